Source: an optimization exercise on an open RTL-to-GDS flow (aim: small area). Production flows keep margins and buffers that such runs may drop.
The RTL was checked by simulation tests, not by an equivalence proof against the original design.
Order is by start time. A run may have started before the one above it ended, and the first run may already hold edits.
The series may have gaps, and a smaller design here may also do less where the tests do not look.
Power and IR drop assume default switching activity.

### design.v
module id_stage #(
   parameter int NREGS = 32,
   parameter int IMMW  = 14
) (
   input  logic        clk,
   input  logic        rst_n,
   input  logic        InValid,
   output logic        InReady,
   input  logic [31:0] Instr,
   input  logic        WbEn,
   input  logic [4:0]  WbAddr,
   input  logic [31:0] WbData,
   output logic        OutValid,
   input  logic        OutReady,
   output logic [31:0] InputA,
   output logic [31:0] InputB,
   output logic [2:0]  ALUop,
   output logic [4:0]  OutRd,
   output logic        OutWrEn
);
   logic [31:0] rf_q [NREGS];
   logic [2:0]  op;
   logic [4:0]  rd, rs, rt;
   logic [31:0] imm_ext;
   logic [31:0] rs_val, rt_val;
   logic [31:0] a_d, b_d, a_q, b_q;
   logic [2:0]  op_d, op_q;
   logic [4:0]  rd_d, rd_q;
   logic        we_d, we_q;
   logic        valid_q;
   logic        load;
   assign op      = Instr[31:29];
   assign rd      = Instr[28:24];
   assign rs      = Instr[23:19];
   assign rt      = Instr[18:14];
   assign imm_ext = {{(32-IMMW){Instr[IMMW-1]}}, Instr[IMMW-1:0]};
   assign InReady = !valid_q || OutReady;
   assign load    = InValid && InReady;
   always_ff @(posedge clk or negedge rst_n) begin
      if (!rst_n) begin
         for (int i = 0; i < NREGS; i++) rf_q[i] <= '0;
      end else if (WbEn && (WbAddr != 5'd0)) begin
         rf_q[WbAddr] <= WbData;
      end
   end
   always_comb begin
      rs_val = (rs == 5'd0) ? 32'd0 : rf_q[rs];
      rt_val = (rt == 5'd0) ? 32'd0 : rf_q[rt];
   end
   always_comb begin
      a_d  = 32'd0;
      b_d  = 32'd0;
      op_d = op;
      rd_d = 5'd0;
      we_d = 1'b0;
      case (op)
         3'b000, 3'b001: begin
         end
         3'b110, 3'b111: begin
            a_d  = rs_val;
            b_d  = imm_ext;
            rd_d = rd;
            we_d = (rd != 5'd0);
         end
         default: begin
            a_d  = rs_val;
            b_d  = rt_val;
            rd_d = rd;
            we_d = (rd != 5'd0);
         end
      endcase
   end
   always_ff @(posedge clk or negedge rst_n) begin
      if (!rst_n) begin
         valid_q <= 1'b0;
         a_q     <= '0;
         b_q     <= '0;
         op_q    <= '0;
         rd_q    <= '0;
         we_q    <= 1'b0;
      end else if (load) begin
         valid_q <= 1'b1;
         a_q     <= a_d;
         b_q     <= b_d;
         op_q    <= op_d;
         rd_q    <= rd_d;
         we_q    <= we_d;
      end else if (OutReady) begin
         valid_q <= 1'b0;
      end
   end
   assign OutValid = valid_q;
   assign InputA   = a_q;
   assign InputB   = b_q;
   assign ALUop    = op_q;
   assign OutRd    = rd_q;
   assign OutWrEn  = we_q;
endmodule
### run.sh
#!/bin/bash
# synth_recipe.tcl (not shown) runs the flow's synth.tcl, then flattens the netlist and writes it again
# the make line also repeats each setting of config.mk as NAME=value (left out here)
make -C /OpenROAD-flow-scripts/flow DESIGN_CONFIG=/design/flow/config.mk WORK_HOME=/design/flow/orfs CLKGATE_MAP_FILE= SYNTH_SCRIPT=/design/flow/synth_recipe.tcl finish
### config.mk
export PLATFORM = sky130hd
export DESIGN_NAME = id_stage
export DESIGN_NICKNAME = id_stage
export VERILOG_FILES = /design/flow/design.v
export SDC_FILE = /design/flow/constraint.sdc
export NUM_CORES = 4
export LEC_CHECK = 0
export CAP_MARGIN = 20
export CORE_MARGIN = 2
export CORE_UTILIZATION = 40
export SLEW_MARGIN = 20
### constraint.sdc
create_clock -name core_clock -period 5.0 [get_ports {clk}]
set_input_delay 1.0000 -clock core_clock [delete_from_list [all_inputs] [get_ports {clk}]]
set_output_delay 1.0000 -clock core_clock [all_outputs]
set_load 0.01 [all_outputs]
==> qor.yml, run 1 <==
first_iter_violations: 9535
nFillCells: 12010
clk_latency_ps: 780
syn-cell-area_um2: 53320
area_delta_synth_final_pct: 16.99
startpoint_type: "input port"
cts_root_buf: "clkbuf_16"
fin_nets: 4760
holdBufCountCts: 0
tns_ps: 0
whs_ps: 209.9
vias: 48710
cts_sinks: 1066
ys_async_sr_fraction_pct: 100.0
finalHoldViolCount: 0
num_rows: 133
coreArea_um2: 132000
yosysUniqueCellTypes: 71
cts_max_level: 3
ys.warnings.count: 2
fp.dieW_um: 369.1
post_cts_buffers: 0
cp_num_buf_inv: 3
grt_pass1_vias: 46080
cp_slowest_cell: "clkdlybuf4s50_1"
cts_buffers: 116
gp_congestion: 1.012
ys_seq_area_share_pct: 50.03
pre_cts_slack_ps: 500.2
drc: 0
portBuffers: 148
fin_skew_ps: 35.54
cts-resized-gates: 0
synthFlopType: "dfrtp_1"
power.share.sequential_pct: 48.7
seq_area_um2: 26680
rsz0062_at_grt: "false"
clkTransAtPathRegs_ps: 70
period_minus_slack_ps: 3921
power_switching_mw: 7.519
synth_edf_count: 0
ys_seq_elements: 1066
antenna_left: 0
start_util_pct: 40.41
vdd_ir_drop_max_uv: 273.3
via_per_inst: 7.416
endpoint_kind: "register"
placedCellCount: 6316
die_y_um: 369.1
antenna_found_initial: 20
ios: 149
die_area_um2: 136200
relSlewSlack_pct: 8.978
final_cells: 6568
maxSlewViolCount: 0
powerDensity_nw_per_um2: 397.9
overflow: 0
p_leak_nw: 27.70
cts_tree: "done"
crit_type: "in -> reg"
cp.arrival_ps: 4560
path_common_cell: "buf_4"
grt_pass1_wl_um: 388000
synth_nets: 4677
required_ps: 5640
grt_use_total_pct: 41.07
crit_chain: "clkdlybuf4s50_1 > buf_4 > or3b_1 > nor2_4 > buf_4 > a22oi_1 > nand3_1 > nor4_1 > a221oi_1"
cpPeakStageDelay_ps: 660
p_sw_share_pct: 30.29
routed_wl_um: 286000
hpwl_um: 174700
drv_cap: 0
drive_gt1_share_pct: 33.19
finalSetupViolations: 0
critPathTopFamily: "buffers and inverters"
multi_input_area_um2: 25210
max_clock_freq_mhz: 255.1
fin_crit_sh_pct: 78.41
crit_fanout: 24
drtPass1Iterations: 10
grt_max_degree: 140
wl_per_cell_um: 43.55
pwr-share-comb_pct: 14.5
hp-class: "in -> async"
setup_slack_ps: 1079
postSynthCellCount: 4601
clkPwrFrac_pct: 36.8
cts_buffer_depth: 3
syn_area_per_cell_um2: 11.59
worstMarginPinSlew_ps: 1359
status: "complete, no violations"
internal_power_mw: 17.30
## synth_stat cells, types with 28 or more instances
library cell     n  area [um^2]
a22oi_1        640         4805
a2111oi_0       87        762.0
nand4_1         87        544.3
buf_2          149        745.7
o21ai_1         30        150.1
nand3_1        140        700.7
mux2_2         968        10900
a221oi_1        33        289.0
and3_1         295         1846
buf_1           43        161.4
nor4_1          51        319.1
o21ai_0         81        405.4
a21oi_1         54        270.3
nor3_1          40        200.2
nand2_1        207        777.0
nor2_2          28        175.2
clkbuf_1       232        870.8
nor2_1          93        349.1
dfrtp_1       1066        26680
## kinds of logic after synthesis
logic type	Yosys count	synth area share (%)
adder cells (fa/ha/maj)	2	0.04692
multiplexers	1003	21.16
AO/OA/AOI/OAI	1018	14.09
buffers and inverters	457	3.780
AND/OR/NAND/NOR	1055	10.90
flip-flops	1066	50.03
## flip-flops by register name, indices dropped and copies added (netlist names)
| register | count |
|---|---|
| b_q | 32 |
| rf_q | 992 |
| a_q | 32 |
| we_q | 1 |
| valid_q | 1 |
| rd_q | 5 |
| op_q | 3 |
## cell type report
cell class                      count  area share [%]
Antenna cell                       29          0.1163
Sequential cell                  1066           42.76
Timing Repair Buffer              414           6.762
Multi-Input combinational cell   3078           40.42
Inverter                            8         0.04814
Clock buffer                      162           5.354
Clock inverter                     56           1.017
Tap cell                         1755           3.520
## worst paths after layout
check	end	from	slack, ps	cells after the start
hold reg to reg	rd_q[1]	rd_q[1]	480	2
min in group core_clock	rd_q[1]	rd_q[1]	480	2
setup reg to reg	a_q[28]	rf_q[10][28]	2380	5
hold / removal	rf_q[14][28]	rst_n	210	1
setup / recovery	b_q[13]	Instr[17]	1080	9
max in group asynchronous	rf_q[23][23]	rst_n	3350	2
## cells in the final DEF, fill, tap and decap left out, types with 33 or more instances in the layout
cell / netlist / routed
a22oi_1: 640 / 640
nor3_1: 40 / 36
nor4_1: 51 / 51
a221oi_1: 33 / 33
o21ai_0: 81 / 81
clkdlybuf4s50_1: 0 / 130
nand3_1: 140 / 138
nor2_4: 7 / 68
clkbuf_16: 0 / 119
dfrtp_1: 1066 / 1066
a2111oi_0: 87 / 87
buf_12: 0 / 55
a21oi_1: 54 / 53
and3_1: 295 / 294
mux2_2: 968 / 968
buf_4: 18 / 203
nand2_1: 207 / 193
nor2_1: 93 / 55
nand4_1: 87 / 87
## layer usage
layer  global-route usage (%)  share of wire (%)  vias to the layer above
li1                         -                  -                    17820
met1                    53.04                 37                    24640
met2                    56.44                 40                     4781
met3                    16.89                 15                     1451
met4                    26.26                8.2                       16
met5                        0              0.036                        -
## worst register-to-register path, cell delays in order (launching register included)
cell and delay (ps):
dfrtp_1 440, and3_1 170, a2111oi_0 590, o2111ai_1 300, nor4_1 800, o21ai_1 150
## power groups by stage
stage                     clock network (mW)  logic [mW]  registers (mW)
final                                   9.14        3.59            12.1
after global routing                    9.46        3.77            12.2
after CTS                               9.14        3.51            11.9
after detailed placement                   0        3.50            12.1
after global placement                     0        3.41            12.1
after floorplan                            0        2.14            11.3
## metrics by stage
step                      util, %  total power [mW]  instance area (um^2)
after floorplan                 -             13.48                 53320
after global placement      44.10             15.46                 58190
final                       47.27             24.82                 62380
after detailed placement    44.15             15.57                 58260
after CTS                   47.16             24.58                 62240
after global routing        47.22             25.39                 62310
==> run 2: changes to the inputs <==
==> design.v (replaced) <==
module idst_ao22 (
   input  logic a0, b0, a1, b1,
   output logic y
);
   assign y = (a0 & b0) | (a1 & b1);
endmodule
module idst_aoi22 (
   input  logic a0, b0, a1, b1,
   output logic y
);
   assign y = ~((a0 & b0) | (a1 & b1));
endmodule
module idst_aoi222 (
   input  logic a0, b0, a1, b1, a2, b2,
   output logic y
);
   assign y = ~((a0 & b0) | (a1 & b1) | (a2 & b2));
endmodule
module idst_nand4 (
   input  logic [3:0] a,
   output logic       y
);
   assign y = ~&a;
endmodule
module idst_nand3 (
   input  logic [2:0] a,
   output logic       y
);
   assign y = ~&a;
endmodule
module idst_or3 (
   input  logic [2:0] a,
   output logic       y
);
   assign y = |a;
endmodule
module idst_rdbit #(
   parameter int N = 32
) (
   input  logic [N-1:0] s,
   input  logic [N-1:0] d,
   output logic         y
);
   localparam int NG = (N + 2) / 3;           
   logic [NG-1:0] g;                          
   logic [2:0]    h;
   for (genvar k = 0; k < NG; k++) begin : grp
      if (3*k + 2 < N) begin : g3
         idst_aoi222 u (.a0(s[3*k]), .b0(d[3*k]), .a1(s[3*k+1]), .b1(d[3*k+1]),
                        .a2(s[3*k+2]), .b2(d[3*k+2]), .y(g[k]));
      end else begin : g2
         idst_aoi22 u (.a0(s[3*k]), .b0(d[3*k]), .a1(s[3*k+1]), .b1(d[3*k+1]),
                       .y(g[k]));
      end
   end
   idst_nand4 n0 (.a(g[3:0]),  .y(h[0]));
   idst_nand4 n1 (.a(g[7:4]),  .y(h[1]));
   idst_nand3 n2 (.a(g[10:8]), .y(h[2]));
   idst_or3   o  (.a(h),       .y(y));
endmodule
module id_stage (
   input  logic        clk,
   input  logic        rst_n,
   input  logic        InValid,
   output logic        InReady,
   input  logic [31:0] Instr,
   input  logic        WbEn,
   input  logic [4:0]  WbAddr,
   input  logic [31:0] WbData,
   output logic        OutValid,
   input  logic        OutReady,
   output logic [31:0] InputA,
   output logic [31:0] InputB,
   output logic [2:0]  ALUop,
   output logic [4:0]  OutRd,
   output logic        OutWrEn
);
   logic [2:0]  op;
   logic [4:0]  rd, rs, rt;
   logic        is_nop, is_imm, is_reg;
   assign op     = Instr[31:29];
   assign rd     = Instr[28:24];
   assign rs     = Instr[23:19];
   assign rt     = Instr[18:14];
   assign is_nop = (op[2:1] == 2'b00);
   assign is_imm = (op[2:1] == 2'b11);
   assign is_reg = !is_nop && !is_imm;
   logic valid_q;
   logic hold;
   assign InReady = !valid_q || OutReady;
   assign hold    = !InReady;
   always_ff @(posedge clk or negedge rst_n) begin
      if (!rst_n)       valid_q <= 1'b0;
      else if (InReady) valid_q <= InValid;
   end
   logic [31:0] rf_q [32];    
   logic [31:0] rf_d [32];
   logic [31:1] rv_q;         
   logic [31:1] wsel, wkeep;
   always_comb begin
      for (int i = 1; i < 32; i++) begin
         wsel[i]  = WbEn && (WbAddr == 5'(i));
         wkeep[i] = !wsel[i];
      end
   end
   always_ff @(posedge clk or negedge rst_n) begin
      if (!rst_n) rv_q <= '0;
      else        rv_q <= rv_q | wsel;
   end
   for (genvar i = 1; i < 32; i++) begin : row
      for (genvar b = 0; b < 32; b++) begin : col
         idst_ao22 wr (.a0(wsel[i]), .b0(WbData[b]), .a1(wkeep[i]), .b1(rf_q[i][b]),
                       .y(rf_d[i][b]));
      end
      always_ff @(posedge clk) rf_q[i] <= rf_d[i];
   end
   logic [31:1] sel_a, sel_b;
   logic        imm_en;
   always_comb begin
      for (int i = 1; i < 32; i++) begin
         sel_a[i] = (rs == 5'(i)) && rv_q[i] && !is_nop && InReady;
         sel_b[i] = (rt == 5'(i)) && rv_q[i] && is_reg  && InReady;
      end
   end
   assign imm_en = is_imm && InReady;
   logic [31:0] a_q, b_q, a_d, b_d;
   for (genvar b = 0; b < 32; b++) begin : rdp
      logic [31:0] da, db;
      logic [32:0] sb, dbx;
      for (genvar i = 1; i < 32; i++) begin : r
         assign da[i-1] = rf_q[i][b];
      end
      assign da[31] = a_q[b];
      assign sb     = {imm_en, hold, sel_b};
      assign dbx    = {Instr[b < 14 ? b : 13], b_q[b], da[30:0]};
      idst_rdbit #(.N(32)) ua (.s({hold, sel_a}), .d(da),  .y(a_d[b]));
      idst_rdbit #(.N(33)) ub (.s(sb),            .d(dbx), .y(b_d[b]));
   end
   always_ff @(posedge clk) begin
      a_q <= a_d;
      b_q <= b_d;
   end
   logic [2:0] op_q, op_d;
   logic [4:0] rd_q, rd_d;
   logic       ld_rd;
   assign ld_rd = InReady && !is_nop;
   for (genvar k = 0; k < 3; k++) begin : opb
      idst_ao22 u (.a0(InReady), .b0(op[k]), .a1(hold), .b1(op_q[k]), .y(op_d[k]));
   end
   for (genvar k = 0; k < 5; k++) begin : rdb
      idst_ao22 u (.a0(ld_rd), .b0(rd[k]), .a1(hold), .b1(rd_q[k]), .y(rd_d[k]));
   end
   always_ff @(posedge clk) begin
      op_q <= op_d;
      rd_q <= rd_d;
   end
   assign OutValid = valid_q;
   assign InputA   = a_q;
   assign InputB   = b_q;
   assign ALUop    = op_q;
   assign OutRd    = rd_q;
   assign OutWrEn  = |rd_q;
endmodule
--- a/config.mk
+++ b/config.mk
@@ -11 +11,2 @@
 export SLEW_MARGIN = 20
+export SYNTH_HIERARCHICAL = 1
==> qor.yml, run 2 <==
dr_wl_met2_um: 74860  # -35%
gp_congestion: 0.9379  # -7.4%
cts-resized-gates: 0  # unchanged
rr_worst_depth: 7  # +2
clk_latency_ps: 730  # -50 ps
rsz0062_at_grt: "false"
finalSetupViolations: 0  # unchanged
drive_gt1_share_pct: 13.91  # -19 points
cpPeakStageDelay_ps: 530  # -130 ps
grt_use_total_pct: 33.91  # -7.2 points
layout_commonest_cell: "dfxtp_1"
synth_nets: 3465  # -26%
fin_crit_sh_pct: 80.81  # +2.4 points
max_clock_freq_mhz: 247.5  # -3.0%
cts_max_level: 3  # unchanged
tns_ps: 0  # unchanged
vdd_ir_drop_max_uv: 277.0  # +1.4%
yosysTopAreaCell: "dfxtp_1"
dr_wl_met3_um: 29780  # -30%
critPathTopFamily: "buffers and inverters"
ys_top_cells_by_area: "dfxtp_1 51%, a22o_1 21%, a222oi_1 16%"
clkTransAtPathRegs_ps: 60  # about the same
maxSlewViolCount: 0  # unchanged
startpoint_type: "input port"
wl_met1_um: 74490  # -29%
cp_slowest_cell: "buf_4"
r2r-start: "valid_q"
cp_num_buf_inv: 5  # +2
endpoint_kind: "output pin"
portBuffers: 148  # unchanged
fin_nets: 3832  # -19%
fp.dieW_um: 326.9  # -11%
cts_buffer_depth: 3  # unchanged
crit_start: "OutReady"
timing.reg2reg.setup_slack_ps: 1830  # -550 ps
holdBufCountCts: 0  # unchanged
ys_seq_elements: 1096  # +2.8%
grt_pass1_vias: 38460  # -17%
period_minus_slack_ps: 4040  # +119.6 ps
cts_root_buf: "clkbuf_16"
via_per_inst: 7.818  # +5.4%
path_depth: 6  # -3
layout_common_cells: "1,064 x dfxtp_1, 1,000 x a22o_1, 672 x a222oi_1, 181 x buf_4, 147 x clkdlybuf4s50_1"
top_regs: "rf_q (992), a_q (32), b_q (32)"
largest_reg_flops: 992  # unchanged
fin_skew_ps: 26.68  # -8.866 ps
crit_chain: "clkdlybuf4s50_1 > nor2b_4 > buf_4 > buf_4 > inv_2 > clkdlybuf4s50_1"
highest_layer: "met5"
first_iter_violations: 11500  # +21%
setup_slack_ps: 959.7  # -119.6 ps
synth.most_common_cell: "dfxtp_1"
cts_tree: "done"
num_rows: 118  # -11%
top_register: "rf_q"
p_total_mw: 23.58  # -5.0%
cts_buffers: 113  # -2.6%
worst_r2r_endpoint: "b_q[5]"
ys.warnings.count: 10  # +8
whs_ps: 470.7  # +260.8 ps
status: "complete, no violations"
drv_cap: 0  # unchanged
wl_per_cell_um: 36.64  # -16%
cts_sinks: 1096  # +2.8%
die_y_um: 326.9  # -11%
post_cts_buffers: 0  # unchanged
syn-cell-area_um2: 41690  # -22%
yosysUniqueCellTypes: 34  # -52%
drc: 0  # unchanged
drtPass1Iterations: 14  # +4
overflow: 0  # unchanged
synth_edf_count: 0  # unchanged
routed_wl_um: 192000  # -33%
ys_top_cells_by_count: "1,064 x dfxtp_1, 1,000 x a22o_1, 672 x a222oi_1"
grt_max_degree: 53  # -62%
start_util_pct: 40.29  # -0.12 points
p_leak_nw: 19.96  # -28%
ios: 149  # unchanged
crit_fanout: 35  # +46%
finalHoldViolCount: 0  # unchanged
grt_pass1_wl_um: 271000  # -30%
hpwl_um: 106100  # -39%
die_area_um2: 106800  # -22%
relSlewSlack_pct: 20.35  # +11 points
ys_seq_area_share_pct: 53.01  # +3.0 points
hp-class: "reg -> reg"
cp.arrival_ps: 3040  # -1520 ps
antenna_found_initial: 7  # -65%
pre_cts_slack_ps: 597.6  # +97.42 ps
ys_async_sr_fraction_pct: 2.920  # -97 points
antenna_left: 0  # unchanged
crit_end: "InReady"
synthFlopType: "dfxtp_1"
vias: 40970  # -16%
area_delta_synth_final_pct: 21.71
coreArea_um2: 103500  # -22%
crit_type: "in -> out"
yosysTopAreaCellShare_pct: 51.09  # +1.1 points
fin_util_pct: 49.03  # +1.8 points
worstMarginPinSlew_ps: 1191  # -168.8 ps
syn_area_per_cell_um2: 12.30  # +6.2%
powerDensity_nw_per_um2: 464.6  # +17%
required_ps: 4000  # -1640 ps
postSynthCellCount: 3389  # -26%
[run 2: power breakdown]
group	total (mW)	internal, mW	switching (mW)
Sequential	11.9	10.5	1.47
Combinational	2.42	1.41	1.01
Clock	9.23	5.44	3.79
[run 2: logic make-up after synthesis]
group | count (synthesis) | share of synthesized area (%)
adder cells (fa/ha/maj) | 2 | 0.06001
buffers and inverters | 86 | 1.113
flip-flops | 1096 | 53.01
AND/OR/NAND/NOR | 470 | 7.163
AO/OA/AOI/OAI | 1735 | 38.66
[run 2: area by class of cell]
| class | instances | area, um^2 |
|---|---|---|
| Tap cell | 1380 | 1727 |
| Clock inverter | 58 | 823.3 |
| Timing Repair Buffer | 335 | 2955 |
| Antenna cell | 6 | 15.01 |
| Clock buffer | 155 | 3247 |
| Sequential cell | 1096 | 22100 |
| Fill cell | 9093 | 52750 |
| Inverter | 3 | 11.26 |
| Multi-Input combinational cell | 2207 | 19870 |
[run 2: routing by layer]
layer  vias to the layer above  GRT usage, %
met5                         -             0
met4                         2         20.78
met3                       642         10.20
met2                      3928         45.38
met1                     19960         47.33
li1                      16440             -
[run 2: how the worst min path moves through the flow]
stage / endpoint / startpoint / slack, ps / depth (start not counted)
after detailed placement: op_q[1] / op_q[1] / 460 / 1
final: rv_q[17] / rv_q[17] / 470 / 1
after CTS: rv_q[17] / rv_q[17] / 480 / 1
after global routing: rv_q[17] / rv_q[17] / 500 / 1
after floorplan: rv_q[12] / rv_q[12] / 430 / 1
after global placement: rv_q[17] / rv_q[17] / 450 / 1
[run 2: worst reg2reg max path, delay by kind of cell (launching register included)]
family	cells	cell delay (ps)
and+or+nand+nor	4	1350
buffers and inverters	2	880
AOI/OAI and AO/OA	1	470
DFF	1	360
[run 2: modules after synthesis (local to each module, per instance), a selection]
module	copies in the design	cells	flops+latches
idst_aoi22	32	1	0
idst_ao22	1000	1	0
idst_aoi222	672	1	0
idst_nand3	64	1	0
id_stage	1	1429	1096
idst_nand4	128	1	0
idst_or3	64	1	0
[run 2: metrics by stage]
stage / instance area, um^2 / instances
final: 50750 / 5240
after detailed placement: 46660 / 5021
after CTS: 50730 / 5234
after global placement: 46660 / 5021
after global routing: 50730 / 5234
after floorplan: 41700 / 3389
==> run 3: changes to the inputs <==
==> flow/run.sh (new file) <==
#!/bin/bash
# Layout flow: the standard flow (standard synthesis unchanged), with
#  * port buffers of the smallest buffer cell instead of the resizer's pick,
#  * clock tree synthesis without dummy balancing loads and with small
#    clock buffers.
# make's full output goes to flow.log in this folder; ORFS's per-step logs
# stay under orfs/logs/.
set -euo pipefail
cd "$(dirname "$0")/.."
bash standard.sh \
  "BUFFER_PORTS_ARGS=-buffer_cell sky130_fd_sc_hd__buf_1" \
  "CTS_ARGS=-sink_clustering_enable -repair_clock_nets -dont_use_dummy_load -buf_list {sky130_fd_sc_hd__clkbuf_4 sky130_fd_sc_hd__clkbuf_8}" \
  finish > flow.log 2>&1
==> standard.sh (new file) <==
#!/bin/bash
# synth_recipe.tcl (not shown) runs the flow's synth.tcl, then flattens the netlist and writes it again
# the make line also repeats each setting of config.mk as NAME=value (left out here)
make -C /OpenROAD-flow-scripts/flow DESIGN_CONFIG=/design/flow/config.mk WORK_HOME=/design/flow/orfs CLKGATE_MAP_FILE= SYNTH_SCRIPT=/design/flow/synth_recipe.tcl "${@:-finish}"
removed: run.sh
==> qor.yml, run 3 <==
crit_chain: "nor2b_4 > buf_4 > buf_4 > nor4_2 > buf_4 > a222oi_1 > nand3_1 > or3_1"
p_sw_share_pct: 28.17  # +1.6 points
p_leak_nw: 18.81  # -5.8%
power_switching_mw: 5.815  # -7.2%
die_y_um: 326.9  # unchanged
critPathTopFamily: "simple AND/OR/NAND/NOR gates"
endpoint_kind: "register"
synth_edf_count: 0  # unchanged
grt_max_degree: 38  # -28%
grt_use_total_pct: 35.11  # +1.2 points
ys_top_cells_by_area: "dfxtp_1 51%, a22o_1 21%, a222oi_1 16%"
ys_async_sr_fraction_pct: 2.920  # unchanged
cts_root_buf: "clkbuf_8"
yosysTopAreaCellShare_pct: 51.09  # unchanged
grt_pass1_wl_um: 276900  # +2.2%
antenna_found_initial: 3  # -4
cts_max_level: 4  # +1
power.share.sequential_pct: 57.9  # +7.3 points
crit_type: "reg -> reg"
cp_num_buf_inv: 3  # -2
synth_nets: 3465  # unchanged
cts_tree: "done"
overflow: 0  # unchanged
drc: 0  # unchanged
yosysTopAreaCell: "dfxtp_1"
synthFlopType: "dfxtp_1"
clk_latency_ps: 900  # +170 ps
post_cts_buffers: 0  # unchanged
finalHoldViolCount: 0  # unchanged
top_regs: "rf_q (992), a_q (32), b_q (32)"
required_ps: 5770  # +1770 ps
rsz0062_at_grt: "false"
cpPeakStageDelay_ps: 770  # +240 ps
clkPwrFrac_pct: 31.0  # -8.1 points
internal_power_mw: 14.83  # -14%
first_iter_violations: 11330  # -1.4%
vias: 41480  # +1.2%
yosysUniqueCellTypes: 34  # unchanged
clkTransAtPathRegs_ps: 50  # about the same
syn_area_per_cell_um2: 12.30  # unchanged
portBuffers: 148  # unchanged
postSynthCellCount: 3389  # unchanged
worstMarginPinSlew_ps: 1229  # +38.83 ps
ys_seq_elements: 1096  # unchanged
fp.dieW_um: 326.9  # unchanged
drive_gt1_share_pct: 13.67  # -0.23 points
die_area_um2: 106800  # unchanged
largest_reg_flops: 992  # unchanged
syn-cell-area_um2: 41690  # unchanged
max_clock_freq_mhz: 270.0  # +9.1%
area_delta_synth_final_pct: 15.43
antenna_left: 0  # unchanged
setup_slack_ps: 1296  # +336.4 ps
path_common_cell: "buf_4"
layout_common_cells: "1,064 x dfxtp_1, 1,000 x a22o_1, 672 x a222oi_1, 176 x clkbuf_8, 174 x buf_4"
synth.most_common_cell: "dfxtp_1"
wl_per_cell_um: 38.26  # +4.4%
ys_top_cells_by_count: "1,064 x dfxtp_1, 1,000 x a22o_1, 672 x a222oi_1"
ys.warnings.count: 10  # unchanged
top_register: "rf_q"
tns_ps: 0  # unchanged
finalSetupViolations: 0  # unchanged
holdBufCountCts: 0  # unchanged
drtPass1Iterations: 14  # unchanged
cts_buffer_depth: 3  # unchanged
hp-class: "in -> async"
startpoint_type: "register"
hpwl_um: 113500  # +7.0%
ys_seq_area_share_pct: 53.01  # unchanged
maxSlewViolCount: 0  # unchanged
cts_sinks: 1096  # unchanged
routed_wl_um: 198900  # +3.6%
crit_fanout: 32  # -8.6%
vdd_ir_drop_max_uv: 226.9  # -18%
status: "complete, no violations"
layout_commonest_cell: "dfxtp_1"
drv_cap: 0  # unchanged
num_rows: 118  # unchanged
fin_skew_ps: 79.23  # +52.55 ps
period_minus_slack_ps: 3704  # -336.4 ps
cts-resized-gates: 0  # unchanged
cp.arrival_ps: 4470  # +1430 ps
cts_buffers: 176  # +56%
ios: 149  # unchanged
fin_nets: 3888  # +1.5%
pre_cts_slack_ps: 766.6  # +169.1 ps
pwr-share-comb_pct: 11.1  # +0.8 points
powerDensity_nw_per_um2: 428.9  # -7.7%
grt_pass1_vias: 38740  # +0.73%
relSlewSlack_pct: 17.75  # -2.6 points
fin_crit_sh_pct: 74.08  # -6.7 points
coreArea_um2: 103500  # unchanged
via_per_inst: 7.976  # +2.0%
gp_congestion: 0.9330  # -0.52%
start_util_pct: 40.29  # unchanged
cp_slowest_cell: "a222oi_1"
[run 3: cell counts after synthesis]
Identical to the previous run, type by type.
[run 3: power by group through the flow]
stage          clock network, mW  registers (mW)  logic, mW
2_1_floorplan                  0            11.6       1.62
3_3_place_gp                   0            12.0       2.15
3_5_place_dp                   0            12.0       2.24
4_1_cts                     6.41            11.8       2.23
5_1_grt                     6.79            12.1       2.44
6_report                    6.40            12.0       2.29
[run 3: stage by stage]
| step | instance area [um^2] | cells | total power, mW | util, % | hold WS (ps) |
|---|---|---|---|---|---|
| finish | 48130 | 5200 | 20.64 | 46.50 | 230.0 |
| global route | 48110 | 5191 | 21.32 | 46.48 | 270.6 |
| CTS | 48090 | 5189 | 20.48 | 46.47 | 233.0 |
| detailed placement | 45670 | 5013 | 14.21 | 44.13 | 454.4 |
| global placement | 45660 | 5012 | 14.14 | 44.12 | 456.2 |
| floorplan | 41700 | 3389 | 13.19 | - | 433.0 |
[run 3: cell families (layout without fill, tap and decap cells)]
kind of cell,count (synthesis),in the layout,synth area share (%)
fa+ha+maj,2,2,0.06001
other cells,0,10,0
buf+inv,86,507,1.113
compound gates,1735,1735,38.66
simple gates,470,470,7.163
flops,1096,1096,53.01
[run 3: final timing paths]
kind                                from  cells past startpoint  slack [ps]       end
worst max-delay path             valid_q                      8        1300    a_q[7]
worst min-delay path               rst_n                      1         230   rv_q[8]
worst max register to register   valid_q                      8        1300    a_q[7]
worst min register to register  rv_q[12]                      1         480  rv_q[12]
max in group asynchronous          rst_n                      1        4240  rv_q[17]
min in group core_clock          InValid                      2         330   valid_q
[run 3: worst register-to-register path: cells and delay by family (launching register included)]
kind            cells  cell delay, ps
flops               1             350
simple gates        4            1420
compound gates      1             800
buf+inv             3            1070
[run 3: per-module statistics from Yosys, one instance, submodules excluded, excerpt]
| module | cells inside | flip-flops and latches | copies in the design |
|---|---|---|---|
| id_stage | 1429 | 1096 | 1 |
| idst_ao22 | 1 | 0 | 1000 |
| idst_aoi22 | 1 | 0 | 32 |
| idst_aoi222 | 1 | 0 | 672 |
| idst_nand3 | 1 | 0 | 64 |
| idst_nand4 | 1 | 0 | 128 |
| idst_or3 | 1 | 0 | 64 |
[run 3: layout make-up]
cell class	instances	area (um^2)
tap	1380	1727
clock buffer	176	2422
fill	9406	55370
timing repair buffer	328	1974
multi-input combinational	2207	19870
inverter	3	11.26
sequential	1096	22100
antenna	10	25.02
[run 3: routing by layer]
| metal | track usage, % | part of all wire, % | wire length [um] | vias to the layer above |
|---|---|---|---|---|
| met2 | 47.41 | 39 | 77760 | 4205 |
| met3 | 12.01 | 16 | 31600 | 789 |
| met4 | 21.80 | 7.1 | 14140 | 2 |
| met5 | 0.2662 | 0.021 | 42 | - |
| li1 | - | - | - | 16430 |
| met1 | 47.60 | 38 | 75410 | 20050 |
==> run 4: changes to the inputs <==
--- a/design.v
+++ b/design.v
@@ -5,8 +5,2 @@
    assign y = (a0 & b0) | (a1 & b1);
-endmodule
-module idst_aoi22 (
-   input  logic a0, b0, a1, b1,
-   output logic y
-);
-   assign y = ~((a0 & b0) | (a1 & b1));
 endmodule
@@ -36,2 +30,15 @@
 endmodule
+module idst_nand2 (
+   input  logic a, b,
+   output logic y
+);
+   assign y = ~(a & b);
+endmodule
+module idst_ao2111 (
+   input  logic       a, b,
+   input  logic [2:0] c,
+   output logic       y
+);
+   assign y = (a & b) | (|c);
+endmodule
 module idst_rdbit #(
@@ -43,18 +50,20 @@
 );
-   localparam int NG = (N + 2) / 3;           
-   logic [NG-1:0] g;                          
-   logic [2:0]    h;
-   for (genvar k = 0; k < NG; k++) begin : grp
-      if (3*k + 2 < N) begin : g3
-         idst_aoi222 u (.a0(s[3*k]), .b0(d[3*k]), .a1(s[3*k+1]), .b1(d[3*k+1]),
-                        .a2(s[3*k+2]), .b2(d[3*k+2]), .y(g[k]));
-      end else begin : g2
-         idst_aoi22 u (.a0(s[3*k]), .b0(d[3*k]), .a1(s[3*k+1]), .b1(d[3*k+1]),
-                       .y(g[k]));
-      end
+   logic [10:0] g;                            
+   logic [2:0]  h;
+   for (genvar k = 0; k < 10; k++) begin : grp
+      idst_aoi222 u (.a0(s[3*k]), .b0(d[3*k]), .a1(s[3*k+1]), .b1(d[3*k+1]),
+                     .a2(s[3*k+2]), .b2(d[3*k+2]), .y(g[k]));
    end
-   idst_nand4 n0 (.a(g[3:0]),  .y(h[0]));
-   idst_nand4 n1 (.a(g[7:4]),  .y(h[1]));
-   idst_nand3 n2 (.a(g[10:8]), .y(h[2]));
-   idst_or3   o  (.a(h),       .y(y));
+   idst_nand4 n0 (.a(g[3:0]), .y(h[0]));
+   idst_nand4 n1 (.a(g[7:4]), .y(h[1]));
+   if (N == 33) begin : n33
+      idst_aoi222 u (.a0(s[30]), .b0(d[30]), .a1(s[31]), .b1(d[31]),
+                     .a2(s[32]), .b2(d[32]), .y(g[10]));
+      idst_nand3 n2 (.a(g[10:8]), .y(h[2]));
+      idst_or3   o  (.a(h),       .y(y));
+   end else begin : n32
+      idst_nand2 u (.a(s[30]), .b(d[30]), .y(g[10]));
+      idst_nand3 n2 (.a(g[10:8]), .y(h[2]));
+      idst_ao2111 o (.a(s[31]), .b(d[31]), .c(h), .y(y));
+   end
 endmodule
==> flow/run.sh (replaced) <==
#!/bin/bash
# Layout flow: the standard flow (standard synthesis unchanged), with
#  * port buffers of the smallest buffer cell instead of the resizer's pick,
#  * clock tree synthesis without dummy balancing loads, with clkbuf_8
#    buffers and leaf clusters of up to 12 flip-flops within 80 um.
# make's full output goes to flow.log in this folder; ORFS's per-step logs
# stay under orfs/logs/.
set -euo pipefail
cd "$(dirname "$0")/.."
bash standard.sh \
  "BUFFER_PORTS_ARGS=-buffer_cell sky130_fd_sc_hd__buf_1" \
  "CTS_ARGS=-sink_clustering_enable -repair_clock_nets -dont_use_dummy_load -sink_clustering_size 12 -sink_clustering_max_diameter 80 -buf_list {sky130_fd_sc_hd__clkbuf_8}" \
  finish > flow.log 2>&1
==> qor.yml, run 4 <==
fin_crit_sh_pct: 73.96  # -0.12 points
layout_common_cells: "1,064 x dfxtp_1, 1,000 x a22o_1, 672 x a222oi_1, 164 x buf_4, 145 x buf_1"
ys_top_cells_by_count: "1,064 x dfxtp_1, 1,000 x a22o_1, 672 x a222oi_1"
worstMarginPinSlew_ps: 1231  # +1.209 ps
routed_wl_um: 191800  # -3.6%
fin_skew_ps: 60.63  # -18.59 ps
startpoint_type: "input port"
ios: 149  # unchanged
pwr-share-comb_pct: 12.0  # +0.9 points
powerDensity_nw_per_um2: 403.3  # -6.0%
r2r-start: "valid_q"
fin_util_pct: 45.34  # -1.2 points
cts_root_buf: "clkbuf_8"
largest_reg_flops: 992  # unchanged
yosysTopAreaCellShare_pct: 51.23  # +0.15 points
yosysUniqueCellTypes: 34  # unchanged
cp.arrival_ps: 4390  # -80 ps
synth_edf_count: 0  # unchanged
finalSetupViolations: 0  # unchanged
cts-resized-gates: 0  # unchanged
endpoint_kind: "register"
crit_type: "in -> reg"
num_rows: 118  # unchanged
ys.warnings.count: 10  # unchanged
grt_pass1_wl_um: 269200  # -2.8%
required_ps: 5690  # -80 ps
start_util_pct: 40.23  # -0.059 points
clk_latency_ps: 790  # -110 ps
p_sw_share_pct: 28.52  # +0.35 points
grt_max_degree: 59  # +55%
hp-class: "in -> async"
antenna_found_initial: 1  # -2
antenna_left: 0  # unchanged
cts_tree: "done"
status: "complete, no violations"
clkPwrFrac_pct: 25.2  # -5.8 points
crit_fanout: 27  # -16%
synth_comb_area_leader: "compound AO/OA/AOI/OAI gates"
vdd_ir_drop_max_uv: 203.5  # -10%
synth_xor_area_share_pct: 0  # unchanged
synth_fa_ha_area_share_pct: 0.06019  # +0.00017 points
cts_buffers: 101  # -43%
muxShareOfSynthArea_pct: 0  # unchanged
portBuffers: 148  # unchanged
drc: 0  # unchanged
yosysTopAreaCell: "dfxtp_1"
post_cts_buffers: 0  # unchanged
maxSlewViolCount: 0  # unchanged
gp_congestion: 0.8698  # -6.8%
power.share.sequential_pct: 62.8  # +4.9 points
synthFlopType: "dfxtp_1"
drv_cap: 0  # unchanged
cts_max_level: 3  # -1
fp.dieW_um: 326.4  # -0.14%
top_register: "rf_q"
crit_start: "Instr[31]"
fin_nets: 3801  # -2.2%
coreArea_um2: 103300  # -0.14%
die_area_um2: 106500  # -0.29%
tns_ps: 0  # unchanged
synth-compound-area-share_pct: 38.67  # about the same
holdBufCountCts: 0  # unchanged
syn-cell-area_um2: 41570  # -0.29%
ys_async_sr_fraction_pct: 2.920  # unchanged
layout_commonest_cell: "dfxtp_1"
ys_seq_elements: 1096  # unchanged
wl_per_cell_um: 37.56  # -1.8%
cts_buffer_depth: 3  # unchanged
ys_top_cells_by_area: "dfxtp_1 51%, a22o_1 21%, a222oi_1 16%"
relSlewSlack_pct: 17.67  # -0.081 points
synth.most_common_cell: "dfxtp_1"
synthSimpleGateAreaFrac_pct: 6.991  # -0.17 points
area_delta_synth_final_pct: 12.70
first_iter_violations: 9826  # -13%
rsz0062_at_grt: "false"
drtPass1Iterations: 12  # -2
finalHoldViolCount: 0  # unchanged
whs_ps: 335.3  # +105.3 ps
max_clock_freq_mhz: 270.4  # +0.16%
via_per_inst: 7.918  # -0.73%
vias: 40440  # -2.5%
ys_seq_area_share_pct: 53.16  # +0.15 points
postSynthCellCount: 3389  # unchanged
clkTransAtPathRegs_ps: 90  # +40 ps
syn_area_per_cell_um2: 12.27  # -0.29%
top_regs: "rf_q (992), a_q (32), b_q (32)"
drive_gt1_share_pct: 10.66  # -3.0 points
period_minus_slack_ps: 3698  # -5.930 ps
hpwl_um: 106400  # -6.3%
grt_pass1_vias: 37810  # -2.4%
die_y_um: 326.4  # -0.14%
p_leak_nw: 18.30  # -2.7%
power_switching_mw: 5.389  # -7.3%
cts_sinks: 1096  # unchanged
overflow: 0  # unchanged
internal_power_mw: 13.51  # -8.9%
synth_nets: 3465  # unchanged
grt_use_total_pct: 33.94  # -1.2 points
-- run 4: logic make-up (layout without fill, tap and decap cells) --
| family | after synthesis | after routing |
|---|---|---|
| DFF | 1096 | 1096 |
| AOI/OAI and AO/OA | 1735 | 1735 |
| buffers and inverters | 86 | 420 |
| and+or+nand+nor | 470 | 470 |
| other | 0 | 4 |
| adders and majority gates | 2 | 2 |
-- run 4: metrics by stage --
stage	cell area (um^2)	cells	worst slack [ps]	total power, mW
6_report	46860	5107	1302	18.90
5_1_grt	46850	5105	1314	19.57
4_1_cts	46810	5101	1315	18.78
3_5_place_dp	45420	5000	504.6	14.15
3_3_place_gp	45420	5000	552.1	14.06
2_1_floorplan	41570	3389	18.42	13.17
-- run 4: metal layers --
layer	share of wire [%]	track usage, %
met1	39	47.23
met2	38	44.44
met3	16	11.39
met4	7.0	21.34
met5	0	0.08873
-- run 4: layout make-up --
cell class	instances	area [um^2]
clock buffer	101	1390
tap	1380	1727
inverter	3	11.26
fill	9601	56490
antenna	4	10.01
sequential	1096	22100
multi-input combinational	2207	19750
timing repair buffer	316	1869
-- run 4: critical path, cell delays in order --
cell and delay, ps:
buf_1 150, inv_1 60, ha_1 370, buf_4 160, nand4bb_1 320, nor4b_2 1010, buf_4 590, a222oi_1 240
nand4_1 300, or3_1 160
-- run 4: modules after synthesis, one instance, submodules excluded, a selection --
module | cells | times used | flip-flops and latches | cell area (um^2)
id_stage | 1429 | 1 | 1096 | 24290
idst_ao2111 | 1 | 32 | 0 | 11.26
idst_aoi222 | 1 | 672 | 0 | 10.01
idst_ao22 | 1 | 1000 | 0 | 8.758
idst_nand4 | 1 | 128 | 0 | 6.256
idst_or3 | 1 | 32 | 0 | 6.256
idst_nand3 | 1 | 64 | 0 | 5.005
idst_nand2 | 1 | 32 | 0 | 3.754
-- run 4: power by group through the flow --
stage               Combinational (mW)  Clock (mW)  Sequential, mW
floorplan                         1.61           0            11.6
global placement                  2.13           0            11.9
detailed placement                2.22           0            11.9
CTS                               2.21        4.80            11.8
global route                      2.42        5.11            12.0
finish                            2.26        4.76            11.9
-- run 4: path summary, 6_finish.rpt --
kind | end | slack, ps | depth (start not counted)
max | b_q[22] | 1300 | 10
min | rv_q[5] | 340 | 1
max reg2reg | b_q[22] | 1650 | 7
min reg2reg | rv_q[4] | 480 | 1
max in group asynchronous | rv_q[23] | 4130 | 1
min in group core_clock | valid_q | 450 | 2
==> run 5: changes to the inputs <==
--- a/design.v
+++ b/design.v
@@ -29,2 +29,8 @@
    assign y = |a;
+endmodule
+module idst_and3 (
+   input  logic a, b, c,
+   output logic y
+);
+   assign y = a & b & c;
 endmodule
@@ -108,5 +114,9 @@
    logic [31:1] wsel, wkeep;
+   logic [3:0] whi;
+   logic [7:0] wlo;
    always_comb begin
+      for (int j = 0; j < 4; j++) whi[j] = WbEn && (WbAddr[4:3] == 2'(j));
+      for (int k = 0; k < 8; k++) wlo[k] = (WbAddr[2:0] == 3'(k));
       for (int i = 1; i < 32; i++) begin
-         wsel[i]  = WbEn && (WbAddr == 5'(i));
+         wsel[i]  = whi[i/8] && wlo[i%8];
          wkeep[i] = !wsel[i];
@@ -127,7 +137,17 @@
    logic        imm_en;
+   logic [3:0] ahi, bhi;
+   logic [7:0] alo, blo;
    always_comb begin
-      for (int i = 1; i < 32; i++) begin
-         sel_a[i] = (rs == 5'(i)) && rv_q[i] && !is_nop && InReady;
-         sel_b[i] = (rt == 5'(i)) && rv_q[i] && is_reg  && InReady;
+      for (int j = 0; j < 4; j++) begin
+         ahi[j] = (rs[4:3] == 2'(j)) && !is_nop && InReady;
+         bhi[j] = (rt[4:3] == 2'(j)) && is_reg  && InReady;
       end
+      for (int k = 0; k < 8; k++) begin
+         alo[k] = (rs[2:0] == 3'(k));
+         blo[k] = (rt[2:0] == 3'(k));
+      end
+   end
+   for (genvar i = 1; i < 32; i++) begin : rsel
+      idst_and3 ua (.a(ahi[i/8]), .b(alo[i%8]), .c(rv_q[i]), .y(sel_a[i]));
+      idst_and3 ub (.a(bhi[i/8]), .b(blo[i%8]), .c(rv_q[i]), .y(sel_b[i]));
    end
--- a/config.mk
+++ b/config.mk
@@ -7,6 +7,6 @@
 export LEC_CHECK = 0
-export CAP_MARGIN = 20
+export CAP_MARGIN = 10
 export CORE_MARGIN = 2
 export CORE_UTILIZATION = 40
-export SLEW_MARGIN = 20
+export SLEW_MARGIN = 10
 export SYNTH_HIERARCHICAL = 1
==> qor.yml, run 5 <==
ys_top_cells_by_area: "dfxtp_1 52%, a22o_1 21%, a222oi_1 16%"
crit_chain: "buf_1 > inv_1 > ha_1 > nor4bb_1 > and3_2 > buf_4 > a222oi_1 > nand4_1 > or3_1"
cts_sinks: 1096  # unchanged
pre_cts_slack_ps: 520.1  # +15.55 ps
num_rows: 117  # -0.85%
routed_wl_um: 202400  # +5.5%
fin_nets: 3742  # -1.6%
ys_async_sr_fraction_pct: 2.920  # unchanged
postSynthCellCount: 3327  # -1.8%
max_clock_freq_mhz: 250.5  # -7.4%
grt_max_degree: 41  # -31%
clkPwrFrac_pct: 25.4  # +0.2 points
antenna_found_initial: 6  # +5
syn-cell-area_um2: 41080  # -1.2%
required_ps: 5730  # +40 ps
cts_root_buf: "clkbuf_8"
start_util_pct: 40.37  # +0.15 points
wl_per_cell_um: 40.18  # +7.0%
synth_edf_count: 0  # unchanged
finalSetupViolations: 0  # unchanged
placed_cell_area_um2: 44570  # -1.9%
maxSlewViolCount: 0  # unchanged
cts_buffer_depth: 3  # unchanged
fin_area_um2: 45990  # -1.9%
yosysUniqueCellTypes: 36  # +5.9%
cts_max_level: 3  # unchanged
layout_commonest_cell: "dfxtp_1"
top_regs: "rf_q (992), a_q (32), b_q (32)"
crit_fanout: 19  # -30%
yosysTopAreaCellShare_pct: 51.86  # +0.62 points
holdBufCountCts: 0  # unchanged
finalHoldViolCount: 0  # unchanged
cpPeakStageDelay_ps: 1190  # +180 ps
portBuffers: 148  # unchanged
fp.dieW_um: 324.5  # -0.59%
drv_cap: 0  # unchanged
final_cells: 5037  # -1.4%
syn_area_per_cell_um2: 12.35  # +0.64%
clk_latency_ps: 790  # about the same
cp.arrival_ps: 4720  # +330 ps
pwr-share-comb_pct: 11.7  # -0.3 points
drc: 0  # unchanged
overflow: 0  # unchanged
p_sw_share_pct: 29.03  # +0.51 points
synth.most_common_cell: "dfxtp_1"
powerDensity_nw_per_um2: 413.0  # +2.4%
top_register: "rf_q"
whs_ps: 363.4  # +28.12 ps
ios: 149  # unchanged
via_per_inst: 8.084  # +2.1%
endpoint_kind: "register"
relSlewSlack_pct: 3.238  # -14 points
setup_slack_ps: 1008  # -294.1 ps
hpwl_um: 116700  # +9.7%
synth_nets: 3403  # -1.8%
drive_gt1_share_pct: 10.23  # -0.43 points
first_iter_violations: 11920  # +21%
grt_use_total_pct: 36.15  # +2.2 points
tns_ps: 0  # unchanged
layout_common_cells: "1,064 x dfxtp_1, 1,000 x a22o_1, 672 x a222oi_1, 145 x buf_1, 133 x buf_4"
clkTransAtPathRegs_ps: 90  # about the same
cts_buffers: 101  # unchanged
fin_crit_sh_pct: 79.84  # +5.9 points
startpoint_type: "input port"
cts_tree: "done"
placedCellCount: 4931  # -1.4%
p_leak_nw: 18.39  # +0.50%
grt_pass1_wl_um: 282200  # +4.9%
die_area_um2: 105300  # -1.2%
antenna_left: 0  # unchanged
coreArea_um2: 101700  # -1.6%
vias: 40720  # +0.71%
drtPass1Iterations: 15  # +3
gp_congestion: 0.9978  # +15%
power.share.sequential_pct: 62.9  # about the same
worstMarginPinSlew_ps: 1432  # +201.3 ps
rsz0062_at_grt: "false"
cts-resized-gates: 0  # unchanged
synthFlopType: "dfxtp_1"
area_delta_synth_final_pct: 11.96
fin_skew_ps: 68.60  # +7.965 ps
ys_seq_elements: 1096  # unchanged
crit_type: "in -> reg"
die_y_um: 324.5  # -0.59%
vdd_ir_drop_max_uv: 214.1  # +5.3%
hp-class: "in -> async"
nFillCells: 9388  # -2.2%
cp_slowest_cell: "nor4bb_1"
ys_seq_area_share_pct: 53.80  # +0.64 points
post_cts_buffers: 0  # unchanged
status: "complete, no violations"
largest_reg_flops: 992  # unchanged
grt_pass1_vias: 37730  # -0.22%
ys.warnings.count: 10  # unchanged
period_minus_slack_ps: 3992  # +294.0 ps
yosysTopAreaCell: "dfxtp_1"
internal_power_mw: 13.48  # -0.21%
ys_top_cells_by_count: "1,064 x dfxtp_1, 1,000 x a22o_1, 672 x a222oi_1"
power_switching_mw: 5.514  # +2.3%
-- run 5: cell count changes after synthesis, sizes merged, moves of 8 or more --
cell,delta
and3,+64
nor4,-30
nor4b,-28
clkbuf,-23
nand4bb,-14
nand4b,-13
nand3b,-8
-- run 5: path summary, 6_finish.rpt --
check,start,end,slack [ps],cells past startpoint
worst max-delay path,Instr[30],b_q[5],1010,9
worst min-delay path,rst_n,rv_q[13],360,1
worst max register to register,valid_q,b_q[5],1200,7
worst min register to register,rv_q[23],rv_q[23],470,1
max in group asynchronous,rst_n,rv_q[26],4050,1
min in group core_clock,InValid,valid_q,440,2
-- run 5: cell families after synthesis --
group,count (synthesis),share of synthesized area (%)
and+or+nand+nor,437,6.104
DFF,1096,53.80
buffers and inverters,57,0.8894
adders and majority gates,2,0.06091
AOI/OAI and AO/OA,1735,39.14
-- run 5: metrics by stage --
stage	util, %	power, mW
floorplan	-	13.12
CTS	45.18	18.80
finish	45.20	18.99
detailed placement	43.81	14.16
global placement	43.81	14.10
global route	45.19	19.60
-- run 5: critical path, delay by kind of cell --
family,cells,cell delay (ps)
AO/OA/AOI/OAI,1,140
AND/OR/NAND/NOR,4,2660
buffers and inverters,3,590
adder cells (fa/ha/maj),1,310
-- run 5: per-module statistics from Yosys (local to each module, per instance), a selection --
module	times used	cells
idst_aoi222	672	1
idst_ao2111	32	1
idst_ao22	1000	1
idst_nand4	128	1
id_stage	1	1305
idst_nand2	32	1
idst_and3	62	1
idst_nand3	64	1
idst_or3	32	1
-- run 5: power groups by stage --
stage               Sequential [mW]  Clock (mW)  Combinational, mW
finish                         11.9        4.82               2.23
global route                   12.1        5.14               2.37
CTS                            11.8        4.80               2.17
detailed placement             12.0           0               2.17
global placement               12.0           0               2.09
floorplan                      11.6           0               1.56
-- run 5: area by class of cell --
| class | count | area [um^2] | area share (%) |
|---|---|---|---|
| Antenna cell | 5 | 12.51 | 0.02721 |
| Clock buffer | 101 | 1390 | 3.023 |
| Inverter | 3 | 11.26 | 0.02449 |
| Multi-Input combinational cell | 2174 | 19020 | 41.37 |
| Sequential cell | 1096 | 22100 | 48.06 |
| Tap cell | 1368 | 1712 | 3.722 |
| Timing Repair Buffer | 290 | 1738 | 3.779 |
-- run 5: per-layer routing --
layer	track usage, %	wire length, um	vias to the layer above
met5	0	28	-
met4	23.34	16110	2
met3	12.27	31910	857
met2	49.94	79790	4189
met1	47.77	74550	19700
li1	-	-	15980
==> run 6: changes to the inputs <==
--- a/design.v
+++ b/design.v
@@ -35,2 +35,8 @@
    assign y = a & b & c;
+endmodule
+module idst_and2 (
+   input  logic a, b,
+   output logic y
+);
+   assign y = a & b;
 endmodule
@@ -113,3 +119,3 @@
    logic [31:1] rv_q;         
-   logic [31:1] wsel, wkeep;
+   logic [31:1] wsel, wkeep, wsel_h, wkeep_h;
    logic [3:0] whi;
@@ -119,6 +125,8 @@
       for (int k = 0; k < 8; k++) wlo[k] = (WbAddr[2:0] == 3'(k));
-      for (int i = 1; i < 32; i++) begin
-         wsel[i]  = whi[i/8] && wlo[i%8];
-         wkeep[i] = !wsel[i];
-      end
+   end
+   for (genvar i = 1; i < 32; i++) begin : wdec
+      idst_and2  s0 (.a(whi[i/8]), .b(wlo[i%8]), .y(wsel[i]));
+      idst_and2  s1 (.a(whi[i/8]), .b(wlo[i%8]), .y(wsel_h[i]));
+      idst_nand2 k0 (.a(whi[i/8]), .b(wlo[i%8]), .y(wkeep[i]));
+      idst_nand2 k1 (.a(whi[i/8]), .b(wlo[i%8]), .y(wkeep_h[i]));
    end
@@ -130,4 +138,9 @@
       for (genvar b = 0; b < 32; b++) begin : col
-         idst_ao22 wr (.a0(wsel[i]), .b0(WbData[b]), .a1(wkeep[i]), .b1(rf_q[i][b]),
-                       .y(rf_d[i][b]));
+         if (b < 16) begin : lo
+            idst_ao22 wr (.a0(wsel[i]), .b0(WbData[b]), .a1(wkeep[i]), .b1(rf_q[i][b]),
+                          .y(rf_d[i][b]));
+         end else begin : hi
+            idst_ao22 wr (.a0(wsel_h[i]), .b0(WbData[b]), .a1(wkeep_h[i]), .b1(rf_q[i][b]),
+                          .y(rf_d[i][b]));
+         end
       end
@@ -135,3 +148,3 @@
    end
-   logic [31:1] sel_a, sel_b;
+   logic [31:1] sel_a, sel_b, sel_a_h, sel_b_h;
    logic        imm_en;
@@ -150,4 +163,6 @@
    for (genvar i = 1; i < 32; i++) begin : rsel
-      idst_and3 ua (.a(ahi[i/8]), .b(alo[i%8]), .c(rv_q[i]), .y(sel_a[i]));
-      idst_and3 ub (.a(bhi[i/8]), .b(blo[i%8]), .c(rv_q[i]), .y(sel_b[i]));
+      idst_and3 ua  (.a(ahi[i/8]), .b(alo[i%8]), .c(rv_q[i]), .y(sel_a[i]));
+      idst_and3 ub  (.a(bhi[i/8]), .b(blo[i%8]), .c(rv_q[i]), .y(sel_b[i]));
+      idst_and3 uah (.a(ahi[i/8]), .b(alo[i%8]), .c(rv_q[i]), .y(sel_a_h[i]));
+      idst_and3 ubh (.a(bhi[i/8]), .b(blo[i%8]), .c(rv_q[i]), .y(sel_b_h[i]));
    end
@@ -162,5 +177,8 @@
       assign da[31] = a_q[b];
-      assign sb     = {imm_en, hold, sel_b};
+      logic [31:1] sa, sbr;
+      assign sa     = (b < 16) ? sel_a : sel_a_h;
+      assign sbr    = (b < 16) ? sel_b : sel_b_h;
+      assign sb     = {imm_en, hold, sbr};
       assign dbx    = {Instr[b < 14 ? b : 13], b_q[b], da[30:0]};
-      idst_rdbit #(.N(32)) ua (.s({hold, sel_a}), .d(da),  .y(a_d[b]));
+      idst_rdbit #(.N(32)) ua (.s({hold, sa}), .d(da),  .y(a_d[b]));
       idst_rdbit #(.N(33)) ub (.s(sb),            .d(dbx), .y(b_d[b]));
==> flow/run.sh (replaced) <==
#!/bin/bash
# Layout flow: the standard flow (standard synthesis unchanged), with
#  * port buffers of the smallest buffer cell instead of the resizer's pick,
#  * clock tree synthesis without dummy balancing loads, with clkbuf_8
#    buffers and leaf clusters of up to 14 flip-flops within 80 um.
# make's full output goes to flow.log in this folder; ORFS's per-step logs
# stay under orfs/logs/.
set -euo pipefail
cd "$(dirname "$0")/.."
bash standard.sh \
  "BUFFER_PORTS_ARGS=-buffer_cell sky130_fd_sc_hd__buf_1" \
  "CTS_ARGS=-sink_clustering_enable -repair_clock_nets -dont_use_dummy_load -sink_clustering_size 14 -sink_clustering_max_diameter 80 -buf_list {sky130_fd_sc_hd__clkbuf_8}" \
  finish > flow.log 2>&1
==> qor.yml, run 6 <==
routed_wl_um: 178900  # -12%
drive_gt1_share_pct: 5.886  # -4.3 points
wl_per_cell_um: 35.38  # -12%
drtPass1Iterations: 14  # -1
endpoint_kind: "register"
startpoint_type: "register"
syn_area_per_cell_um2: 12.16  # -1.5%
drc: 0  # unchanged
crit_type: "reg -> reg"
clk_latency_ps: 780  # about the same
holdBufCountCts: 0  # unchanged
relSlewSlack_pct: 11.96  # +8.7 points
yosysTopAreaCell: "dfxtp_1"
fin_nets: 3748  # +0.16%
cts_sinks: 1096  # unchanged
cts_buffer_depth: 3  # unchanged
cp.arrival_ps: 4290  # -430 ps
portBuffers: 148  # unchanged
synth.most_common_cell: "dfxtp_1"
tns_ps: 0  # unchanged
hpwl_um: 114500  # -1.9%
maxSlewViolCount: 0  # unchanged
via_per_inst: 7.781  # -3.8%
first_iter_violations: 10180  # -15%
worstMarginPinSlew_ps: 1321  # -111.3 ps
cts_buffers: 88  # -13%
finalHoldViolCount: 0  # unchanged
clkTransAtPathRegs_ps: 100  # about the same
cts_tree: "done"
grt_max_degree: 50  # +22%
hp-class: "in -> async"
synthFlopType: "dfxtp_1"
crit_fanout: 24  # +5
placedCellCount: 4962  # +0.63%
ys_top_cells_by_area: "dfxtp_1 51%, a22o_1 21%, a222oi_1 16%"
ys.warnings.count: 10  # unchanged
finalSetupViolations: 0  # unchanged
synth_nets: 3496  # +2.7%
fin_crit_sh_pct: 73.66  # -6.2 points
yosysTopAreaCellShare_pct: 51.21  # -0.64 points
rsz0062_at_grt: "false"
grt_pass1_wl_um: 255600  # -9.4%
ys_seq_elements: 1096  # unchanged
largest_reg_flops: 992  # unchanged
antenna_found_initial: 13  # +7
vias: 39340  # -3.4%
ios: 149  # unchanged
area_delta_synth_final_pct: 8.922
cts_root_buf: "clkbuf_8"
num_rows: 118  # +0.85%
p_leak_nw: 18.30  # -0.52%
postSynthCellCount: 3420  # +2.8%
fin_skew_ps: 68.59  # -0.007900 ps
post_cts_buffers: 0  # unchanged
coreArea_um2: 103300  # +1.6%
cts_max_level: 3  # unchanged
top_regs: "rf_q (992), a_q (32), b_q (32)"
powerDensity_nw_per_um2: 412.3  # -0.16%
gp_congestion: 0.9472  # -5.1%
overflow: 0  # unchanged
synth_edf_count: 0  # unchanged
drv_cap: 0  # unchanged
syn-cell-area_um2: 41590  # +1.3%
ys_async_sr_fraction_pct: 2.920  # unchanged
required_ps: 5610  # -120 ps
yosysUniqueCellTypes: 25  # -31%
period_minus_slack_ps: 3683  # -308.9 ps
die_area_um2: 106600  # +1.2%
cts-resized-gates: 0  # unchanged
layout_common_cells: "1,064 x dfxtp_1, 1,000 x a22o_1, 672 x a222oi_1, 128 x and3_1, 128 x nand4_1"
ys_top_cells_by_count: "1,064 x dfxtp_1, 1,000 x a22o_1, 672 x a222oi_1"
start_util_pct: 40.24  # -0.13 points
max_clock_freq_mhz: 271.5  # +8.4%
top_register: "rf_q"
vdd_ir_drop_max_uv: 218.4  # +2.0%
layout_commonest_cell: "dfxtp_1"
grt_pass1_vias: 36110  # -4.3%
status: "complete, no violations"
die_y_um: 326.5  # +0.62%
fp.dieW_um: 326.5  # +0.62%
grt_use_total_pct: 31.56  # -4.6 points
ys_seq_area_share_pct: 53.14  # -0.67 points
final_cells: 5056  # +0.38%
antenna_left: 0  # unchanged
run 6: critical path: stages, from the launching register on:
cell,delay [ps]
dfrtp_1,350
nor2b_4,420
buf_4,480
and4bb_2,420
and3_1,530
a222oi_1,620
nand4_1,280
a2111o_1,410
run 6: cell type report:
cell class                      count  area, um^2
Timing Repair Buffer              195       949.7
Tap cell                         1380        1727
Fill cell                        9774       58050
Clock buffer                       88        1211
Antenna cell                        6       15.01
Inverter                            3       11.26
Sequential cell                  1096       22100
Multi-Input combinational cell   2288       19290
run 6: cell families after synthesis:
kind of cell / Yosys count / share of synthesized area, %
AO/OA/AOI/OAI: 1704 / 38.10
adder cells (fa/ha/maj): 2 / 0.06016
buffers and inverters: 36 / 0.6317
flip-flops: 1096 / 53.14
AND/OR/NAND/NOR: 582 / 8.074
run 6: power breakdown:
| part | switching [mW] | total [mW] | internal [mW] |
|---|---|---|---|
| logic | 0.939 | 2.16 | 1.22 |
| clock network | 2.94 | 4.52 | 1.58 |
| registers | 1.55 | 12.0 | 10.4 |
run 6: worst paths after layout:
| check | slack [ps] | depth (start not counted) | startpoint | to |
|---|---|---|---|---|
| setup / recovery | 1320 | 7 | valid_q | a_q[21] |
| hold / removal | 350 | 1 | rst_n | rv_q[10] |
| setup reg to reg | 1320 | 7 | valid_q | a_q[21] |
| hold reg to reg | 480 | 1 | op_q[0] | op_q[0] |
| max in group asynchronous | 3980 | 1 | rst_n | rv_q[13] |
| min in group core_clock | 440 | 2 | Instr[28] | rd_q[4] |
run 6: routing by layer:
metal	GRT usage (%)	part of all wire [%]
met5	0	0.060
met1	44.21	40
met2	44.87	41
met4	16.21	5.9
met3	7.657	13
run 6: Yosys stat by module, one instance, submodules excluded, excerpt:
module       cell area [um^2]  cells inside  times used
idst_and2               6.256             1          62
idst_and3               6.256             1         124
idst_ao2111             11.26             1          32
idst_ao22               8.758             1        1000
idst_aoi222             10.01             1         672
idst_nand2              3.754             1          94
idst_nand3              5.005             1          64
idst_nand4              6.256             1         128
idst_or3                6.256             1          32
run 6: through the flow:
step	hold slack, ps	instance area [um^2]	worst slack (ps)	total power [mW]	util (%)
global placement	450.5	44080	722.3	14.13	42.65
finish	353.7	45300	1317	18.68	43.84
global route	393.2	45290	1245	19.34	43.83
CTS	350.4	45290	1377	18.55	43.82
floorplan	444.3	41590	1706	13.14	-
detailed placement	454.5	44080	707.0	14.18	42.65
==> run 7: changes to the inputs <==
==> flow/run.sh (replaced) <==
#!/bin/bash
# Layout flow: the standard flow (standard synthesis unchanged), with
#  * port buffers of the smallest buffer cell instead of the resizer's pick,
#  * clock tree synthesis without dummy balancing loads, with clkbuf_8
#    buffers and leaf clusters of up to 16 flip-flops within 70 um.
# make's full output goes to flow.log in this folder; ORFS's per-step logs
# stay under orfs/logs/.
set -euo pipefail
cd "$(dirname "$0")/.."
bash standard.sh \
  "BUFFER_PORTS_ARGS=-buffer_cell sky130_fd_sc_hd__buf_1" \
  "CTS_ARGS=-sink_clustering_enable -repair_clock_nets -dont_use_dummy_load -sink_clustering_size 16 -sink_clustering_max_diameter 70 -buf_list {sky130_fd_sc_hd__clkbuf_8}" \
  finish > flow.log 2>&1
==> qor.yml, run 7 <==
placedCellCount: 4962  # unchanged
syn_area_per_cell_um2: 12.16  # unchanged
post_cts_buffers: 0  # unchanged
finalHoldViolCount: 0  # unchanged
fp.dieW_um: 326.5  # unchanged
cp.arrival_ps: 2600  # -1690 ps
fin_util_pct: 43.74  # -0.098 points
ys_async_sr_fraction_pct: 2.920  # unchanged
power.share.sequential_pct: 64.8  # +0.6 points
die_area_um2: 106600  # unchanged
wl_per_cell_um: 35.39  # about the same
tns_ps: 0  # unchanged
hpwl_um: 114500  # unchanged
rr_worst_depth: 7  # unchanged
antenna_left: 0  # unchanged
top_regs: "rf_q (992), a_q (32), b_q (32)"
drc: 0  # unchanged
power_switching_mw: 5.384  # -0.96%
synthFlopType: "dfxtp_1"
synth.most_common_cell: "dfxtp_1"
first_iter_violations: 10730  # +5.4%
cts_buffer_depth: 3  # unchanged
powerDensity_nw_per_um2: 409.4  # -0.69%
largest_reg_flops: 992  # unchanged
p_sw_share_pct: 29.09  # about the same
antenna_found_initial: 13  # unchanged
ios: 149  # unchanged
hp-class: "in -> async"
final_cells: 5047  # -0.18%
ys_top_cells_by_area: "dfxtp_1 51%, a22o_1 21%, a222oi_1 16%"
internal_power_mw: 13.12  # -0.90%
crit_type: "reg -> out"
worstMarginPinSlew_ps: 1372  # +50.90 ps
drv_cap: 0  # unchanged
max_clock_freq_mhz: 277.5  # +2.2%
cts_tree: "done"
crit_fanout: 49  # +100%
cts_max_level: 3  # unchanged
postSynthCellCount: 3420  # unchanged
endpoint_kind: "output pin"
pwr-share-comb_pct: 11.7  # about the same
fin_crit_sh_pct: 72.08  # -1.6 points
via_per_inst: 7.781  # about the same
coreArea_um2: 103300  # unchanged
clk_latency_ps: 760  # -20 ps
grt_pass1_wl_um: 255300  # -0.11%
portBuffers: 148  # unchanged
status: "complete, no violations"
cts-resized-gates: 0  # unchanged
layout_common_cells: "1,064 x dfxtp_1, 1,000 x a22o_1, 672 x a222oi_1, 128 x and3_1, 128 x nand4_1"
startpoint_type: "register"
cts_root_buf: "clkbuf_8"
period_minus_slack_ps: 3604  # -79.26 ps
yosysUniqueCellTypes: 25  # unchanged
num_rows: 118  # unchanged
syn-cell-area_um2: 41590  # unchanged
start_util_pct: 40.24  # unchanged
clkTransAtPathRegs_ps: 110  # about the same
synth_nets: 3496  # unchanged
yosysTopAreaCellShare_pct: 51.21  # unchanged
drive_gt1_share_pct: 5.706  # -0.18 points
cts_buffers: 81  # -8.0%
overflow: 0  # unchanged
relSlewSlack_pct: 8.563  # -3.4 points
clkPwrFrac_pct: 23.5  # -0.7 points
top_register: "rf_q"
setup_slack_ps: 1396  # +79.26 ps
maxSlewViolCount: 0  # unchanged
gp_congestion: 0.9472  # unchanged
vdd_ir_drop_max_uv: 238.4  # +9.2%
fin_skew_ps: 69.77  # +1.178 ps
holdBufCountCts: 0  # unchanged
ys_seq_elements: 1096  # unchanged
pre_cts_slack_ps: 707.0  # unchanged
fin_nets: 3741  # -0.19%
layout_commonest_cell: "dfxtp_1"
drtPass1Iterations: 14  # unchanged
required_ps: 4000  # -1610 ps
whs_ps: 377.1  # +23.40 ps
grt_max_degree: 50  # unchanged
ys_top_cells_by_count: "1,064 x dfxtp_1, 1,000 x a22o_1, 672 x a222oi_1"
routed_wl_um: 178600  # -0.13%
yosysTopAreaCell: "dfxtp_1"
die_y_um: 326.5  # unchanged
ys_seq_area_share_pct: 53.14  # unchanged
area_delta_synth_final_pct: 8.679
nFillCells: 9782  # +0.082%
cts_sinks: 1096  # unchanged
ys.warnings.count: 10  # unchanged
rsz0062_at_grt: "false"
p_leak_nw: 18.25  # -0.28%
grt_use_total_pct: 31.53  # about the same
grt_pass1_vias: 35890  # -0.59%
vias: 39270  # -0.18%
finalSetupViolations: 0  # unchanged
synth_edf_count: 0  # unchanged
run 7: cell counts after synthesis:
Identical to the previous run, type by type.
run 7: cell type report:
| cell class | count | area (um^2) | area share [%] |
|---|---|---|---|
| Inverter | 3 | 11.26 | 0.02491 |
| Tap cell | 1380 | 1727 | 3.820 |
| Multi-Input combinational cell | 2288 | 19290 | 42.67 |
| Antenna cell | 4 | 10.01 | 0.02214 |
| Sequential cell | 1096 | 22100 | 48.89 |
| Timing Repair Buffer | 195 | 949.7 | 2.101 |
| Clock buffer | 81 | 1115 | 2.466 |
run 7: layer usage:
| metal | vias up | wire [um] | share of wire, % | GRT usage (%) |
|---|---|---|---|---|
| met5 | - | 119 | 0.067 | 0 |
| met4 | 18 | 10470 | 5.9 | 15.73 |
| met3 | 544 | 23540 | 13 | 7.663 |
| met2 | 3274 | 73610 | 41 | 44.93 |
| met1 | 19330 | 70890 | 40 | 44.28 |
| li1 | 16110 | - | - | - |
run 7: worst max-delay path, cell delays in order, from the launching register on:
cell	delay (ps)
dfrtp_1	360
nor2b_4	410
buf_4	190
buf_4	540
inv_1	190
buf_1	170
run 7: through the flow:
| stage | total power, mW | instance area [um^2] |
|---|---|---|
| 2_1_floorplan | 13.14 | 41590 |
| 3_3_place_gp | 14.13 | 44080 |
| 3_5_place_dp | 14.18 | 44080 |
| 4_1_cts | 18.40 | 45190 |
| 5_1_grt | 19.18 | 45200 |
| 6_report | 18.51 | 45200 |
run 7: power by group through the flow:
stage	registers, mW	clock network (mW)	logic [mW]
floorplan	11.6	0	1.57
global route	12.2	4.70	2.33
detailed placement	12.1	0	2.12
finish	12.0	4.35	2.16
CTS	11.9	4.39	2.12
global placement	12.1	0	2.05
run 7: path summary, 6_finish.rpt:
| kind | startpoint | end | slack [ps] |
|---|---|---|---|
| worst max-delay path | valid_q | InReady | 1400 |
| worst min-delay path | rst_n | rv_q[3] | 380 |
| worst max register to register | valid_q | a_q[21] | 1420 |
| worst min register to register | op_q[0] | op_q[0] | 480 |
| max in group asynchronous | rst_n | valid_q | 3990 |
| min in group core_clock | InValid | valid_q | 460 |
run 7: Yosys stat by module, one instance, submodules excluded, excerpt:
module / flip-flops and latches / cells inside / area [um^2]
idst_and3: 0 / 1 / 6.256
idst_aoi222: 0 / 1 / 10.01
idst_nand4: 0 / 1 / 6.256
idst_nand2: 0 / 1 / 3.754
idst_and2: 0 / 1 / 6.256
id_stage: 1096 / 1212 / 22910
idst_or3: 0 / 1 / 6.256
idst_nand3: 0 / 1 / 5.005
idst_ao2111: 0 / 1 / 11.26
idst_ao22: 0 / 1 / 8.758
run 7: cells by family after synthesis:
kind of cell	after synthesis	synth area share [%]
DFF	1096	53.14
buffers and inverters	36	0.6317
and+or+nand+nor	582	8.074
AOI/OAI and AO/OA	1704	38.10
adders and majority gates	2	0.06016

## what the ideal ports hide
No port has a modelled driver above. Below, the same layouts with a new extraction and two added sets of constraints. Step 1: set_driving_cell puts a clkbuf_16 on clk and a buf_2 on each other input, an assumption about the parent block. Step 2 moves the port delays by t, midway between the first and last clock arrival at a register: inputs arrive t later, outputs are due t later. That takes back most of the time a late clock gives input paths. Three values: ideal, step 1, step 2; two values: the first two.
run | t, ns | setup WS [ns] | worst hold slack (ns)
run 1 | 0.839 | 1.079 / 1.133 / 0.294 | 0.210 / 0.187 / 0.483
run 2 | 0.794 | 0.960 / 0.938 / 0.504 | 0.471 / 0.471 / 0.471
run 3 | 0.922 | 1.296 / 1.240 / 0.561 | 0.230 / 0.179 / 0.475
run 4 | 0.820 | 1.302 / 1.353 / 0.533 | 0.335 / 0.285 / 0.483
run 5 | 0.821 | 1.008 / 1.059 / 0.238 | 0.363 / 0.311 / 0.475
run 6 | 0.817 | 1.317 / 1.317 / 0.581 | 0.354 / 0.348 / 0.476
run 7 | 0.796 | 1.396 / 1.329 / 0.686 | 0.377 / 0.379 / 0.480
After both steps setup and hold are still met in every run listed. The setup slack of run 1, which loses most, moves by +0.054 ns with the drivers and by -0.785 ns with both steps.
